This design comes from an exercise in tuning for small area, a short achievable clock period and few clock cycles per item on the open sky130 flow, not from production work. In this exercise RTL edits were held to simulation tests only and were not proved equivalent to the original. The runs stand in the order in which they began. Some may have run side by side, so a run need not build on the results above it, and the first need not be the original design. Not every run is shown, and edits may drop behaviour that the tests do not exercise. Power is estimated from default activity; no workload was simulated.

==> flow/design.v <==
`default_nettype none
package selt_pkg;
    localparam int unsigned ENTRIES_DEF       = 32;
    localparam int unsigned RESOURCE_BITS_DEF = 12;
    localparam int unsigned ROUTE_BITS_DEF    = 8;
    localparam int unsigned SEC_PER_MIN       = 60;
    localparam logic [2:0] MODE_LOCK       = 3'd0;
    localparam logic [2:0] MODE_UNLOCK     = 3'd1;
    localparam logic [2:0] MODE_UNLOCK_ALL = 3'd2;
    localparam logic [2:0] MODE_TICK       = 3'd3;
    localparam logic [2:0] MODE_QUERY      = 3'd4;
    localparam logic [1:0] KIND_EXCLUSIVE = 2'd0;
    localparam logic [1:0] KIND_SHARED    = 2'd1;
    localparam logic [1:0] KIND_OVERLAP   = 2'd2;
    localparam logic [1:0] KIND_INVALID   = 2'd3;
    localparam logic [1:0] RES_INVALID    = 2'd3;
    localparam logic [2:0] ST_OK        = 3'd0;
    localparam logic [2:0] ST_DISABLED  = 3'd1;
    localparam logic [2:0] ST_BAD_LOCK  = 3'd2;
    localparam logic [2:0] ST_BAD_RES   = 3'd3;
    localparam logic [2:0] ST_CONFLICT  = 3'd4;
    localparam logic [2:0] ST_NOT_FOUND = 3'd5;
    localparam logic [2:0] ST_FULL      = 3'd6;
    localparam logic [1:0] CFG_ENABLED  = 2'd0;
    localparam logic [1:0] CFG_MAX_MIN  = 2'd1;
    localparam logic [1:0] CFG_INTERVAL = 2'd2;
    typedef struct packed {
        logic [2:0]                   mode;
        logic [1:0]                   resource_kind;
        logic [RESOURCE_BITS_DEF-1:0] resource_number;
        logic [ROUTE_BITS_DEF-1:0]    route_number;
        logic [1:0]                   lock_kind;
        logic [15:0]                  timeout_minutes;
    } t_in_item;
    typedef struct packed {
        logic [2:0]  status;
        logic [6:0]  conflict_count;
        logic        is_locked;
        logic [6:0]  live_lock_count;
        logic [31:0] lease_end;
        logic [6:0]  purged_count;
    } t_out_item;
    typedef struct packed {
        logic start;    
        logic scan;     
        logic commit;   
        logic finish;   
    } t_cmd;
    typedef struct packed {
        logic rd_valid;   
        logic last;       
    } t_sts;
endpackage
`default_nettype wire
`default_nettype none
module shared_exclusive_lock_table #(
    parameter int unsigned ENTRIES = selt_pkg::ENTRIES_DEF
) (
    input  wire logic        i_clk,
    input  wire logic        i_rst_n,
    input  wire logic        i_valid,
    output logic             o_stall,
    input  wire logic [42:0] i_data,
    output logic             o_valid,
    input  wire logic        i_stall,
    output logic      [56:0] o_data,
    input  wire logic        i_cfg_valid,
    output logic             o_cfg_ready,
    input  wire logic [1:0]  i_cfg_index,
    input  wire logic [15:0] i_cfg_data
);
    localparam int N  = ENTRIES;
    localparam int AW = $clog2(N);
    localparam logic [2:0] C_NONE  = 3'd0;
    localparam logic [2:0] C_LEASE = 3'd1;
    localparam logic [2:0] C_CONF  = 3'd2;
    localparam logic [2:0] C_LIVE  = 3'd3;
    localparam logic [2:0] C_PURGE = 3'd4;
    logic        r_en;
    logic [15:0] r_maxmin;
    logic [15:0] r_interval;
    logic        r_cfg_rdy;
    logic [N-1:0]       t_v;
    logic [N-1:0][13:0] t_key;    
    logic [N-1:0][7:0]  t_rt;
    logic [N-1:0]       t_sh;     
    logic [N-1:0][31:0] t_exp;
    logic [N-1:0][15:0] t_seq;
    logic [15:0]        r_gcnt;
    logic        r_vld;
    logic [42:0] r_req;
    logic        r_due;
    logic [31:0] r_now;
    logic [31:0] r_now1;
    logic [15:0] r_cd;
    logic        r_stall;
    logic         x_vld, x_lock, x_unl, x_ua, x_tick, x_query, x_slow, x_lockok, x_sh;
    logic [2:0]   x_pst;
    logic [13:0]  x_key;
    logic [7:0]   x_rt;
    logic [N-1:0] x_m;
    logic [31:0]  x_now;
    logic [21:0]  x_prod;
    logic        xo_vld;
    logic [2:0]  xo_st;
    logic [2:0]  xo_cls;
    logic [31:0] xo_pay;
    logic        q0_vld, q1_vld;
    logic [56:0] q0, q1;
    logic [5:0]    eng_k;
    logic          eng_found;
    logic [AW-1:0] eng_best;
    logic [15:0]   eng_age;
    logic adv, pop, push, running;
    assign running = x_vld && x_slow && !eng_k[5];
    assign adv     = !q1_vld && !running;
    assign pop     = q0_vld && !i_stall;
    assign push    = adv && xo_vld;
    logic [2:0]  p_mode;
    logic [13:0] p_key;
    logic [7:0]  p_rt;
    logic [1:0]  p_lk;
    logic [15:0] p_tmo;
    logic p_lock, p_unl, p_ua, p_tick, p_query, p_rk3, p_lk3, p_sh;
    assign p_mode  = r_req[42:40];
    assign p_key   = r_req[39:26];
    assign p_rt    = r_req[25:18];
    assign p_lk    = r_req[17:16];
    assign p_tmo   = r_req[15:0];
    assign p_lock  = p_mode == selt_pkg::MODE_LOCK;
    assign p_unl   = p_mode == selt_pkg::MODE_UNLOCK;
    assign p_ua    = p_mode == selt_pkg::MODE_UNLOCK_ALL;
    assign p_tick  = p_mode == selt_pkg::MODE_TICK;
    assign p_query = p_mode == selt_pkg::MODE_QUERY;
    assign p_rk3   = p_key[13:12] == selt_pkg::RES_INVALID;
    assign p_lk3   = p_lk == selt_pkg::KIND_INVALID;
    assign p_sh    = p_lk == selt_pkg::KIND_SHARED;
    logic [N-1:0] m_tab;
    always_comb begin
        for (int i = 0; i < N; i++) begin
            logic eqk, eqr, le;
            eqk = t_key[i] == p_key;
            eqr = t_rt[i] == p_rt;
            le  = t_exp[i] <= r_now;
            m_tab[i] = (p_lock && eqk && !le && !(t_sh[i] && p_sh))
                    || (p_query && eqk && !le)
                    || (p_unl && !p_rk3 && eqk && eqr)
                    || (p_ua && eqr)
                    || (p_tick && r_due && le);
        end
    end
    logic f_eqk, f_eqr, f_le, p_fix;
    assign f_eqk = x_key == p_key;
    assign f_eqr = x_rt == p_rt;
    assign f_le  = &r_now;
    assign p_fix = (p_lock && f_eqk && !f_le && !(x_sh && p_sh))
                || (p_query && f_eqk && !f_le)
                || (p_unl && !p_rk3 && f_eqk && f_eqr)
                || (p_ua && f_eqr)
                || (p_tick && r_due && f_le);
    logic [N-1:0] p_cand;
    logic p_one, p_two, p_slow;
    assign p_cand = t_v & m_tab;
    always_comb begin
        logic o, t;
        o = 1'b0;
        t = 1'b0;
        for (int i = 0; i < N; i++) begin
            t = t || (o && p_cand[i]);
            o = o || p_cand[i];
        end
        p_one = o;
        p_two = t;
    end
    assign p_slow = p_unl && r_en && (p_two || (p_one && x_vld && x_lockok && p_fix));
    logic [2:0] p_pst;
    always_comb begin
        p_pst = selt_pkg::ST_OK;
        if (p_lock) begin
            if (!r_en) p_pst = selt_pkg::ST_DISABLED;
            else if (p_lk3) p_pst = selt_pkg::ST_BAD_LOCK;
            else if (p_rk3) p_pst = selt_pkg::ST_BAD_RES;
        end else if (p_unl || p_ua || p_tick) begin
            if (!r_en) p_pst = selt_pkg::ST_DISABLED;
        end
    end
    logic [15:0] p_mn, p_mc;
    logic [21:0] p_prod;
    assign p_mn   = (p_tmo < r_maxmin) ? p_tmo : r_maxmin;
    assign p_mc   = (p_mn == 16'd0) ? 16'd1 : p_mn;
    assign p_prod = {p_mc, 6'd0} - {4'd0, p_mc, 2'd0};
    logic [N-1:0] vm, freev, lowf, clr, we;
    logic any, hasfree, grant, complete;
    assign vm      = t_v & x_m;
    assign any     = |vm;
    assign freev   = ~t_v;
    assign hasfree = |freev;
    always_comb begin
        logic seen;
        seen = 1'b0;
        for (int i = 0; i < N; i++) begin
            lowf[i] = freev[i] && !seen;
            seen    = seen || freev[i];
        end
    end
    assign grant    = x_vld && x_lockok && !any && hasfree;
    assign complete = adv && x_vld;
    assign we       = (complete && grant) ? lowf : '0;
    always_comb begin
        clr = '0;
        if (x_vld && r_en && (x_ua || x_tick || (x_unl && !x_slow))) clr = vm;
        if (x_vld && x_unl && x_slow && eng_found) clr[eng_best] = 1'b1;
    end
    logic [32:0] x_sum;
    logic [31:0] x_lease;
    assign x_sum   = {1'b0, x_now} + {11'd0, x_prod};
    assign x_lease = x_sum[32] ? 32'hFFFF_FFFF : x_sum[31:0];
    logic [2:0] x_st, x_cls;
    always_comb begin
        x_st  = x_pst;
        x_cls = C_NONE;
        if (x_lock) begin
            if (x_pst == selt_pkg::ST_OK) begin
                if (any) begin
                    x_st  = selt_pkg::ST_CONFLICT;
                    x_cls = C_CONF;
                end else if (!hasfree) begin
                    x_st = selt_pkg::ST_FULL;
                end else begin
                    x_cls = C_LEASE;
                end
            end
        end else if (x_unl) begin
            if (x_pst == selt_pkg::ST_OK && !(x_slow ? eng_found : any)) x_st = selt_pkg::ST_NOT_FOUND;
        end else if (x_ua || x_tick) begin
            if (x_pst == selt_pkg::ST_OK) x_cls = C_PURGE;
        end else if (x_query) begin
            x_cls = C_LIVE;
        end
    end
    logic [AW-1:0] eng_i;
    logic          eng_c;
    logic [15:0]   eng_cur_age;
    assign eng_i       = eng_k[AW-1:0];
    assign eng_c       = t_v[eng_i] && x_m[eng_i];
    assign eng_cur_age = r_gcnt - t_seq[eng_i];
    logic [5:0]  pc;
    logic [56:0] res;
    always_comb begin
        pc = '0;
        for (int i = 0; i < 32; i++) pc = pc + 6'(xo_pay[i]);
    end
    assign res = {xo_st,
                  (xo_cls == C_CONF) ? {1'b0, pc} : 7'd0,
                  (xo_cls == C_LIVE) && (|xo_pay),
                  (xo_cls == C_LIVE) ? {1'b0, pc} : 7'd0,
                  (xo_cls == C_LEASE) ? xo_pay : 32'd0,
                  (xo_cls == C_PURGE) ? {1'b0, pc} : 7'd0};
    logic r_vld_n, q1_vld_n, x_vld_n, x_slow_n, run_n, adv_n;
    logic [5:0] eng_k_n;
    assign r_vld_n  = r_stall ? 1'b1 : i_valid;
    assign q1_vld_n = q1_vld ? !pop : (push && q0_vld && !pop);
    assign x_vld_n  = adv ? r_vld : x_vld;
    assign x_slow_n = adv ? p_slow : x_slow;
    assign eng_k_n  = adv ? 6'd0 : (running ? eng_k + 6'd1 : eng_k);
    assign run_n    = x_vld_n && x_slow_n && !eng_k_n[5];
    assign adv_n    = !q1_vld_n && !run_n;
    logic acc_tick;
    assign acc_tick = !r_stall && i_valid && (i_data[42:40] == selt_pkg::MODE_TICK);
    always_ff @(posedge i_clk) begin
        if (!i_rst_n) begin
            r_en       <= 1'b0;
            r_maxmin   <= 16'd1440;
            r_interval <= 16'd30;
            r_cfg_rdy  <= 1'b0;
            t_v        <= '0;
            r_gcnt     <= '0;
            r_vld      <= 1'b0;
            r_now      <= '0;
            r_now1     <= 32'd1;
            r_cd       <= '0;
            r_stall    <= 1'b0;
            x_vld      <= 1'b0;
            x_slow     <= 1'b0;
            xo_vld     <= 1'b0;
            q0_vld     <= 1'b0;
            q1_vld     <= 1'b0;
            eng_k      <= '0;
            eng_found  <= 1'b0;
        end else begin
            r_cfg_rdy <= !(r_vld || x_vld || xo_vld || q0_vld || q1_vld);
            if (i_cfg_valid && r_cfg_rdy) begin
                case (i_cfg_index)
                    selt_pkg::CFG_ENABLED:  r_en       <= i_cfg_data[0];
                    selt_pkg::CFG_MAX_MIN:  r_maxmin   <= i_cfg_data;
                    selt_pkg::CFG_INTERVAL: r_interval <= i_cfg_data;
                    default: ;
                endcase
            end
            r_stall <= r_vld_n && !adv_n;
            if (!r_stall) r_vld <= i_valid;
            if (acc_tick) begin
                r_now  <= r_now1;
                r_now1 <= r_now1 + 32'd1;
                r_cd   <= (r_cd <= 16'd1) ? r_interval : r_cd - 16'd1;
            end
            if (adv) begin
                x_vld  <= r_vld;
                x_slow <= p_slow;
            end
            if (complete) begin
                t_v <= (t_v & ~clr) | we;
                if (grant) r_gcnt <= r_gcnt + 16'd1;
            end
            eng_k <= eng_k_n;
            if (adv) begin
                eng_found <= 1'b0;
            end else if (running && eng_c && (!eng_found || eng_cur_age < eng_age)) begin
                eng_found <= 1'b1;
            end
            if (adv) xo_vld <= x_vld;
            if (pop || !q0_vld) q0_vld <= q1_vld || push;
            if (q1_vld) begin
                if (pop) q1_vld <= 1'b0;
            end else if (push && q0_vld && !pop) begin
                q1_vld <= 1'b1;
            end
        end
    end
    always_ff @(posedge i_clk) begin
        if (!r_stall) begin
            r_req <= i_data;
            r_due <= (i_data[42:40] == selt_pkg::MODE_TICK) && (r_cd <= 16'd1);
        end
        if (adv) begin
            x_lock   <= p_lock;
            x_unl    <= p_unl;
            x_ua     <= p_ua;
            x_tick   <= p_tick;
            x_query  <= p_query;
            x_lockok <= p_lock && r_en && !p_lk3 && !p_rk3;
            x_sh     <= p_sh;
            x_pst    <= p_pst;
            x_key    <= p_key;
            x_rt     <= p_rt;
            x_now    <= r_now;
            x_prod   <= p_prod;
            for (int i = 0; i < N; i++) x_m[i] <= we[i] ? p_fix : m_tab[i];
            xo_st  <= x_st;
            xo_cls <= x_cls;
            xo_pay <= (x_cls == C_LEASE) ? x_lease : vm;
        end
        for (int i = 0; i < N; i++) begin
            if (we[i]) begin
                t_key[i] <= x_key;
                t_rt[i]  <= x_rt;
                t_sh[i]  <= x_sh;
                t_exp[i] <= x_lease;
                t_seq[i] <= r_gcnt;
            end
        end
        if (!adv && running && eng_c && (!eng_found || eng_cur_age < eng_age)) begin
            eng_best <= eng_i;
            eng_age  <= eng_cur_age;
        end
        if (pop || !q0_vld) q0 <= q1_vld ? q1 : res;
        if (!q1_vld && push && q0_vld && !pop) q1 <= res;
    end
    assign o_stall     = r_stall;
    assign o_valid     = q0_vld;
    assign o_data      = q0;
    assign o_cfg_ready = r_cfg_rdy;
endmodule
`default_nettype wire
==> flow/run.sh <==
#!/bin/bash
# synth_recipe.tcl (not shown) runs the flow's synth.tcl, then flattens the netlist and writes it again
# the make line also repeats each setting of config.mk as NAME=value (left out here)
make -C /OpenROAD-flow-scripts/flow DESIGN_CONFIG=/design/flow/config.mk WORK_HOME=/design/flow/orfs CLKGATE_MAP_FILE= SYNTH_SCRIPT=/design/flow/synth_recipe.tcl finish
==> flow/config.mk <==
export PLATFORM = sky130hd
export DESIGN_NAME = shared_exclusive_lock_table
export DESIGN_NICKNAME = shared_exclusive_lock_table
export VERILOG_FILES = /design/flow/design.v
export SDC_FILE = /design/flow/constraint.sdc
export NUM_CORES = 4
export LEC_CHECK = 0
export CAP_MARGIN = 20
export CORE_MARGIN = 2
export CORE_UTILIZATION = 30
export SLEW_MARGIN = 20
export SYNTH_MEMORY_MAX_BITS = 8192
==> flow/constraint.sdc <==
create_clock -name core_clock -period 10.0 [get_ports {i_clk}]
set_input_delay 2.0000 -clock core_clock [delete_from_list [all_inputs] [get_ports {i_clk}]]
set_output_delay 2.0000 -clock core_clock [all_outputs]
set_load 0.01 [all_outputs]
==> results.txt, run 1 <==
In this run the core area contains 241 standard-cell rows. Using the TritonRoute via totals, the vias-per-cell ratio works out to between 5 and 6. In this run, the number of DRC markers left after iteration 0 of detailed routing was roughly 9500. The min-delay analysis places its worst path in the category reg2reg. The number of top-level design ports is 126. At the placement stage, the worst setup path has a slack of about 3 ns.

For this block, the routed nets add up to ~400000 microns of wire. The most area-hungry cell type in the Yosys netlist is edfxtp_1. The die covers 437000 sq um. The highest fanout seen on the critical path came out at 41. The count of buffers from port buffering came out at approximately 120.

The worst setup path is launched from a flip-flop. Setup violations remaining at the end of the flow were counted as 0. The H-tree depth came out at 5. The share of Yosys cell area claimed by the top area cell type is 60.2%.

STA classifies the critical path endpoint as a flip-flop. The worst setup skew after layout is around 0.11 ns. Counting flops with a built-in enable in the synthesized netlist gives 2598.

Counting distinct cell types in the post-synthesis netlist gives 94. For this run, the detailed router's first-pass iteration total came to 6. The cell area after synthesis came out at roughly 130000 sq um. The count of buffering cells on the critical path with inverters included is 2. The library cell contributing the largest single delay on the critical path is dfxtp_4.

The combinational fraction of design power came out at about 5.6%. The max-cap violation count is 0. The cts-stage hold buffer count is 0.

For the worst-skew pair, the clock arrives at the later sink with an insertion delay of approximately 0.96 ns. The proportion of register bits with asynchronous set or reset after synthesis came out at 0%. The core utilization of the finished layout came out at between 30% and 40%. The endpoint arrival time on the critical path is roughly 7.5 ns. The global placement routability congestion came out at 0.929. The endpoint identified for the worst register-to-register timing path is eng_age[12].

The remaining antenna violation count after routing is 0. For this run, the post-layout net count is around 11000. The final-report max-slew violation count is 0. The most critical setup path has its endpoint at eng_age[12].

The net switching fraction of the power is approximately 23%. The most used flip-flop cell after synthesis is edfxtp_1. The tree is rooted in a clkbuf_16. Dividing the detail-routed wire length by the instance count gives between 20 and 30 microns. The synthesis-to-finish area growth came out at 15.1%. The share of total power dissipated in sequential elements is around 51%. Synthesis produced a netlist whose cell count is just under 9000. The completed layout was analyzed and its total power is roughly 26 mW. The pin count of the biggest net entering global routing is 76. The origin of the worst setup path is eng_k[0]. The die width is ~660 microns. The instance area after placement is between 100000 and 150000 sq um.

The worst setup path is of the reg2reg kind. The wire length of the first global-routing pass came out at between 500000 and 600000 microns. The sum of negative setup slack came out at 0 ns. Per report_power, the clock group accounts for between 40% and 50% of the total. The final cycle utilization of the critical path came out at between 60% and 70%. The run finished with no timing, DRC or antenna violations. The power per unit of standard cell area came out at about 170 nW/um^2. TritonCTS built the clock tree. For the worst setup path, the data required time is between 10 and 15 ns. The number of sinks driven by the clock tree came out at 2774. Across the whole layout, storage elements account for ~80000 sq um. The global-route total usage across every layer came out at roughly 18%.

The net switching power figure came out at slightly below 6 mW. The worst vdd rail ir drop is around 0.13 mV. The synthesized flop and latch total is around 2800. The worst reg2reg path depth came out at 21. The number of clock buffers inserted by TritonCTS is 300. The portion of the post-synthesis area used by sequential elements is 63.0%. The number of antenna violations at the first check in global routing is 22. On the worst path, the slowest cell contributes a delay of about 0.88 ns.

Buffers added to address setup during post-CTS repair amount to 0. Yosys attributes the largest share of cell area to edfxtp_1, ha_1, xor2_1, mux4_2, dfxtp_1. The HPWL reported at the end of detailed placement is 246000 microns. For this run, the number of Yosys warnings is 1. Traced cell by cell, the critical path runs through buf_4, mux4_2, mux4_2, mux2i_1, ha_1, a21o_1, a21o_1, a21oi_1, o21ai_0, a21oi_1, o21ai_0, a21oi_1, o21bai_1, a31oi_1, xnor2_1, ha_1, a2111oi_0, o21ai_0, a221o_1, a31oi_2, buf_4. The kind of cell with the highest combined delay along the critical path is compound AO/OA/AOI/OAI gates. The area of all placed cells without fillers is around 150000 sq um. The maximum clock frequency came out at around 0.15 GHz.

The global-route congestion overflow total is 0. The remaining max-slew budget at the tightest pin came out at 16.0%. The internal power came out at 19.7 mW. The hold violation total from the final report came out at 0. The clock period minus worst slack came out at between 6 and 7 ns.

The per-instance average area after synthesis came out at around 15 sq um. Setup slack on the critical path of the routed design comes to around 3.1 ns. The starting density of the core is 30.1%. The clock-pin slew of the registers on the worst-case setup and hold paths came out at about 0.060 ns. The total stage count of the critical path came out at 21. The vertical extent of the die came out at about 660 microns. The transition time at the pin with the least slew margin is 1.25 ns. For this run, design rule violations remaining after detail routing come to 0. The combined area of the multi-input logic cells came out at 46500 sq um. The static leakage is 49.9 nW. The via count of the first global-routing pass came out at roughly 79000. The worst register-to-register path begins at eng_k[0].

Setup repair after global routing left no endpoint under its margin. The area of the core came out at between 400000 and 500000 sq um. The slack of the worst reg-to-reg path came out at a little over 3 ns. After clock tree synthesis, the repair step resized 0 gates. Cells with a size suffix above 1 make up between 10% and 20% of the layout. The number of buffers on the longest clock path is 4.

The layout has approximately 41000 filler cells. The via count came out at between 80000 and 90000.
## Yosys cell counts (169+ instances only)
cell type	count
a21oi_1	444
dfxtp_1	176
edfxtp_1	2598
ha_1	1118
inv_1	260
mux4_2	169
nand2_1	485
nand3_1	187
nand4_1	300
nor2_1	311
nor4_1	177
o21ai_0	276
xnor2_1	321
xor2_1	503
## kinds of logic after synthesis
kind of cell,count (synthesis),share of synthesized area [%]
buf+inv,494,1.52
flops,2774,63.0
mux,265,3.73
fa+ha+maj,1144,11.2
other cells,1,0.00290
xor+xnor,824,5.57
compound gates,1446,7.17
simple gates,1964,7.84
## metal layers
metal | vias up | share of wire (%) | wire [microns] | track usage (%)
met5 | - | 0.0067 | 27 | 0
met4 | 4 | 3.8 | 15100 | 6.34
met3 | 682 | 8.3 | 33600 | 2.90
met2 | 3491 | 45 | 180000 | 28.1
met1 | 41000 | 43 | 175000 | 25.2
li1 | 35600 | - | - | -
## layout make-up
| cell class | count | share of cell area [%] |
|---|---|---|
| clock inverter | 165 | 1.14 |
| timing repair buffer | 369 | 2.11 |
| sequential | 2774 | 54.7 |
| multi-input combinational | 5646 | 31.2 |
| tap | 5710 | 4.79 |
| antenna | 9 | 0.0151 |
| clock buffer | 373 | 5.39 |
| inverter | 262 | 0.667 |
## cell usage in the layout, fill, tap and decap left out, types with 160 or more instances in the layout
cell       Yosys  layout
inv_1        260     211
nand4_1      300     300
nand3_1      187     186
nand2_1      485     480
buf_4          3     244
o21ai_0      276     273
mux4_2       169     169
edfxtp_1    2598    2598
xnor2_1      321     321
nor2_1       311     298
clkbuf_16      0     310
xor2_1       503     503
dfxtp_1      176     160
nor4_1       177     170
ha_1        1118    1118
a21oi_1      444     440
## worst min-delay path by stage
stage / cells past startpoint / slack (ns) / from / endpoint
finish: 0 / 0.46 / xo_st[2] / q1[56]
CTS: 0 / 0.46 / xo_st[2] / q1[56]
global placement: 0 / 0.44 / xo_st[2] / q1[56]
detailed placement: 0 / 0.45 / xo_st[2] / q1[56]
global route: 0 / 0.47 / xo_st[2] / q1[56]
floorplan: 0 / 0.41 / eng_k[2] / eng_best[2]
## power by group through the flow
stage	Clock [mW]	Sequential, mW	Combinational, mW
after CTS	11.4	13.0	1.41
after detailed placement	0	13.2	1.41
final	11.2	13.0	1.43
after global placement	0	13.2	1.40
after floorplan	0	13.2	0.604
after global routing	11.8	13.0	1.49
## state kept, by name (all words and copies together), names as in the netlist, 43 cells and up
| register | count |
|---|---|
| q0 | 54 |
| t_seq | 512 |
| t_rt | 256 |
| r_req | 43 |
| q1 | 54 |
| t_key | 448 |
| t_exp | 1024 |
## worst register-to-register path: cells and delay by family (launching register included)
family,cells,cell delay (ns)
adder cells (fa/ha/maj),2,0.53
multiplexers,3,1.42
AO/OA/AOI/OAI,13,2.79
XOR/XNOR,1,0.14
buffers and inverters,2,0.80
flip-flops,1,0.88
## metrics by stage
| stage | hold slack (ns) | cells |
|---|---|---|
| finish | 0.460 | 15300 |
| global route | 0.471 | 15300 |
| CTS | 0.456 | 15300 |
| detailed placement | 0.446 | 14800 |
| global placement | 0.445 | 14800 |
| floorplan | 0.406 | 8914 |
Testbench counts, summed over its fixed seeds: cycles 3,264, items 3,200.
==> inputs of run 2 (changes only) <==
--- a/flow/design.v
+++ b/flow/design.v
@@ -87,2 +87,3 @@
     logic [N-1:0][31:0] t_exp;
+    logic [N-1:0]       t_dead;   
     logic [N-1:0][15:0] t_seq;
@@ -114,3 +115,3 @@
     logic adv, pop, push, running;
-    assign running = x_vld && x_slow && !eng_k[5];
+    assign running = x_vld && x_slow && !(eng_k == 6'd34);
     assign adv     = !q1_vld && !running;
@@ -143,3 +144,3 @@
             eqr = t_rt[i] == p_rt;
-            le  = t_exp[i] <= r_now;
+            le  = t_dead[i];
             m_tab[i] = (p_lock && eqk && !le && !(t_sh[i] && p_sh))
@@ -241,7 +242,8 @@
     logic [AW-1:0] eng_i;
-    logic          eng_c;
-    logic [15:0]   eng_cur_age;
-    assign eng_i       = eng_k[AW-1:0];
-    assign eng_c       = t_v[eng_i] && x_m[eng_i];
-    assign eng_cur_age = r_gcnt - t_seq[eng_i];
+    assign eng_i = eng_k[AW-1:0];
+    logic          e1_vld, e1_c, e2_vld, e2_c;
+    logic [AW-1:0] e1_i, e2_i;
+    logic [15:0]   e1_seq, e2_age;
+    logic          e2_take;
+    assign e2_take = e2_vld && e2_c && (!eng_found || e2_age < eng_age);
     logic [5:0]  pc;
@@ -265,3 +267,3 @@
     assign eng_k_n  = adv ? 6'd0 : (running ? eng_k + 6'd1 : eng_k);
-    assign run_n    = x_vld_n && x_slow_n && !eng_k_n[5];
+    assign run_n    = x_vld_n && x_slow_n && !(eng_k_n == 6'd34);
     assign adv_n    = !q1_vld_n && !run_n;
@@ -289,2 +291,4 @@
             eng_found  <= 1'b0;
+            e1_vld     <= 1'b0;
+            e2_vld     <= 1'b0;
         end else begin
@@ -317,4 +321,8 @@
                 eng_found <= 1'b0;
-            end else if (running && eng_c && (!eng_found || eng_cur_age < eng_age)) begin
-                eng_found <= 1'b1;
+                e1_vld    <= 1'b0;
+                e2_vld    <= 1'b0;
+            end else begin
+                e1_vld <= running && !eng_k[5];
+                e2_vld <= e1_vld;
+                if (e2_take) eng_found <= 1'b1;
             end
@@ -353,2 +361,4 @@
         for (int i = 0; i < N; i++) begin
+            if (we[i]) t_dead[i] <= acc_tick ? (&r_now1) : (&r_now);
+            else if (acc_tick) t_dead[i] <= !(r_now1 == 32'd0) && (t_dead[i] || t_exp[i] == r_now1);
             if (we[i]) begin
@@ -361,5 +371,11 @@
         end
-        if (!adv && running && eng_c && (!eng_found || eng_cur_age < eng_age)) begin
-            eng_best <= eng_i;
-            eng_age  <= eng_cur_age;
+        e1_i   <= eng_i;
+        e1_c   <= t_v[eng_i] && x_m[eng_i];
+        e1_seq <= t_seq[eng_i];
+        e2_i   <= e1_i;
+        e2_c   <= e1_c;
+        e2_age <= r_gcnt - e1_seq;
+        if (e2_take) begin
+            eng_best <= e2_i;
+            eng_age  <= e2_age;
         end
--- a/flow/config.mk
+++ b/flow/config.mk
@@ -7,5 +7,7 @@
 export LEC_CHECK = 0
+export ABC_CLOCK_PERIOD_IN_PS = 4000
 export CAP_MARGIN = 20
 export CORE_MARGIN = 2
-export CORE_UTILIZATION = 30
+export CORE_UTILIZATION = 50
+export SETUP_SLACK_MARGIN = 5
 export SLEW_MARGIN = 20
==> run 2 against run 1 <==
  * Still clean on timing, DRC and antenna
  * Sequential share of layout area increased by 6.2 points
  * Synthesized cell count decreased by 11%
  * Sequential cell count increased by 78
  * Largest power group unchanged
  * Largest cell class unchanged
  * Non-clock buffer count decreased by 6
  * Area after synthesis decreased by 6.2%
  * Global-route usage increased by 12 points
  * Highest routed layer unchanged
  * Die area decreased by 44%
  * Maximum frequency increased by 35%
  * First-iteration DRC count increased by 7.2%
==> results.txt, run 2 <==
The global-route congestion overflow total came out at 0. The area of all placed cells without fillers came out at around 140000 sq um. The flip-flop count of the largest register, all copies and words added came out at 1024.

The cell area after synthesis is roughly 120000 sq um. The remaining max-slew budget at the tightest pin came out at between 20% and 30%. The number of enable flip-flop cells after synthesis came out at 2630.

The die width came out at about 500 microns. TritonCTS built the clock tree. Routability-driven placement finished with a final weighted congestion of around 0.9. The highest fanout seen on the critical path is 6. The number of buffers on the longest clock path is 4.

CTS built an H-tree with a depth of 5. The synthesized flop and latch total came out at between 2000 and 3000. The number of instances in the synthesized netlist is approximately 8000. By area the synthesized netlist is led by edfxtp_1, xnor2_1, dfxtp_1, xor2_1, mux4_2. The clock period minus worst slack is just over 5 ns.

Dividing the detail-routed wire length by the instance count gives between 30 and 40 microns. The max-cap violation count is 0. In this run the critical register-to-register path is launched from xo_pay[17].

The global-route total usage across every layer is a little under a third. Measured along the y axis, the die boundary spans 497 microns. The setup slack at placement is approximately 3.6 ns.

The critical path is of the reg2reg type. The cell sitting at the root of the clock tree is a clkbuf_16. Leaving out fill and tap cells, the most frequent cells in the layout are edfxtp_1, xnor2_1, xor2_1, nand2_1, nand4_1. The transition time at the pin with the least slew margin came out at between 1 and 1.5 ns. The run finished with no timing, DRC or antenna violations. The detailed-routing iteration count for the pre-antenna-repair pass is 8. The worst register-to-register path ends at q0[43]. The post-route DRC violation count came out at 0. In this run the most critical hold path is launched from e1_i[4]. The hold violation total from the final report is 0. The number of top-level design ports is about 130. The number of distinct standard cells referenced by the synthesized netlist came out at about 100. Following the worst setup path forward leads to its endpoint at q0[43]. The element type at the critical path end is a flip-flop. Among all cell types in the netlist, the one instantiated most often is edfxtp_1. The via count of the first global-routing pass is 67500. The number of vias per cell after detailed routing is between 6 and 7. After synthesis, the mean cell area works out to 15.3 sq um.

Tracing the worst setup path back leads to its startpoint at xo_pay[17]. Setup violations remaining at the end of the flow were counted as 0. The synthesized design spends more area on one cell type than any other, namely edfxtp_1. The core utilization of the finished layout is approximately 57%. After clock tree synthesis, the clock-pin slew on the worst setup and hold paths is approximately 0.06 ns.

In the synthesized netlist the dominant register cell turns out to be edfxtp_1. Based on the critical path, the design can be clocked at up to a little under 0.2 GHz. Setup slack closes at approximately 4.9 ns. The count of buffers from port buffering is 122. Setup slack on the worst reg-to-reg path comes out at 4.88 ns. The starting density of the core came out at approximately half. After layout, the worst path uses between 50% and 60% of the clock period.

The via count is roughly 72000. The total power came out at 25.7 mW. The die outline area came out at ~250000 sq um. By count the netlist is led by edfxtp_1, xnor2_1, xor2_1. The HPWL reported at the end of detailed placement came out at about 210000 microns.

The wire length of the first global-routing pass came out at approximately 520000 microns. Setup total negative slack on the finished layout was measured at 0 ns. The critical path required time came out at between 10 and 15 ns.

The number of antenna violations at the first check in global routing came out at 39. For this run, asynchronously set or reset flops after synthesis account for 0%. The number of clock buffers inserted by TritonCTS is between 300 and 400. The portion of the post-synthesis area used by sequential elements is 68.7%. Data arrives at the worst endpoint at between 5 and 6 ns. Counting every sink on the clock net gives 2852.

The final-report max-slew violation count was 0. The power per unit of standard cell area is ~190 nW/um^2. After the last flow step, the layout net total stands at around 8400. The pin count of the biggest net entering global routing came out at 108. The routed wire length came out at around 380000 microns. The remaining antenna violation count after routing is 0.

The number of rows in the core area came out at between 150 and 200. Setup repair after global routing could not meet its margin everywhere. Hold timing on the final database bottoms out at a slack of between 0.3 and 0.4 ns.

The worst setup path is launched from a flip-flop. In the final layout, the registers with the most flip-flops are t_exp (1024), t_seq (512), t_key (448). The min-delay analysis places its worst path in the category reg2reg. The worst vdd rail ir drop is 0.213 mV. The placed cell count came out at approximately 11000. The later pin in the worst-skew pair is clocked with a latency of 0.97 ns. The worst reg2reg path depth is 17. The synthesis-to-finish area growth came out at 12.9%. The commonest non-fill, non-tap cell in the layout is edfxtp_1.

The number of standard cells in the final layout excluding fillers is approximately 12000. The static leakage is between 40 and 50 nW. The number of cells on the worst hold path is 0. For this block, the initial DRC count from the detailed router was a little over 10000.

The number of warnings reported in the yosys synthesis log is 1. Cells with a size suffix above 1 make up about an eighth of the layout. The area of the core is approximately 240000 sq um. On the final layout, the worst clock skew is between 0.06 and 0.07 ns. The register with the most flip-flops in the final layout is t_exp. The synthesized design devotes to its leading area cell type between 60% and 70% of total area. Once placement finished, the instance area stood at approximately 130000 sq um.
==> run 2: kinds of logic after synthesis <==
family	share of synthesized area, %
flops	68.7
xor+xnor	13.3
simple gates	7.01
compound gates	3.45
buf+inv	2.12
mux	3.96
fa+ha+maj	1.46
other cells	0.00309
==> run 2: area by class of cell <==
cell class / instances / area [sq um]
timing repair buffer: 363 / 3190
inverter: 181 / 756
multi-input combinational: 4537 / 36100
clock inverter: 148 / 1180
fill: 18800 / 104000
clock buffer: 386 / 8360
timing repair inverter: 1 / 16.3
antenna: 11 / 27.5
tap: 3185 / 3990
sequential: 2852 / 83500
==> run 2: repair_timing <==
item | CTS | global route
resized for setup | 30 | 44
endpoints found under the setup margin | 1651 | 718
setup buffers | 12 | 14
hold buffers | 0 | 0
pin swaps | 17 | 13
gates cloned | 4 | 1
==> run 2: where the power goes <==
part	leakage (nW)	switching, mW	internal (mW)
registers	26.1	0.0573	13.2
logic	12.6	1.14	0.326
clock network	4.67	4.65	6.30
==> run 2: worst min path at each step <==
stage              end  slack, ns
6_report       e2_i[4]       0.32
5_1_grt        e2_i[4]       0.33
4_1_cts        e2_i[4]       0.32
3_5_place_dp   e2_i[4]       0.31
3_3_place_gp   e2_i[2]       0.31
2_1_floorplan     e2_c       0.31
==> run 2: worst max-delay path: stages, from the launching register on <==
cell and delay (ns):
edfxtp_1 0.43, fa_1 0.55, inv_1 0.05, fa_1 0.47, inv_1 0.05, fa_1 0.47, inv_1 0.05, fa_1 0.50
fa_1 0.44, fa_1 0.53, inv_2 0.05, ha_4 0.15, fa_2 0.36, a21o_1 0.20, a21oi_2 0.17, xor2_2 0.16
buf_6 0.14, o31ai_1 0.06
==> run 2: per-layer routing <==
layer / global-route usage [%] / wire length, microns
met5: 0 / 53
met4: 11.3 / 16400
met3: 4.01 / 33500
met2: 46.6 / 171000
met1: 43.8 / 157000
Testbench counts for the RTL of run 2, summed over its fixed seeds: cycles 3,266, items 3,200.
==> inputs of run 3 (changes only) <==
--- a/flow/design.v
+++ b/flow/design.v
@@ -92,6 +92,6 @@
     logic [42:0] r_req;
-    logic        r_due;
-    logic [31:0] r_now;
-    logic [31:0] r_now1;
-    logic [15:0] r_cd;
+    logic        r_due;     
+    logic [31:0] r_now;     
+    logic [31:0] r_now1;    
+    logic [15:0] r_cd;      
     logic        r_stall;
@@ -102,8 +102,3 @@
     logic [N-1:0] x_m;
-    logic [31:0]  x_now;
-    logic [21:0]  x_prod;
-    logic        xo_vld;
-    logic [2:0]  xo_st;
-    logic [2:0]  xo_cls;
-    logic [31:0] xo_pay;
+    logic [31:0]  x_lease;
     logic        q0_vld, q1_vld;
@@ -118,3 +113,3 @@
     assign pop     = q0_vld && !i_stall;
-    assign push    = adv && xo_vld;
+    assign push    = adv && x_vld;
     logic [2:0]  p_mode;
@@ -138,2 +133,10 @@
     assign p_sh    = p_lk == selt_pkg::KIND_SHARED;
+    logic [N-1:0] p_dead1, p_ucand;
+    assign r_due = p_tick && (r_cd <= 16'd1);
+    always_comb begin
+        for (int i = 0; i < N; i++) begin
+            p_dead1[i] = !(r_now1 == 32'd0) && (t_dead[i] || t_exp[i] == r_now1);
+            p_ucand[i] = p_unl && !p_rk3 && t_key[i] == p_key && t_rt[i] == p_rt;
+        end
+    end
     logic [N-1:0] m_tab;
@@ -144,3 +147,3 @@
             eqr = t_rt[i] == p_rt;
-            le  = t_dead[i];
+            le  = p_tick ? p_dead1[i] : t_dead[i];
             m_tab[i] = (p_lock && eqk && !le && !(t_sh[i] && p_sh))
@@ -155,3 +158,3 @@
     assign f_eqr = x_rt == p_rt;
-    assign f_le  = &r_now;
+    assign f_le  = p_tick ? (&r_now1) : (&r_now);
     assign p_fix = (p_lock && f_eqk && !f_le && !(x_sh && p_sh))
@@ -163,3 +166,3 @@
     logic p_one, p_two, p_slow;
-    assign p_cand = t_v & m_tab;
+    assign p_cand = t_v & p_ucand;
     always_comb begin
@@ -192,2 +195,6 @@
     assign p_prod = {p_mc, 6'd0} - {4'd0, p_mc, 2'd0};
+    logic [32:0] p_sum;
+    logic [31:0] p_lease;
+    assign p_sum   = {1'b0, r_now} + {11'd0, p_prod};
+    assign p_lease = p_sum[32] ? 32'hFFFF_FFFF : p_sum[31:0];
     logic [N-1:0] vm, freev, lowf, clr, we;
@@ -214,6 +221,2 @@
     end
-    logic [32:0] x_sum;
-    logic [31:0] x_lease;
-    assign x_sum   = {1'b0, x_now} + {11'd0, x_prod};
-    assign x_lease = x_sum[32] ? 32'hFFFF_FFFF : x_sum[31:0];
     logic [2:0] x_st, x_cls;
@@ -252,10 +255,10 @@
         pc = '0;
-        for (int i = 0; i < 32; i++) pc = pc + 6'(xo_pay[i]);
+        for (int i = 0; i < 32; i++) pc = pc + 6'(vm[i]);
     end
-    assign res = {xo_st,
-                  (xo_cls == C_CONF) ? {1'b0, pc} : 7'd0,
-                  (xo_cls == C_LIVE) && (|xo_pay),
-                  (xo_cls == C_LIVE) ? {1'b0, pc} : 7'd0,
-                  (xo_cls == C_LEASE) ? xo_pay : 32'd0,
-                  (xo_cls == C_PURGE) ? {1'b0, pc} : 7'd0};
+    assign res = {x_st,
+                  (x_cls == C_CONF) ? {1'b0, pc} : 7'd0,
+                  (x_cls == C_LIVE) && any,
+                  (x_cls == C_LIVE) ? {1'b0, pc} : 7'd0,
+                  (x_cls == C_LEASE) ? x_lease : 32'd0,
+                  (x_cls == C_PURGE) ? {1'b0, pc} : 7'd0};
     logic r_vld_n, q1_vld_n, x_vld_n, x_slow_n, run_n, adv_n;
@@ -269,4 +272,5 @@
     assign adv_n    = !q1_vld_n && !run_n;
-    logic acc_tick;
-    assign acc_tick = !r_stall && i_valid && (i_data[42:40] == selt_pkg::MODE_TICK);
+    logic r_go, r_go_tick;
+    assign r_go      = adv && r_vld;
+    assign r_go_tick = r_go && p_tick;
     always_ff @(posedge i_clk) begin
@@ -286,3 +290,2 @@
             x_slow     <= 1'b0;
-            xo_vld     <= 1'b0;
             q0_vld     <= 1'b0;
@@ -294,3 +297,3 @@
         end else begin
-            r_cfg_rdy <= !(r_vld || x_vld || xo_vld || q0_vld || q1_vld);
+            r_cfg_rdy <= !(r_vld || x_vld || q0_vld || q1_vld);
             if (i_cfg_valid && r_cfg_rdy) begin
@@ -305,3 +308,3 @@
             if (!r_stall) r_vld <= i_valid;
-            if (acc_tick) begin
+            if (r_go_tick) begin
                 r_now  <= r_now1;
@@ -328,3 +331,2 @@
             end
-            if (adv) xo_vld <= x_vld;
             if (pop || !q0_vld) q0_vld <= q1_vld || push;
@@ -340,3 +342,2 @@
             r_req <= i_data;
-            r_due <= (i_data[42:40] == selt_pkg::MODE_TICK) && (r_cd <= 16'd1);
         end
@@ -353,12 +354,8 @@
             x_rt     <= p_rt;
-            x_now    <= r_now;
-            x_prod   <= p_prod;
+            x_lease  <= p_lease;
             for (int i = 0; i < N; i++) x_m[i] <= we[i] ? p_fix : m_tab[i];
-            xo_st  <= x_st;
-            xo_cls <= x_cls;
-            xo_pay <= (x_cls == C_LEASE) ? x_lease : vm;
         end
         for (int i = 0; i < N; i++) begin
-            if (we[i]) t_dead[i] <= acc_tick ? (&r_now1) : (&r_now);
-            else if (acc_tick) t_dead[i] <= !(r_now1 == 32'd0) && (t_dead[i] || t_exp[i] == r_now1);
+            if (we[i]) t_dead[i] <= r_go_tick ? (&r_now1) : (&r_now);
+            else if (r_go_tick) t_dead[i] <= p_dead1[i];
             if (we[i]) begin
--- a/flow/config.mk
+++ b/flow/config.mk
@@ -7,6 +7,7 @@
 export LEC_CHECK = 0
-export ABC_CLOCK_PERIOD_IN_PS = 4000
 export CAP_MARGIN = 20
 export CORE_MARGIN = 2
-export CORE_UTILIZATION = 50
+export CORE_UTILIZATION = 60
+export CTS_BUF_LIST = sky130_fd_sc_hd__clkbuf_8
+export CTS_CLUSTER_SIZE = 20
 export SETUP_SLACK_MARGIN = 5
==> run 3 against run 2 <==
  * Routed wire length is 5.5% lower
  * Sequential cell count fell by 60
  * Clock-buffer cell count grew 116
  * Maximum frequency fell by 14%
  * Still clean on timing, DRC and antenna
  * Area after synthesis decreased by 1.4%
  * Worst setup slack worse by 0.82 ns
==> results.txt, run 3 <==
The run finished with no timing, DRC or antenna violations. The routed length per instance is around 31 microns. The die outline area is 203000 sq um. The H-tree depth is 5. For this run, asynchronously set or reset flops after synthesis account for 0%.

The portion of the post-synthesis area used by sequential elements is 68.2%. The clock period minus worst slack is 5.94 ns. In the synthesized netlist, the cells that appear most often are edfxtp_1, xnor2_1, xor2_1. The global-route congestion overflow total came out at 0. The final-report max-slew violation count is 0. Setup repair after global routing could not meet its margin everywhere. The worst setup skew after layout is 0.0965 ns.

Measured on the finished design, the core utilization comes to 67.7%. After detailed routing, the number of vias per cell comes to 6.27. The detailed router placed roughly 71000 vias in this run.

The origin of the worst setup path is r_req[10]. The startpoint identified for the worst register-to-register timing path is r_req[10]. The routed wire length is approximately 360000 microns.

By area the synthesized netlist is led by edfxtp_1, xnor2_1, xor2_1, dfxtp_1, mux4_2. The cts-stage hold buffer count is 0. For this run, the leading register cell type out of synthesis is edfxtp_1. The number of top-level design ports came out at 126. The total power came out at 23.9 mW. The number of rows in the core area is approximately 160. The top cell types in the final layout, fill and taps aside, are edfxtp_1, xnor2_1, xor2_1, clkbuf_8, nand2_1.

In the final timing run, aggregate negative setup slack is 0 ns. The final cycle utilization of the critical path is 59.4%. The register with the highest flop count is t_exp. Counting flops and latches in the post-synthesis netlist gives ~2800. The post-layout worst setup margin came out at slightly above 4 ns. Averaged over all synthesized cells, the footprint is roughly 15 sq um. The wire length of the first global-routing pass is 503000 microns.

The number of enable flip-flop cells after synthesis came out at around 2600. The maximum clock frequency came out at between 0.15 and 0.2 GHz. TritonCTS built the clock tree. The cell area after synthesis came out at 120000 sq um. The endpoint arrival time on the critical path is around 6.8 ns. The cell count after synthesis came out at slightly below 8000. The post-route DRC violation count is 0. The worst setup path is captured at a flip-flop. Across the run, the number of max-cap violations was 0.

The library cell used most frequently in the layout, excluding fill and tap cells, is edfxtp_1. The most area-hungry cell type in the Yosys netlist is edfxtp_1. STA classifies the critical path startpoint as a flip-flop. The global-route total usage across every layer came out at between 30% and 40%. The static leakage is 44.8 nW.

The largest registers in the layout are t_exp (1024), t_seq (512), t_key (448). The net total in the final layout came out at approximately 8500. In this run the tool buffered the top-level ports with between 100 and 150 buffer cells.

Once detail routing completed, the nets flagged for antenna violations numbered 0. The share of Yosys cell area claimed by the top area cell type is 64.5%. Of all nets on the critical path, the largest fanout is 5. The slack of the worst reg-to-reg path came out at just over 4 ns. The number of fill cells came out at 13800.

After legalization and detailed placement, the total HPWL measured approximately 200000 microns. The number of antenna violations at the first check in global routing is 14. The clock-pin slew of the registers on the worst-case setup and hold paths is 0.06 ns.

The worst hold path belongs to the class reg2reg. The remaining max-slew budget at the tightest pin came out at 20.8%. The detailed-routing iteration count for the pre-antenna-repair pass is 6. Of the cells placed in the final design, the portion with a size suffix greater than 1 is between 15 and 20%. CTS placed an instance of clkbuf_8 at the clock tree root. The worst vdd rail ir drop is about 0.17 mV. The largest single stage delay on the critical path is approximately 0.45 ns. The area of the core is 198000 sq um. The hold violation total from the final report is 0. The number of warnings reported in the yosys synthesis log came out at 1.

The global placement routability congestion is between 0.9 and 1. The worst-skew pair later-pin latency came out at between 1 and 1.5 ns. The number of sinks driven by the clock tree is 2792. The detailed router finished its first iteration with roughly 8600 violations. The worst hold path begins at e1_i[2]. The critical path in this run is classified as reg2reg. The power per unit of standard cell area is 179 nW/um^2. The library cell contributing the largest single delay on the critical path is o41ai_2.

The number of distinct standard cells referenced by the synthesized netlist came out at 96. The die width is 451 microns. The via count of the first global-routing pass came out at ~70000. The setup slack at placement is 2.09 ns.

The dominant cell by count in the synthesized netlist is edfxtp_1. The transition time at the pin with the least slew margin came out at approximately 1.2 ns. The pin count of the biggest net entering global routing is 103. The number of clock buffers inserted by TritonCTS came out at around 460. The setup violation total in the final timing report is 0.

The initial utilization of the core area, before any placement, comes to about three fifths. The register with the most flip-flops in the layout has just over 1000 of them. The critical path required time is roughly 11 ns. Relative to the synthesized area, the layout overhead comes to 11.8%. The vertical extent of the die came out at about 450 microns. The critical path's most frequent cell is o21ai_2.

The clock passes through at most 4 buffers.
## run 3: changes by cell type in the layout (fill, tap and decap cells not counted), moves of 29 or more
cell and change:
dfxtp_2 +30, clkbuf_8 +494, buf_4 +49, o21ai_0 -66
xnor2_1 -29, inv_1 +139, clkbuf_16 -321, xor2_1 +32
clkbuf_1 -57, clkinv_1 +47, a21oi_1 -54, edfxtp_1 -59
## run 3: worst paths after layout
| kind | end | depth (start not counted) |
|---|---|---|
| setup / recovery | x_lease[31] | 29 |
| hold / removal | e2_i[2] | 0 |
| setup reg to reg | x_lease[31] | 29 |
| hold reg to reg | e2_i[2] | 0 |
## run 3: kinds of logic (layout without fill, tap and decap cells)
group | after synthesis | in the layout | synth area share [%]
other | 1 | 8 | 0.00313
adders and majority gates | 124 | 124 | 1.46
xor gates and xnor gates | 1845 | 1845 | 13.5
muxes | 270 | 270 | 4.09
DFF | 2792 | 2792 | 68.2
and+or+nand+nor | 1658 | 1661 | 7.13
AOI/OAI and AO/OA | 629 | 630 | 3.39
buffers and inverters | 540 | 1362 | 2.28
## run 3: what timing repair did
action / in CTS / in global routing
setup endpoints to repair: 477 / 237
cloned: 3 / 1
gates resized for setup: 95 / 51
pin swaps: 61 / 42
setup buffers: 33 / 11
## run 3: layout make-up
cell class	count	area [sq um]	area share (%)
Antenna cell	5	12.5	0.00934
Timing Repair Buffer	398	3410	2.54
Sequential cell	2792	81700	61.0
Tap cell	2640	3300	2.47
Clock inverter	321	1560	1.16
Inverter	141	566	0.422
Multi-Input combinational cell	4533	36500	27.2
Clock buffer	502	6910	5.16
## run 3: power by group
part           internal (mW)  switching, mW
registers               13.0         0.0636
clock network           4.83           4.49
logic                  0.356           1.19
total                   18.2           5.74
## run 3: stage by stage
stage          instance area, sq um  hold slack (ns)  instances
2_1_floorplan                120000            0.310       7861
3_3_place_gp                 124000            0.311      10500
3_5_place_dp                 124000            0.312      10500
4_1_cts                      134000            0.325      11300
5_1_grt                      134000            0.336      11300
6_report                     134000            0.324      11300
## run 3: critical path, delay by kind of cell, from the launching register on
family | cells | cell delay (ns)
and+or+nand+nor | 7 | 0.76
adders and majority gates | 3 | 0.89
xor gates and xnor gates | 1 | 0.16
AOI/OAI and AO/OA | 13 | 2.45
muxes | 4 | 0.94
buffers and inverters | 1 | 0.07
DFF | 1 | 0.42
## run 3: layer usage
metal | vias to the layer above | wire length (microns) | track usage, %
met1 | 36400 | 138000 | 46.6
met5 | - | 38 | 0
met2 | 3706 | 171000 | 56.8
met4 | 6 | 15100 | 13.9
li1 | 30100 | - | -
met3 | 807 | 33500 | 6.90
Testbench counts for the RTL of run 3, summed over its fixed seeds: cycles 3,258, items 3,200.
==> inputs of run 4 (changes only) <==
--- a/flow/design.v
+++ b/flow/design.v
@@ -102,3 +102,7 @@
     logic [N-1:0] x_m;
-    logic [31:0]  x_lease;
+    logic [21:0]  x_prod;
+    logic        xo_vld;
+    logic [2:0]  xo_st;
+    logic [2:0]  xo_cls;
+    logic [31:0] xo_pay;     
     logic        q0_vld, q1_vld;
@@ -110,6 +114,6 @@
     logic adv, pop, push, running;
-    assign running = x_vld && x_slow && !(eng_k == 6'd34);
+    assign running = x_vld && x_slow && !(eng_k == 6'd33);
     assign adv     = !q1_vld && !running;
     assign pop     = q0_vld && !i_stall;
-    assign push    = adv && x_vld;
+    assign push    = adv && xo_vld;
     logic [2:0]  p_mode;
@@ -195,6 +199,2 @@
     assign p_prod = {p_mc, 6'd0} - {4'd0, p_mc, 2'd0};
-    logic [32:0] p_sum;
-    logic [31:0] p_lease;
-    assign p_sum   = {1'b0, r_now} + {11'd0, p_prod};
-    assign p_lease = p_sum[32] ? 32'hFFFF_FFFF : p_sum[31:0];
     logic [N-1:0] vm, freev, lowf, clr, we;
@@ -246,7 +246,25 @@
     assign eng_i = eng_k[AW-1:0];
-    logic          e1_vld, e1_c, e2_vld, e2_c;
-    logic [AW-1:0] e1_i, e2_i;
-    logic [15:0]   e1_seq, e2_age;
+    logic          e1_vld, e1_c;
+    logic [AW-1:0] e1_i;
+    logic [15:0]   e1_seq, e1_age;
     logic          e2_take;
-    assign e2_take = e2_vld && e2_c && (!eng_found || e2_age < eng_age);
+    assign e1_age  = r_gcnt - e1_seq;
+    assign e2_take = e1_vld && e1_c && (!eng_found || e1_age < eng_age);
+    logic [32:0] x_sum;
+    logic [31:0] x_lease;
+    assign x_sum   = {1'b0, r_now} + {11'd0, x_prod};
+    assign x_lease = x_sum[32] ? 32'hFFFF_FFFF : x_sum[31:0];
+    function automatic logic [3:0] pc8(input logic [7:0] b);
+        logic [1:0] a0, a1, a2, a3;
+        logic [2:0] c0, c1;
+        a0 = {1'b0, b[0]} + {1'b0, b[1]};
+        a1 = {1'b0, b[2]} + {1'b0, b[3]};
+        a2 = {1'b0, b[4]} + {1'b0, b[5]};
+        a3 = {1'b0, b[6]} + {1'b0, b[7]};
+        c0 = {1'b0, a0} + {1'b0, a1};
+        c1 = {1'b0, a2} + {1'b0, a3};
+        pc8 = {1'b0, c0} + {1'b0, c1};
+    endfunction
+    logic [15:0] x_pcs;
+    assign x_pcs = {pc8(vm[31:24]), pc8(vm[23:16]), pc8(vm[15:8]), pc8(vm[7:0])};
     logic [5:0]  pc;
@@ -254,11 +272,10 @@
     always_comb begin
-        pc = '0;
-        for (int i = 0; i < 32; i++) pc = pc + 6'(vm[i]);
+        pc = ({2'd0, xo_pay[3:0]} + {2'd0, xo_pay[7:4]}) + ({2'd0, xo_pay[11:8]} + {2'd0, xo_pay[15:12]});
     end
-    assign res = {x_st,
-                  (x_cls == C_CONF) ? {1'b0, pc} : 7'd0,
-                  (x_cls == C_LIVE) && any,
-                  (x_cls == C_LIVE) ? {1'b0, pc} : 7'd0,
-                  (x_cls == C_LEASE) ? x_lease : 32'd0,
-                  (x_cls == C_PURGE) ? {1'b0, pc} : 7'd0};
+    assign res = {xo_st,
+                  (xo_cls == C_CONF) ? {1'b0, pc} : 7'd0,
+                  (xo_cls == C_LIVE) && (|xo_pay[15:0]),
+                  (xo_cls == C_LIVE) ? {1'b0, pc} : 7'd0,
+                  (xo_cls == C_LEASE) ? xo_pay : 32'd0,
+                  (xo_cls == C_PURGE) ? {1'b0, pc} : 7'd0};
     logic r_vld_n, q1_vld_n, x_vld_n, x_slow_n, run_n, adv_n;
@@ -270,3 +287,3 @@
     assign eng_k_n  = adv ? 6'd0 : (running ? eng_k + 6'd1 : eng_k);
-    assign run_n    = x_vld_n && x_slow_n && !(eng_k_n == 6'd34);
+    assign run_n    = x_vld_n && x_slow_n && !(eng_k_n == 6'd33);
     assign adv_n    = !q1_vld_n && !run_n;
@@ -290,2 +307,3 @@
             x_slow     <= 1'b0;
+            xo_vld     <= 1'b0;
             q0_vld     <= 1'b0;
@@ -295,5 +313,4 @@
             e1_vld     <= 1'b0;
-            e2_vld     <= 1'b0;
         end else begin
-            r_cfg_rdy <= !(r_vld || x_vld || q0_vld || q1_vld);
+            r_cfg_rdy <= !(r_vld || x_vld || xo_vld || q0_vld || q1_vld);
             if (i_cfg_valid && r_cfg_rdy) begin
@@ -321,2 +338,3 @@
             end
+            if (adv) xo_vld <= x_vld;
             eng_k <= eng_k_n;
@@ -325,6 +343,4 @@
                 e1_vld    <= 1'b0;
-                e2_vld    <= 1'b0;
             end else begin
                 e1_vld <= running && !eng_k[5];
-                e2_vld <= e1_vld;
                 if (e2_take) eng_found <= 1'b1;
@@ -354,3 +370,6 @@
             x_rt     <= p_rt;
-            x_lease  <= p_lease;
+            x_prod   <= p_prod;
+            xo_st    <= x_st;
+            xo_cls   <= x_cls;
+            xo_pay   <= (x_cls == C_LEASE) ? x_lease : {16'd0, x_pcs};
             for (int i = 0; i < N; i++) x_m[i] <= we[i] ? p_fix : m_tab[i];
@@ -371,8 +390,5 @@
         e1_seq <= t_seq[eng_i];
-        e2_i   <= e1_i;
-        e2_c   <= e1_c;
-        e2_age <= r_gcnt - e1_seq;
         if (e2_take) begin
-            eng_best <= e2_i;
-            eng_age  <= e2_age;
+            eng_best <= e1_i;
+            eng_age  <= e1_age;
         end
==> flow/flow/run.sh (new file) <==
#!/bin/bash
set -euo pipefail
bash standard.sh SETUP_SLACK_MARGIN=6.3 finish > standard_flow.log 2>&1
==> flow/standard.sh (new file) <==
#!/bin/bash
# synth_recipe.tcl (not shown) runs the flow's synth.tcl, then flattens the netlist and writes it again
# the make line also repeats each setting of config.mk as NAME=value (left out here)
make -C /OpenROAD-flow-scripts/flow DESIGN_CONFIG=/design/flow/config.mk WORK_HOME=/design/flow/orfs CLKGATE_MAP_FILE= SYNTH_SCRIPT=/design/flow/synth_recipe.tcl "${@:-finish}"
--- a/flow/config.mk
+++ b/flow/config.mk
@@ -9,5 +9,3 @@
 export CORE_MARGIN = 2
-export CORE_UTILIZATION = 60
-export CTS_BUF_LIST = sky130_fd_sc_hd__clkbuf_8
-export CTS_CLUSTER_SIZE = 20
+export CORE_UTILIZATION = 55
 export SETUP_SLACK_MARGIN = 5
removed: flow/run.sh
==> run 4 against run 3 <==
  * Utilization down 3.7 points
  * Final cell count up 1.3%
  * Sequential cell count up 4
  * Die area up 9.3%
  * First-iteration DRC count up 4.4%
  * Highest routed layer unchanged
  * Hold slack better by 0.081 ns
  * Largest power group unchanged
==> results.txt, run 4 <==
The flow ran to the end and the layout has no timing, DRC or antenna violations. On the final layout, the worst clock skew is around 0.07 ns. The fraction of synthesized area in multiplexers is between 4 and 5%.

The remaining antenna violation count after routing came out at 0. Headroom to the max-slew limit came out at just over 20%. In the layout the commonest cells are edfxtp_1, xnor2_1, xor2_1, nand2_1, nand4_1.

The tree is rooted in a clkbuf_16. After detailed routing, the total wire length is 385000 microns. The number of top-level design ports came out at approximately 130. For this run, the total global-route usage over all layers was measured as roughly 34%. The post-route DRC violation count came out at 0. The number of antenna violations at the first check in global routing is 31.

The worst-skew pair later-pin latency came out at about 0.97 ns. The die is roughly 470 microns tall. The routed length per instance is 33.5 microns.

The clock period minus worst slack is roughly 3.9 ns. The critical path in this run is classified as reg2reg. The clock-pin slew of the registers on the worst-case setup and hold paths is around 0.060 ns. The synthesis-to-finish area growth came out at 15.8%. The multi-input combinational cells in the finished layout cover a total of 37700 sq um. The number of warnings reported in the yosys synthesis log came out at 1. The pin count of the biggest net entering global routing is around 110. The number of distinct standard cells referenced by the synthesized netlist came out at 97. The die outline area is about 220000 sq um.

The register share of total power came out at between 50% and 60%. The portion of the post-synthesis area used by sequential elements is 68.2%. The hold violation total from the final report is 0. In the post-synthesis netlist, the biggest area contributors are edfxtp_1, xnor2_1, xor2_1, dfxtp_1, mux4_2.

Once the floorplan was initialized, standard cells occupied a little under three fifths of the core. The final-report max-slew violation count came out at 0. The count of buffers from port buffering came out at 122.

By area, the combinational part of the netlist is dominated by XOR/XNOR gates. The max-cap violation count came out at 0. Setup repair after global routing could not meet its margin everywhere. At the worst endpoint, the required time is around 11 ns.

The net switching fraction of the power is between 20% and 30%. In the final layout, the registers with the most flip-flops are t_exp (1024), t_seq (512), t_key (448). The combined flip-flop and latch cell area came out at about 80000 sq um. The internal power is between 15 and 20 mW.

The core utilization of the finished layout came out at around 64%. The area fraction in compound gates after synthesis is under 10%. Among all flip-flop cells after synthesis, the most frequent one is edfxtp_1. The power share of the clock group is between 40% and 50%. The highest fanout seen on the critical path came out at 6. The sum of negative setup slack is 0 ns. The number of enable flip-flop cells after synthesis is 2597.

The number of buffers on the longest clock path is 4. The worst vdd rail ir drop came out at ~0.2 mV. Leaving out fill and tap cells, the most frequent cell in the layout is edfxtp_1. The area of the core came out at about 220000 sq um. In the synthesized netlist, the number of instances is 7926. The number of sinks driven by the clock tree came out at 2796. The fraction of the mapped netlist area in adder cells came out at 1.59%.

The proportion of layout cells with a drive suffix above 1 came out at about 16%. The net switching power figure is ~5.8 mW. TritonCTS built the clock tree.

Sorting the synthesized cells by how often they occur yields edfxtp_1, xnor2_1, xor2_1. Summed over all nets, the half-perimeter wirelength after detailed placement is 214000 microns. The signal on the critical path passes through ha_4, a2111oi_4, nand2_1, a21oi_2, o41ai_4, buf_4, nor2_4, buf_6, nor2_4, a21oi_4, ha_4, a21o_1, a21oi_4, o21ai_2, a21oi_2, nor2_1, a21oi_2, o311a_4, o211ai_2, xor2_1.

The xor/xnor cell area share of the yosys netlist is 13.4%. For the pin with the worst max-slew slack, the measured transition is between 1 and 1.5 ns. The final cycle utilization of the critical path came out at approximately 39%. The starting DRC count in detailed routing came out at ~8900.

The number of clock buffers inserted by TritonCTS is 306. For this design the ratio of total power to cell area is approximately 180 nW/um^2. edfxtp_1 is the most common cell in the netlist. For this design, the CTS-stage hold fixing added 0 buffers.

By instance count, the cell type seen most on the critical path is a21oi_2. On the worst path, the slowest cell contributes a delay of roughly 0.42 ns. The die width came out at around 470 microns. Of the total synthesized cell area, the portion taken by AND, OR, NAND and NOR gates is ~7.3%. The H-tree depth came out at 5. The synthesized flop and latch total came out at ~2800. The per-instance average area after synthesis is around 15 sq um. The number of vias per cell after detailed routing came out at roughly 6.3. For this run, asynchronously set or reset flops after synthesis account for 0%. The cell area after synthesis came out at between 100000 and 150000 sq um. The setup violation total in the final timing report came out at 0.

The register with the most flip-flops in the layout has ~1000 of them. Of all cell types, the one taking the most synthesized area is edfxtp_1. The wire length of the first global-routing pass came out at 533000 microns. The filler cells instantiated in the layout total about 16000. The static leakage came out at between 40 and 50 nW. More flip-flops sit in one register than any other, and that register is t_exp. Detailed routing inserted a total of just over 70000 vias.

The global placement routability congestion came out at just under 1. The combinational fraction of design power came out at ~6.3%. The share of Yosys cell area claimed by the top area cell type came out at 64.9%.

The via count of the first global-routing pass came out at 69000. The maximum clock frequency is 0.258 GHz. The slowest stage of the critical path is the edfxtp_1 cell. The detailed-routing iteration count for the pre-antenna-repair pass is 6. The worst hold path belongs to the class reg2reg. The nature of the critical path startpoint is a flip-flop. The number of rows in the core area came out at ~170. The net total in the final layout is ~8600. At the worst endpoint, the arrival time is ~4.5 ns. The element type at the critical path end is a flip-flop. The global-route congestion overflow total is 0.
-- run 4: cell types whose count changed in the layout (fill, tap and decap cells not counted), moves of 26 or more --
cell / before / now
buf_6: 6 / 72
clkinv_1: 102 / 50
clkdlybuf4s50_1: 122 / 64
a21oi_1: 176 / 212
edfxtp_1: 2571 / 2597
inv_1: 280 / 127
nor2_1: 261 / 224
clkbuf_16: 0 / 317
clkbuf_8: 502 / 8
clkbuf_1: 0 / 79
dlygate4sd2_1: 0 / 57
buf_12: 3 / 38
-- run 4: layout make-up --
type	count	share of cell area, %
inverters	153	0.467
multi-input cells	4602	27.1
diodes	12	0.0216
repair inverters	1	0.00540
repair buffers	530	3.89
flip-flops and latches	2796	59.1
well taps	2854	2.57
clock inverters	124	0.916
clock buffers	402	5.96
-- run 4: worst paths after layout --
kind / start / endpoint / slack (ns) / depth (start not counted)
max: r_req[5] / x_prod[21] / 6.12 / 20
min: e1_i[3] / eng_best[3] / 0.40 / 0
max reg2reg: r_req[5] / x_prod[21] / 6.12 / 20
min reg2reg: e1_i[3] / eng_best[3] / 0.40 / 0
-- run 4: critical path, delay by kind of cell (launching register included) --
| kind | cells | cell delay, ns |
|---|---|---|
| buffers and inverters | 2 | 0.31 |
| xor gates and xnor gates | 1 | 0.15 |
| and+or+nand+nor | 4 | 0.40 |
| DFF | 1 | 0.42 |
| adders and majority gates | 2 | 0.49 |
| AOI/OAI and AO/OA | 11 | 1.85 |
-- run 4: power by group through the flow --
stage | sequential (mW) | combinational (mW) | clock [mW]
2_1_floorplan | 13.3 | 0.605 | 0
3_3_place_gp | 13.3 | 1.40 | 0
3_5_place_dp | 13.3 | 1.40 | 0
4_1_cts | 13.0 | 1.52 | 11.1
5_1_grt | 13.0 | 1.66 | 11.6
6_report | 13.0 | 1.63 | 11.0
-- run 4: kinds of logic after synthesis --
group           after synthesis
simple gates               1660
buf+inv                     543
fa+ha+maj                   137
compound gates              672
flops                      2796
other cells                   1
mux                         280
xor+xnor                   1837
-- run 4: repair_timing --
item,in CTS,in global routing
gates cloned,22,2
endpoints found under the setup margin,3166,1240
gates resized for setup,319,149
pin swaps,63,71
setup buffers,105,55
-- run 4: through the flow --
step | power (mW) | worst slack, ns | hold WS [ns] | std cells | area [sq um]
3_5_place_dp | 14.7 | 4.87 | 0.389 | 10800 | 126000
6_report | 25.7 | 6.12 | 0.404 | 11500 | 139000
4_1_cts | 25.7 | 6.09 | 0.404 | 11400 | 138000
2_1_floorplan | 13.9 | 5.08 | 0.351 | 7928 | 121000
5_1_grt | 26.3 | 5.92 | 0.407 | 11500 | 139000
3_3_place_gp | 14.7 | 4.98 | 0.389 | 10700 | 126000
-- run 4: layer usage --
layer | up-vias | GRT usage (%) | routed length, microns | part of all wire [%]
li1 | 30400 | - | - | -
met1 | 37300 | 47.7 | 155000 | 40
met2 | 3699 | 54.1 | 178000 | 46
met3 | 740 | 6.44 | 34800 | 9.0
met4 | 6 | 12.8 | 17000 | 4.4
met5 | - | 0 | 36 | 0.0094
Testbench counts for the RTL of run 4, summed over its fixed seeds: cycles 3,265, items 3,200.
==> inputs of run 5 (changes only) <==
--- a/flow/design.v
+++ b/flow/design.v
@@ -102,3 +102,3 @@
     logic [N-1:0] x_m;
-    logic [21:0]  x_prod;
+    logic [21:0]  x_prod;    
     logic        xo_vld;
@@ -114,3 +114,3 @@
     logic adv, pop, push, running;
-    assign running = x_vld && x_slow && !(eng_k == 6'd33);
+    assign running = x_vld && x_slow && !(eng_k == 6'd34);
     assign adv     = !q1_vld && !running;
@@ -194,7 +194,7 @@
     end
-    logic [15:0] p_mn, p_mc;
-    logic [21:0] p_prod;
-    assign p_mn   = (p_tmo < r_maxmin) ? p_tmo : r_maxmin;
-    assign p_mc   = (p_mn == 16'd0) ? 16'd1 : p_mn;
-    assign p_prod = {p_mc, 6'd0} - {4'd0, p_mc, 2'd0};
+    logic [21:0] p_t60, p_m60, p_prod;
+    assign p_t60  = {p_tmo, 6'd0} - {4'd0, p_tmo, 2'd0};
+    assign p_m60  = {r_maxmin, 6'd0} - {4'd0, r_maxmin, 2'd0};
+    assign p_prod = (p_tmo < r_maxmin) ? ((p_tmo == 16'd0) ? 22'd60 : p_t60)
+                                       : ((r_maxmin == 16'd0) ? 22'd60 : p_m60);
     logic [N-1:0] vm, freev, lowf, clr, we;
@@ -246,12 +246,22 @@
     assign eng_i = eng_k[AW-1:0];
-    logic          e1_vld, e1_c;
-    logic [AW-1:0] e1_i;
-    logic [15:0]   e1_seq, e1_age;
+    logic          e1_vld, e1_c, e2_vld, e2_c;
+    logic [AW-1:0] e1_i, e2_i;
+    logic [15:0]   e1_seq, e2_age;
     logic          e2_take;
-    assign e1_age  = r_gcnt - e1_seq;
-    assign e2_take = e1_vld && e1_c && (!eng_found || e1_age < eng_age);
+    logic [15:0]   eng_seq;    
+    always_comb begin
+        eng_seq = '0;
+        for (int i = 0; i < N; i++) eng_seq = eng_seq | ((eng_i == AW'(i)) ? t_seq[i] : 16'd0);
+    end
+    assign e2_take = e2_vld && e2_c && (!eng_found || e2_age < eng_age);
     logic [32:0] x_sum;
     logic [31:0] x_lease;
-    assign x_sum   = {1'b0, r_now} + {11'd0, x_prod};
-    assign x_lease = x_sum[32] ? 32'hFFFF_FFFF : x_sum[31:0];
+    logic [22:0] x_lo;
+    logic [9:0]  x_hi1;
+    logic        x_sat;
+    assign x_lo    = {1'b0, r_now[21:0]} + {1'b0, x_prod};
+    assign x_hi1   = r_now[31:22] + 10'd1;
+    assign x_sat   = x_lo[22] && (&r_now[31:22]);
+    assign x_sum   = {x_sat, x_lo[22] ? x_hi1 : r_now[31:22], x_lo[21:0]};
+    assign x_lease = x_sum[31:0] | {32{x_sat}};
     function automatic logic [3:0] pc8(input logic [7:0] b);
@@ -287,3 +297,3 @@
     assign eng_k_n  = adv ? 6'd0 : (running ? eng_k + 6'd1 : eng_k);
-    assign run_n    = x_vld_n && x_slow_n && !(eng_k_n == 6'd33);
+    assign run_n    = x_vld_n && x_slow_n && !(eng_k_n == 6'd34);
     assign adv_n    = !q1_vld_n && !run_n;
@@ -313,2 +323,3 @@
             e1_vld     <= 1'b0;
+            e2_vld     <= 1'b0;
         end else begin
@@ -343,4 +354,6 @@
                 e1_vld    <= 1'b0;
+                e2_vld    <= 1'b0;
             end else begin
                 e1_vld <= running && !eng_k[5];
+                e2_vld <= e1_vld;
                 if (e2_take) eng_found <= 1'b1;
@@ -389,6 +402,9 @@
         e1_c   <= t_v[eng_i] && x_m[eng_i];
-        e1_seq <= t_seq[eng_i];
+        e1_seq <= eng_seq;
+        e2_i   <= e1_i;
+        e2_c   <= e1_c;
+        e2_age <= r_gcnt - e1_seq;
         if (e2_take) begin
-            eng_best <= e1_i;
-            eng_age  <= e1_age;
+            eng_best <= e2_i;
+            eng_age  <= e2_age;
         end
==> flow/flow/run.sh (replaced) <==
#!/bin/bash
set -euo pipefail
bash standard.sh SETUP_SLACK_MARGIN=6.4 \
  "CTS_ARGS=-sink_clustering_enable -repair_clock_nets -dont_use_dummy_load" \
  finish > standard_flow.log 2>&1
--- a/flow/config.mk
+++ b/flow/config.mk
@@ -13 +13,2 @@
 export SYNTH_MEMORY_MAX_BITS = 8192
+export TNS_END_PERCENT = 5
==> run 5 against run 4 <==
  * Via count up 4.5%
  * Non-clock buffer count up 153
  * Total power down 7.7%
  * Combinational power down 29%
  * Sequential power about the same
  * Still clean on timing, DRC and antenna
  * Design area up 0.13%
  * Clock-buffer cell count down 94
  * Critical path depth down 11
  * Critical path type unchanged
  * Clock skew up 0.011 ns
==> results.txt, run 5 <==
In this run the cell area measured after placement is between 100000 and 150000 sq um. The first TritonRoute pass finished after 6 iterations. The number of distinct standard cells referenced by the synthesized netlist is 89. In this run the number of H-tree levels came out at 5.

The slack of the worst reg-to-reg path is roughly 6 ns. The prevailing post-synth register cell is edfxtp_1. The library cell used most frequently in the layout, excluding fill and tap cells, is edfxtp_1.

The mapped netlist covers 120000 sq um. The per-instance average area after synthesis is between 10 and 15 sq um. The clock network accounts for 40.4% of the total power. The tightest min-delay check is of the reg2reg type. The number of vias per cell after detailed routing is 6.46.

The number of rows in the core area is 171. In the synthesized netlist the async set-or-reset flop fraction comes to 0%. In this run the most critical hold path is launched from e1_i[0]. The pin count of the biggest net entering global routing came out at 102.

Compared with the post-synthesis result, the final layout area differs by 16.0%. The placed cell count came out at around 11000. Ranked by flip-flop count, first place goes to t_exp. The net switching power figure came out at roughly 5.0 mW. The TritonCTS clock tree is built. The count of buffers from port buffering is about 120. The highest fanout seen on the critical path is 18.

The die width is 471 microns. The worst setup path is launched from a flip-flop. The end point of the worst hold path is e2_i[0].

The library cells used most frequently in the layout, excluding fill and tap cells, are edfxtp_1, xnor2_1, xor2_1, nand2_1, nand4_1. The share of Yosys cell area claimed by the top area cell type came out at between 60% and 70%. STA classifies the critical path endpoint as a flip-flop. The number of buffers on the longest clock path came out at 4.

The flow ran to the end and the layout has no timing, DRC or antenna violations. The static leakage came out at roughly 46 nW. The clock drives between 2000 and 3000 sinks. The final cycle utilization of the critical path came out at ~40%. The number of standard cells in the final layout excluding fillers came out at about 12000. The proportion of layout cells with a drive suffix above 1 came out at around 14%.

The remaining antenna violation count after routing came out at 0. The clock-pin slew of the registers on the worst-case setup and hold paths is roughly 0.060 ns. The number of warnings reported in the yosys synthesis log is 1. The global-route total usage across every layer came out at between 30% and 40%.

The final layout contains routed wiring with a total length of around 420000 microns. The global placement routability congestion came out at 0.924. The worst hold path passes through 0 cells. The final-report max-slew violation count is 0.

The remaining max-slew budget at the tightest pin came out at around 19%. The finished cells cover between 100000 and 150000 sq um. The maximum clock frequency is between 0.2 and 0.3 GHz. The number of enable flip-flop cells after synthesis is roughly 2600. The transition time at the pin with the least slew margin is between 1 and 1.5 ns. The largest total area in the synthesized netlist belongs to edfxtp_1. Summing the sequential cell areas from Yosys gives between 60% and 70% of the chip area. The number of instances in the synthesized netlist is 8205. In the final layout, the registers with the most flip-flops are t_exp (1024), t_seq (512), t_key (448). The endpoint arrival time on the critical path came out at approximately 4.7 ns.

The die outline area is ~220000 sq um. The routed length per instance is about 36 microns. The number of clock buffers inserted by TritonCTS is just over 300. The synthesized flop and latch total came out at 2819. The HPWL reported at the end of detailed placement is approximately 230000 microns. After clock tree synthesis, the flow added hold-fix buffers numbering 0.

The internal power is between 15 and 20 mW. The clock period minus worst slack came out at around 4 ns. The number of fill cells is 15800. The via count is roughly 75000. The number of top-level design ports came out at approximately 130. The net total in the final layout came out at 9041. The register with the most flip-flops in the layout has 1024 of them. The power per unit of standard cell area came out at about 170 nW/um^2. Of the total power, registers draw a little over half. The total overflow left after global routing is 0. The net switching fraction of the power came out at between 20% and 30%. Setup repair after global routing could not meet its margin everywhere. The total power is between 20 and 25 mW. The area of the core came out at between 200000 and 250000 sq um. Sorting the synthesized cells by how often they occur yields edfxtp_1, xnor2_1, xor2_1. Measured along the y axis, the die boundary spans approximately 470 microns. The worst-skew pair later-pin latency is roughly 0.96 ns. The cell at the root of the clock tree is clkbuf_16. The first routing iteration left around 10000 violations. The combinational fraction of design power is between 4 and 5%.

The sum of negative setup slack is 0 ns. The hold violation total from the final report came out at 0. The path type of the worst setup path is reg2reg. The starting density of the core came out at a little under three fifths. The wire length of the first global-routing pass came out at about 560000 microns. The worst register-to-register path begins at r_now1[16]. The critical path required time came out at about 11 ns.

The post-route DRC violation count came out at 0. The capture point of the worst reg-to-reg path is x_m[4]. The most common cell in the synthesized netlist is edfxtp_1. The worst vdd rail ir drop is 0.191 mV. The max-cap violation count is 0. The number of antenna violations at the first check in global routing came out at 29.

In the post-synthesis netlist, the biggest area contributors are edfxtp_1, xnor2_1, xor2_1, dfxtp_1, nand4_1. The setup violation total in the final timing report is 0. The worst reg2reg path depth came out at 9.

The clock arrives with 0.0826 ns of skew. The via count of the first global-routing pass is between 70000 and 80000.
## run 5: final cells by class
| cell class | instances | area, sq um | area share, % |
|---|---|---|---|
| diodes | 12 | 30.0 | 0.0216 |
| clock buffers | 308 | 7710 | 5.53 |
| inverters | 156 | 609 | 0.438 |
| multi-input cells | 4854 | 36900 | 26.5 |
| flip-flops and latches | 2819 | 82600 | 59.3 |
| well taps | 2854 | 3570 | 2.56 |
| repair buffers | 683 | 7830 | 5.63 |
## run 5: per-layer routing
metal	vias to the layer above	part of all wire, %	global-route usage [%]
li1	31600	-	-
met1	38700	38	48.7
met2	4290	47	57.7
met3	872	10	7.56
met4	10	5.0	15.3
met5	-	0.013	0
## run 5: cells by family after synthesis
family / Yosys count / synth area share, %
adders and majority gates: 156 / 1.78
buffers and inverters: 549 / 1.98
and+or+nand+nor: 1791 / 7.78
DFF: 2819 / 68.7
muxes: 102 / 1.01
AOI/OAI and AO/OA: 935 / 5.25
xor gates and xnor gates: 1852 / 13.5
other: 1 / 0.00312
## run 5: worst max path at each step
stage                             to        from  slack [ns]
final                         x_m[4]  r_now1[16]        6.03
after floorplan              x_m[24]    eng_k[3]        4.65
after global placement    t_exp[804]    eng_k[3]        3.74
after global routing      xo_pay[22]   x_prod[2]        6.00
after CTS                    r_stall   r_req[38]        6.08
after detailed placement  t_seq[483]    eng_k[3]        3.74
## run 5: timing repair
action | 4_1_cts | 5_1_grt
pin swaps | 47 | 63
setup endpoints to repair | 3712 | 2857
resized for setup | 360 | 142
cloned | 48 | 21
setup buffers | 103 | 136
## run 5: power by group through the flow
stage	Clock, mW	Combinational (mW)	Sequential [mW]
after floorplan	0	0.482	13.2
after global placement	0	1.01	13.2
after detailed placement	0	1.02	13.2
after CTS	9.65	1.06	13.0
after global routing	10.1	1.18	13.0
final	9.57	1.15	13.0
## run 5: critical path: stages (launching register included)
cell     delay (ns)
dfxtp_4        0.45
buf_4          0.43
buf_4          0.52
xnor2_1        0.19
nand4_1        0.14
nor4_2         0.47
nand4_1        0.84
a21oi_1        0.45
a21oi_1        0.10
mux2i_1        0.18
## run 5: per-stage QoR
step | worst slack [ns] | hold WS, ns | util (%)
after floorplan | 4.65 | 0.310 | -
after global routing | 6.00 | 0.316 | 64.2
after global placement | 3.74 | 0.312 | 58.0
final | 6.03 | 0.314 | 64.2
after detailed placement | 3.74 | 0.313 | 58.1
after CTS | 6.08 | 0.313 | 63.1
Testbench counts for the RTL of run 5, summed over its fixed seeds: cycles 3,266, items 3,200.
==> inputs of run 6 (changes only) <==
==> flow/flow/run.sh (replaced) <==
#!/bin/bash
set -euo pipefail
bash standard.sh SETUP_SLACK_MARGIN=6.4 \
  "CTS_ARGS=-sink_clustering_enable -repair_clock_nets -dont_use_dummy_load -sink_clustering_size 30 -sink_clustering_max_diameter 80" \
  finish > standard_flow.log 2>&1
==> run 6 against run 5 <==
  * Utilization down 1.7 points
  * First-iteration DRC count up 0.98%
  * Maximum frequency down 1.2%
  * Critical endpoint is now x_m[10]
  * Clock-buffer cell count down 165
  * Final cell count down 1.1%
  * Synthesized cell count unchanged
  * Sequential power about the same
==> results.txt, run 6 <==
The worst hold path belongs to the class reg2reg. The hold violation total from the final report is 0. The synthesized flop and latch total came out at approximately 2800. The worst-skew pair later-pin latency is around 0.85 ns.

The setup path with the least slack is of type reg2reg. The area of all placed cells without fillers came out at roughly 140000 sq um. The worst-case IR drop observed on VDD is 0.181 mV.

The count of buffering cells on the critical path with inverters included is 2. The tool flagged a number of max-cap violations equal to 0. Overall power consumption after layout is estimated at approximately 20 mW. In the final layout, the registers with the most flip-flops are t_exp (1024), t_seq (512), t_key (448). The core region is between 200000 and 250000 sq um.

The number of clock buffers inserted by TritonCTS is between 100 and 150. The per-instance average area after synthesis came out at ~15 sq um. The number of top-level design ports came out at 126. The detailed-routing iteration count for the pre-antenna-repair pass came out at 8. After synthesis, flip-flops and latches occupy 68.7% of the total area. The register with the highest flop count is t_exp. The stage delay of the slowest cell on the critical path came out at 0.89 ns. The count of buffers from port buffering came out at about 120.

The number of antenna violations at the first check in global routing came to 27. The number of vias per cell after detailed routing is around 6.5. Synthesis handed over a netlist of between 8000 and 9000 instances. The synthesis-to-finish area growth came out at 13.0%. The run finished with no timing, DRC or antenna violations. The cell that appears most often on the critical path is buf_4. STA classifies the critical path endpoint as a flip-flop. The die outline area is ~220000 sq um. The clock period minus worst slack is between 4 and 5 ns.

The instance area after placement is ~130000 sq um. Setup repair after global routing could not meet its margin everywhere. The final-report max-slew violation count is 0. The post-route DRC violation count is 0.

After detailed routing, the average wire length per cell comes to 35.7 microns. The longest clock path from root to sink contains 3 buffers. Summing over every cut layer, the via total after detailed routing is about 75000. The setup violation total in the final timing report is 0. The H-tree depth came out at 4.

Dividing total power by cell area gives a power density of 150 nW/um^2. The post-route netlist has 12.9% of its cells at a drive strength greater than 1. The clock-pin slew of the registers on the worst-case setup and hold paths came out at 0.11 ns. Entering global routing, the biggest net connects a little over 100 pins.

The global-route total usage across every layer is 35.6%. For this run, the number of Yosys warnings is 1. The number of distinct standard cells referenced by the synthesized netlist is 89. The endpoint arrival time on the critical path came out at 4.68 ns. TritonCTS built the clock tree. The proportion of register bits with asynchronous set or reset after synthesis is 0%. The via count of the first global-routing pass is about 70000. At the worst endpoint, the required time is 10.67 ns.

The cell at the root of the clock tree is clkbuf_16. Sorting the synthesized cells by how often they occur yields edfxtp_1, xnor2_1, xor2_1. The remaining antenna violation count after routing is 0. The first global-routing pass estimated 549000 microns of wire. Once the floorplan was initialized, standard cells occupied between 50% and 60% of the core. Leaving out fill and tap cells, the most frequent cell in the layout is edfxtp_1. Summed over all layers, the global routing overflow is 0. The library cell contributing the largest single delay on the critical path is nor4_1. In the layout the commonest cells are edfxtp_1, xnor2_1, xor2_1, nand2_1, nand4_1.

The number of rows in the core area came out at around 170. From left edge to right edge, the die measures 471 microns. In this run, the number of DRC markers left after iteration 0 of detailed routing was about 10000. The maximum clock frequency is between 0.2 and 0.25 GHz. The final cycle utilization of the critical path is between 40 and 50%. The worst setup skew after layout came out at slightly above 0.08 ns. The highest fanout seen on the critical path is 14. The register with the most flip-flops in the layout has a little over 1000 of them.

The nature of the critical path startpoint is a flip-flop. The routed wire length came out at approximately 410000 microns. In the post-synthesis netlist, the biggest area contributors are edfxtp_1, xnor2_1, xor2_1, dfxtp_1, nand4_1. The remaining max-slew budget at the tightest pin is between 10% and 20%. edfxtp_1 takes more of the synthesized area than any other cell. The vertical extent of the die is roughly 470 microns. Summed over all cells, the static leakage comes to 44.2 nW.

Traced cell by cell, the critical path runs through buf_4, buf_4, xnor2_1, nand4_1, nor4_1, a41oi_1, nor2_1, a21oi_1, mux2i_1. On the critical path the largest part of the delay comes from simple AND/OR/NAND/NOR gates. The final layout contains just under 9000 nets. The number of sinks driven by the clock tree came out at around 2800. The number of enable flip-flop cells after synthesis came out at 2597. The share of Yosys cell area claimed by the top area cell type came out at between 60% and 70%. The HPWL reported at the end of detailed placement is around 230000 microns. The transition time at the pin with the least slew margin is 1.26 ns. Summed over all failing endpoints, the final setup total negative slack is 0 ns.

The cell area after synthesis is 120000 sq um. The congestion estimate from routability-driven global placement came to 0.924. The dominant cell by count in the synthesized netlist is edfxtp_1. The cts-stage hold buffer count came out at 0. The prevailing post-synth register cell is edfxtp_1.
run 6: cell counts after synthesis:
Identical to the previous run, type by type.
run 6: cell families (layout without fill, tap and decap cells):
kind of cell,count (synthesis),count (layout),share of synthesized area (%)
AND/OR/NAND/NOR,1791,1800,7.78
other,1,31,0.00312
buffers and inverters,549,1010,1.98
AO/OA/AOI/OAI,935,935,5.25
adder cells (fa/ha/maj),156,156,1.78
flip-flops,2819,2819,68.7
multiplexers,102,104,1.01
XOR/XNOR,1852,1852,13.5
run 6: worst reg2reg max path, stage by stage (launching register included):
cell     delay [ns]
dfxtp_4        0.56
buf_4          0.51
buf_4          0.48
xnor2_1        0.19
nand4_1        0.13
nor4_1         0.90
a41oi_1        0.32
nor2_1         0.46
a21oi_1        0.13
mux2i_1        0.18
run 6: power breakdown:
| part | switching (mW) | internal [mW] | leakage (nW) | total [mW] |
|---|---|---|---|---|
| logic | 0.838 | 0.369 | 16.3 | 1.21 |
| registers | 0.0495 | 12.9 | 26.1 | 13.0 |
| clock network | 3.58 | 2.56 | 1.76 | 6.13 |
| total | 4.46 | 15.8 | 44.2 | 20.3 |
run 6: path summary, 6_finish.rpt:
kind	from	to	slack, ns	depth (start not counted)
worst max-delay path	r_now1[9]	x_m[10]	5.98	9
worst min register to register	e1_i[0]	e2_i[0]	0.27	0
worst min-delay path	e1_i[0]	e2_i[0]	0.27	0
worst max register to register	r_now1[9]	x_m[10]	5.98	9
run 6: per-stage QoR:
step	utilization [%]	std cells	hold slack [ns]	worst slack, ns
2_1_floorplan	-	8207	0.310	4.65
3_3_place_gp	58.0	11100	0.312	3.74
3_5_place_dp	58.1	11100	0.313	3.74
4_1_cts	61.2	11300	0.269	6.10
5_1_grt	62.5	11600	0.272	5.96
6_report	62.5	11600	0.271	5.98
run 6: metal layers:
metal  vias to the layer above  global-route usage [%]  wire length [microns]
met5                         -                       0                     61
met4                         8                    14.2                  20600
met3                       780                    6.25                  40900
met2                      4306                    57.5                 193000
met1                     38300                    48.4                 157000
li1                      31300                       -                      -
run 6: timing repair:
action,in CTS,in global routing
pin swaps,36,65
endpoints found under the setup margin,3714,2822
gates resized for setup,336,171
setup buffers,103,161
gates cloned,42,25
run 6: final cells by class:
type	count	area, sq um
inverters	156	609
clock buffers	143	3580
multi-input cells	4850	37000
diodes	28	70.1
well taps	2854	3570
repair buffers	711	8270
flip-flops and latches	2819	82600
fillers	16200	81300
==> inputs of run 7 (changes only) <==
--- a/flow/design.v
+++ b/flow/design.v
@@ -95,2 +95,4 @@
     logic [31:0] r_now1;    
+    logic [31:0] r_now2;    
+    logic [N-1:0] t_dn;     
     logic [15:0] r_cd;      
@@ -141,3 +143,3 @@
         for (int i = 0; i < N; i++) begin
-            p_dead1[i] = !(r_now1 == 32'd0) && (t_dead[i] || t_exp[i] == r_now1);
+            p_dead1[i] = !(r_now1 == 32'd0) && (t_dead[i] || t_dn[i]);
             p_ucand[i] = p_unl && !p_rk3 && t_key[i] == p_key && t_rt[i] == p_rt;
@@ -302,2 +304,4 @@
     assign r_go_tick = r_go && p_tick;
+    logic [31:0] r_now1_n;
+    assign r_now1_n  = r_go_tick ? r_now2 : r_now1;
     always_ff @(posedge i_clk) begin
@@ -313,2 +317,3 @@
             r_now1     <= 32'd1;
+            r_now2     <= 32'd2;
             r_cd       <= '0;
@@ -338,3 +343,4 @@
                 r_now  <= r_now1;
-                r_now1 <= r_now1 + 32'd1;
+                r_now1 <= r_now2;
+                r_now2 <= r_now2 + 32'd1;
                 r_cd   <= (r_cd <= 16'd1) ? r_interval : r_cd - 16'd1;
@@ -390,2 +396,3 @@
         for (int i = 0; i < N; i++) begin
+            t_dn[i] <= we[i] ? (&r_now1_n) : (t_exp[i] == r_now1_n);
             if (we[i]) t_dead[i] <= r_go_tick ? (&r_now1) : (&r_now);
==> flow/flow/run.sh (replaced) <==
#!/bin/bash
set -euo pipefail
bash standard.sh SETUP_SLACK_MARGIN=6.3 MATCH_CELL_FOOTPRINT=0 \
  "BUFFER_PORTS_ARGS=-buffer_cell sky130_fd_sc_hd__buf_4" \
  "CTS_ARGS=-sink_clustering_enable -repair_clock_nets -dont_use_dummy_load -sink_clustering_size 24 -sink_clustering_max_diameter 80" \
  finish > standard_flow.log 2>&1
--- a/flow/config.mk
+++ b/flow/config.mk
@@ -13,2 +13 @@
 export SYNTH_MEMORY_MAX_BITS = 8192
-export TNS_END_PERCENT = 5
==> run 7 against run 6 <==
  * Now fails the layout checks on max-capacitance violations, max-slew violations
  * Non-clock buffer count decreased by 31
  * Hold slack improved by 0.056 ns
  * Clock skew increased by 0.0011 ns
  * Critical path depth increased by 8
  * Synthesized cell count increased by 3.2%
  * Die area increased by 2.7%
  * Sequential power about the same
  * Clock power increased by 4.4%
  * Critical path type unchanged
  * Critical endpoint is now t_seq[331]
  * Largest cell class unchanged
  * Largest power group unchanged
==> results.txt, run 7 <==
The flow ran to the end, but the layout failed its checks. The checks that failed: max-capacitance violations, max-slew violations. The static leakage is approximately 45 nW. The most common cell in the synthesized netlist is edfxtp_1. The setup violation total in the final timing report is 0. Leaving out fill and tap cells, the most frequent cell in the layout is edfxtp_1.

The synthesis-to-finish area growth came out at 12.6%. By area the synthesized netlist is led by edfxtp_1, xnor2_1, dfxtp_1, xor2_1, nor4_1. The via count of the first global-routing pass was 72600.

The routed wire length is about 430000 microns. The die covers 228000 sq um. The library cell contributing the largest single delay on the critical path is edfxtp_1. The pin count of the biggest net entering global routing is approximately 130. Across the routed clock network, the largest skew measured is 0.0829 ns. After detailed routing, the average wire length per cell comes to 36.4 microns. From left edge to right edge, the die measures 477 microns. The element type at the critical path end is a flip-flop. TritonCTS built the clock tree. The portion of the post-synthesis area used by sequential elements came out at approximately two thirds. The endpoint identified for the worst register-to-register timing path is t_seq[331]. After clock tree synthesis, the clock-pin slew on the worst setup and hold paths is ~0.10 ns. Of all nets on the critical path, the largest fanout is 10. The remaining antenna violation count after routing came out at 0. The remaining max-slew budget at the tightest pin is -9.11%.

The power per unit of standard cell area came out at ~150 nW/um^2. The mapped netlist covers roughly 120000 sq um. The final-report max-slew violation count came out at 5.

Summing the areas of all and, or, nand and nor instances in the mapped netlist gives 8.74% of the synthesized area. The number of clock buffers inserted by TritonCTS came out at approximately 150. The worst register-to-register path has a setup slack of roughly 6.2 ns. In this run the deepest clock path goes through 3 buffers.

The number of antenna violations at the first check in global routing was 31. The cts-stage hold buffer count is 0. Subtracting the final worst setup slack from the clock period gives 3.77 ns. The HPWL reported at the end of detailed placement is about 250000 microns. The synthesized flop and latch total is a little under 3000. Summing the areas of all compound-gate instances in the mapped netlist gives about 5.2% of the synthesized area. The stage delay of the slowest cell on the critical path came out at about 0.42 ns. The worst reg2reg path depth came out at 17.

The most area-hungry cell type in the Yosys netlist is edfxtp_1. Sorting the synthesized cells by how often they occur yields edfxtp_1, xnor2_1, xor2_1. The max-cap violation count came out at 1.

Dividing the synthesized area by the synthesized cell count gives around 15 sq um. The critical path crosses 17 cells after its start point. The number of warnings reported in the yosys synthesis log came out at 1. The fraction of the mapped netlist area in adder cells came out at between 1.5 and 2%.

The endpoint arrival time on the critical path came out at between 4 and 5 ns. The first detailed-routing pass ran for 9 iterations. The transition time at the pin with the least slew margin is ~1.6 ns. The maximum clock frequency came out at about 0.27 GHz. The count of buffering cells on the critical path with inverters included came out at 7. The number of instances in the synthesized netlist came out at around 8500.

The cell family contributing the most delay on the critical path is simple AND/OR/NAND/NOR gates. The worst-skew pair later-pin latency is 0.87 ns. The count of buffers from port buffering came out at 122. The critical path required time is roughly 11 ns. The nature of the critical path startpoint is a flip-flop.

The number of rows in the core area is roughly 170. Setup repair after global routing could not meet its margin everywhere. The synthesized netlist devotes between 10% and 20% of its cell area to XOR and XNOR gates. The share of Yosys cell area claimed by the top area cell type is approximately 63%. The wire length of the first global-routing pass came out at ~580000 microns. Adding up every negative setup slack in the final design gives 0 ns. In the layout the commonest cells are edfxtp_1, xnor2_1, xor2_1, buf_4, nand2_1. The number of top-level design ports came out at about 130. In the final layout, the registers with the most flip-flops are t_exp (1024), t_seq (512), t_key (448). The worst vdd rail ir drop is roughly 0.16 mV.

The number of vias per cell after detailed routing is 6.59. The flip-flop count of the largest register, all copies and words added is ~1000. Traced cell by cell, the critical path runs through nand2_2, buf_4, buf_4, ha_1, nand4_1, nor4_2, nand2_2, nor3b_4, buf_6, nand3_4, nor2_4, nand4_1, buf_6, nor3_4, buf_12, buf_16, clkbuf_16. The proportion of register bits with asynchronous set or reset after synthesis came out at 0%. The destination of the critical timing path is t_seq[331]. The worst min-delay path category is reg2reg. The H-tree generated during clock tree synthesis spans 4 levels.

The floorplan step set the die height to approximately 480 microns. The startpoint identified for the worst register-to-register timing path is x_m[1]. In this run the standard cell core region covers between 200000 and 250000 sq um. The number of different library cells used by synthesis comes to approximately 100.

CTS placed an instance of clkbuf_16 at the clock tree root. The via count came out at 78500. The starting DRC count in detailed routing came out at 12500.

The proportion of layout cells with a drive suffix above 1 came out at roughly 14%. By startpoint and endpoint, the worst setup path is classified as reg2reg. For this run, the share of the core covered by cells in the final layout is between 60% and 70%. The global placement routability congestion is 0.987. Yosys mapped a number of flops with a built-in enable equal to 2597. The largest family of logic cells by synthesized area is XOR/XNOR gates. The number of sinks driven by the clock tree came out at around 2900.

The post-route DRC violation count is 0. The global-route congestion overflow total came out at 0. The hold violation total from the final report was 0. The origin of the worst setup path is x_m[1]. The register with the highest flop count is t_exp. The global-route total usage across every layer came out at a little under two fifths. The number of fill cells came out at 16700. The final cycle utilization of the critical path came out at a little under two fifths. The fraction of synthesized area in multiplexers is under 10%.

Once the floorplan was initialized, standard cells occupied between 50% and 60% of the core. The net total in the final layout is roughly 9000. Among all flip-flop cells after synthesis, the most frequent one is edfxtp_1.
[run 7: per-layer routing]
| layer | global-route usage [%] | up-vias | wire length (microns) |
|---|---|---|---|
| met5 | 0 | - | 357 |
| met4 | 14.6 | 14 | 21900 |
| met3 | 6.88 | 902 | 50400 |
| met2 | 54.4 | 5076 | 189000 |
| met1 | 53.8 | 40200 | 173000 |
| li1 | - | 32300 | - |
[run 7: metrics by stage]
stage / setup slack, ns / cell area, sq um / hold WS [ns] / power, mW / instances
2_1_floorplan: 4.82 / 124000 / 0.310 / 14.0 / 8469
3_3_place_gp: 3.67 / 129000 / 0.310 / 14.6 / 11400
3_5_place_dp: 3.54 / 129000 / 0.312 / 14.6 / 11400
4_1_cts: 6.04 / 136000 / 0.329 / 20.8 / 11700
5_1_grt: 6.12 / 139000 / 0.336 / 21.3 / 11900
6_report: 6.23 / 139000 / 0.327 / 20.8 / 11900
[run 7: repair_timing]
| item | CTS | global route |
|---|---|---|
| setup buffers | 106 | 152 |
| pin swaps | 49 | 43 |
| setup endpoints to repair | 3561 | 2202 |
| resized for setup | 434 | 226 |
| cloned | 28 | 22 |
[run 7: worst min path at each step]
stage	start	endpoint	cells after the start
CTS	e1_c	e2_c	0
global placement	e1_i[4]	e2_i[4]	0
finish	e1_c	e2_c	0
floorplan	e1_c	e2_c	0
global route	e1_c	e2_c	0
detailed placement	e1_i[2]	e2_i[2]	0
[run 7: report_power, final]
group	internal [mW]	switching (mW)	total (mW)	leakage (nW)
sequential	13.2	0.0382	13.2	25.9
combinational	0.310	0.875	1.18	17.5
clock	2.70	3.70	6.40	1.86
[run 7: area by class of cell]
cell class                 count  area, sq um  share of cell area [%]
tap                         2975         3720                    2.68
antenna                       13         32.5                  0.0234
timing repair buffer         680         7730                    5.57
clock buffer                 151         3780                    2.72
sequential                  2883        83800                    60.3
multi-input combinational   5067        39200                    28.2
inverter                     148          578                   0.416
timing repair inverter         2         15.0                  0.0108
[run 7: logic make-up after synthesis]
kind of cell             count (synthesis)
AO/OA/AOI/OAI                          910
XOR/XNOR                              1859
adder cells (fa/ha/maj)                155
buffers and inverters                  528
flip-flops                            2883
multiplexers                           125
other                                    1
AND/OR/NAND/NOR                       2006
[run 7: worst register-to-register path: stages (launching register included)]
cell	delay, ns
edfxtp_1	0.42
nand2_2	0.10
buf_4	0.10
buf_4	0.10
ha_1	0.17
nand4_1	0.11
nor4_2	0.26
nand2_2	0.14
nor3b_4	0.22
buf_6	0.16
nand3_4	0.13
nor2_4	0.28
nand4_1	0.20
buf_6	0.19
nor3_4	0.16
buf_12	0.17
buf_16	0.23
clkbuf_16	0.28
Testbench counts for the RTL of run 7, summed over its fixed seeds: cycles 3,266, items 3,200.
==> inputs of run 8 (changes only) <==
--- a/flow/design.v
+++ b/flow/design.v
@@ -108,3 +108,4 @@
     logic [2:0]  xo_cls;
-    logic [31:0] xo_pay;     
+    logic [31:0] xo_lease;
+    logic [15:0] xo_pcs;     
     logic        q0_vld, q1_vld;
@@ -114,6 +115,7 @@
     logic [AW-1:0] eng_best;
-    logic [15:0]   eng_age;
+    logic [16:0]   eng_key;    
+    logic          adv_r;      
     logic adv, pop, push, running;
     assign running = x_vld && x_slow && !(eng_k == 6'd34);
-    assign adv     = !q1_vld && !running;
+    assign adv     = adv_r;
     assign pop     = q0_vld && !i_stall;
@@ -250,3 +252,15 @@
     logic [AW-1:0] e1_i, e2_i;
-    logic [15:0]   e1_seq, e2_age;
+    logic [15:0]   e1_seq;
+    logic [16:0]   e2_key;
+    function automatic logic gt17(input logic [16:0] a, input logic [16:0] b);
+        logic [16:0] g, q;
+        g = a & ~b;
+        q = ~(a ^ b);
+        for (int w = 1; w < 17; w = w * 2)
+            for (int i = 0; i + w < 17; i = i + 2 * w) begin
+                g[i] = g[i + w] | (q[i + w] & g[i]);
+                q[i] = q[i + w] & q[i];
+            end
+        gt17 = g[0];
+    endfunction
     logic          e2_take;
@@ -257,3 +271,3 @@
     end
-    assign e2_take = e2_vld && e2_c && (!eng_found || e2_age < eng_age);
+    assign e2_take = e2_vld && e2_c && (!eng_found || gt17(e2_key, eng_key));
     logic [32:0] x_sum;
@@ -284,3 +298,3 @@
     always_comb begin
-        pc = ({2'd0, xo_pay[3:0]} + {2'd0, xo_pay[7:4]}) + ({2'd0, xo_pay[11:8]} + {2'd0, xo_pay[15:12]});
+        pc = ({2'd0, xo_pcs[3:0]} + {2'd0, xo_pcs[7:4]}) + ({2'd0, xo_pcs[11:8]} + {2'd0, xo_pcs[15:12]});
     end
@@ -288,5 +302,5 @@
                   (xo_cls == C_CONF) ? {1'b0, pc} : 7'd0,
-                  (xo_cls == C_LIVE) && (|xo_pay[15:0]),
+                  (xo_cls == C_LIVE) && (|xo_pcs),
                   (xo_cls == C_LIVE) ? {1'b0, pc} : 7'd0,
-                  (xo_cls == C_LEASE) ? xo_pay : 32'd0,
+                  (xo_cls == C_LEASE) ? xo_lease : 32'd0,
                   (xo_cls == C_PURGE) ? {1'b0, pc} : 7'd0};
@@ -320,2 +334,3 @@
             r_stall    <= 1'b0;
+            adv_r      <= 1'b1;
             x_vld      <= 1'b0;
@@ -340,2 +355,3 @@
             r_stall <= r_vld_n && !adv_n;
+            adv_r   <= adv_n;
             if (!r_stall) r_vld <= i_valid;
@@ -392,3 +408,4 @@
             xo_cls   <= x_cls;
-            xo_pay   <= (x_cls == C_LEASE) ? x_lease : {16'd0, x_pcs};
+            xo_lease <= x_lease;
+            xo_pcs   <= x_pcs;
             for (int i = 0; i < N; i++) x_m[i] <= we[i] ? p_fix : m_tab[i];
@@ -412,6 +429,6 @@
         e2_c   <= e1_c;
-        e2_age <= r_gcnt - e1_seq;
+        e2_key <= {!gt17({1'b0, e1_seq}, {1'b0, r_gcnt}), e1_seq};
         if (e2_take) begin
             eng_best <= e2_i;
-            eng_age  <= e2_age;
+            eng_key  <= e2_key;
         end
==> run 8 against run 7 <==
  * The run now finishes clean
  * Die area barely moved
  * Design area fell by 0.10%
  * Via count rose by 0.44%
  * Area after synthesis barely moved
  * Non-clock buffer count fell by 50
==> results.txt, run 8 <==
The number of antenna violations at the first check in global routing is 51. In the final layout, the registers with the most flip-flops are t_exp (1024), t_seq (512), t_key (448). In this run the count of I/O pins placed on the die edge is around 130.

The final cycle utilization of the critical path came out at 37.6%. At the pin with the least slew margin, the transition time is between 1 and 1.5 ns. Among all flip-flop cells after synthesis, the most frequent one is edfxtp_1. The most area-hungry cell type in the Yosys netlist is edfxtp_1.

The die is about 480 microns tall. The via count came out at ~80000. Counting the buffers created by CTS gives between 150 and 200. The number of fill cells came out at 16600. The remaining max-slew budget at the tightest pin came out at a little under a quarter. STA classifies the critical path endpoint as a flip-flop.

The area of all placed cells without fillers is between 100000 and 150000 sq um. The global-route total usage across every layer came out at about 39%. The portion of the post-synthesis area used by sequential elements came out at 68.4%.

The synthesized flop and latch total came out at just under 3000. The number of enable flip-flop cells after synthesis came out at 2614. Leaving out fill and tap cells, the most frequent cells in the layout are edfxtp_1, xnor2_1, xor2_1, nand2_1, nor4_1. Across the whole layout, storage elements account for between 80000 and 90000 sq um.

The net total in the final layout came out at between 9000 and 10000. The area of the core is about 220000 sq um. The critical path goes through ha_2, inv_2, fa_2, nand2b_4, a21oi_4, o211a_1, o2111ai_2, nand3_2, o41ai_4, o211a_4, buf_12, buf_6, nor3b_4, o211ai_1, mux2_4, buf_12.

The cell area after synthesis is 123000 sq um. The flow ran to the end and the layout has no timing, DRC or antenna violations. The kind of cell with the highest combined delay along the critical path is compound AO/OA/AOI/OAI gates.

The flip-flop count of the largest register, all copies and words added came out at between 1000 and 1500. The min-delay analysis places its worst path in the category reg2reg. The via count of the first global-routing pass came out at 72300. Among all stages on the critical path, the largest delay is contributed by mux2_4.

The routed wire length came out at around 460000 microns. Summing all multi-input logic gate instances after layout gives between 30000 and 40000 sq um. Between clock sinks in the finished design, the worst skew comes to 0.107 ns. The final-report max-slew violation count is 0. Based on the critical path, the design can be clocked at up to approximately 0.27 GHz. The library cell used most frequently in the layout, excluding fill and tap cells, is edfxtp_1. The critical path is of the reg2reg type.

The number of buffers on the longest clock path is 3. The proportion of layout cells with a drive suffix above 1 came out at between 10 and 15%. The sum of negative setup slack is 0 ns. The HPWL reported at the end of detailed placement is roughly 240000 microns. The detailed-routing iteration count for the pre-antenna-repair pass came out at 9.

The starting density of the core came out at between 50% and 60%. In the synthesized netlist, the cells that appear most often are edfxtp_1, xnor2_1, nand2_1. The tree is rooted in a clkbuf_16. The dominant cell by count in the synthesized netlist is edfxtp_1. The remaining antenna violation count after routing is 0. The pin count of the biggest net entering global routing is a little under 80.

The number of rows in the core area came out at roughly 170. The number of vias per cell after detailed routing is between 6 and 7. The endpoint arrival time on the critical path came out at 4.30 ns.

The cts-stage hold buffer count is 0. The setup violation total in the final timing report came out at 0. After detailed routing, the number of remaining DRC violations is 0. The count of buffering cells on the critical path with inverters included is 4.

Ranked by total cell area, the synthesized netlist is headed by edfxtp_1, xnor2_1, dfxtp_1, xor2_1, nor4_1. By instance count, the cell type seen most on the critical path is buf_12. TritonCTS built the clock tree. Dividing total power by cell area gives a power density of approximately 150 nW/um^2. Along the worst path, the maximum fanout reaches 17. The first global-routing pass estimated between 600000 and 700000 microns of wire.

The per-instance average area after synthesis is between 10 and 15 sq um. The clock period minus worst slack came out at about 3.8 ns. The hold violation total from the final report was 0.

The global-route congestion overflow total is 0. The instance area after placement came out at 128000 sq um. STA classifies the critical path startpoint as a flip-flop.

The area growth from synthesis to layout is 12.6%. The number of sinks driven by the clock tree is roughly 2900. After layout, the worst setup slack is 6.24 ns. For this run, the number of Yosys warnings is 1. The die covers 228000 sq um. The worst vdd rail ir drop is between 0.15 and 0.2 mV. Setup repair after global routing could not meet its margin everywhere. The congestion estimate from routability-driven global placement came to about 1.0. The number of distinct standard cells referenced by the synthesized netlist is roughly 100. The register with the highest flop count is t_exp. The routed length per instance came out at between 30 and 40 microns.

The max-cap violation count is 0. The worst-skew pair later-pin latency is 0.88 ns. The critical path required time is approximately 11 ns.

The number of instances in the synthesized netlist is about 8400. The count of buffers from port buffering came out at 122. The static leakage is around 45 nW. Counting flops with an async set or reset pin after synthesis yields a share of 0%. The first routing iteration left between 10000 and 15000 violations. The H-tree was split into 4 levels. The top cell type by area accounts for between 60 and 70% of the synthesized area. After clock tree synthesis, the clock-pin slew on the worst setup and hold paths is 0.09 ns. The die width is approximately 480 microns. The stage delay of the slowest cell on the critical path came out at around 0.43 ns. Prior to clock tree synthesis, the placed netlist has a worst setup slack of roughly 4.2 ns.
## run 8: changes by cell type after synthesis, moves of 26 or more
cell / delta
xor2_1: -209
xnor2_1: +201
buf_2: -102
a21boi_0: -90
a21oi_1: +89
buf_4: +82
nor2_1: +81
nand2_1: -58
and2_1: -53
nor2b_1: -51
o21ai_0: +46
nor4_1: -38
o211ai_1: +30
o21a_1: -26
## run 8: final cells by class
type                            count  area share, %
Sequential cell                  2902           60.8
Multi-Input combinational cell   4940           27.4
Timing Repair Buffer              630           5.84
Clock buffer                      152           2.74
Tap cell                         2975           2.68
Inverter                          163          0.487
Antenna cell                       35         0.0632
## run 8: logic make-up (layout without fill, tap and decap cells)
group,Yosys count,after routing,share of synthesized area [%]
buffers and inverters,535,945,2.19
adder cells (fa/ha/maj),153,153,1.70
multiplexers,129,133,1.52
AND/OR/NAND/NOR,1860,1880,7.97
flip-flops,2902,2902,68.4
XOR/XNOR,1851,1851,13.2
other,1,38,0.00304
AO/OA/AOI/OAI,919,920,5.04
## run 8: repair_timing
item | CTS | global route
hold endpoints to repair | 0 | 0
setup buffers | 94 | 56
pin swaps | 51 | 28
resized for setup | 485 | 143
gates cloned | 82 | 39
setup endpoints to repair | 2463 | 1693
## run 8: through the flow
| stage | total power [mW] | hold WS (ns) | utilization [%] | cells |
|---|---|---|---|---|
| 2_1_floorplan | 14.1 | 0.310 | - | 8352 |
| 5_1_grt | 21.7 | 0.336 | 62.3 | 11800 |
| 3_3_place_gp | 14.6 | 0.310 | 57.7 | 11300 |
| 3_5_place_dp | 14.6 | 0.312 | 57.7 | 11300 |
| 4_1_cts | 21.2 | 0.334 | 61.4 | 11700 |
| 6_report | 21.3 | 0.333 | 62.3 | 11800 |
## run 8: path summary, 6_finish.rpt
path	from	to	slack (ns)	depth (start not counted)
worst max register to register	x_prod[2]	xo_lease[31]	6.24	16
worst max-delay path	x_prod[2]	xo_lease[31]	6.24	16
worst min register to register	e1_i[3]	e2_i[3]	0.33	0
worst min-delay path	e1_i[3]	e2_i[3]	0.33	0
## run 8: power breakdown
| part | total (mW) | internal, mW | switching [mW] | leakage [nW] |
|---|---|---|---|---|
| combinational | 1.58 | 0.493 | 1.09 | 16.8 |
| sequential | 13.3 | 13.3 | 0.0435 | 26.7 |
| clock | 6.47 | 2.71 | 3.75 | 1.87 |
## run 8: per-layer routing
layer	vias to the layer above	wire [microns]	GRT usage [%]
li1	31900	-	-
met1	40400	172000	53.0
met2	5421	204000	59.2
met3	1143	56900	9.04
met4	24	29200	18.2
met5	-	184	0
Testbench counts for the RTL of run 8, summed over its fixed seeds: cycles 3,266, items 3,200.
==> inputs of run 9 (changes only) <==
--- a/flow/flow/run.sh
+++ b/flow/flow/run.sh
@@ -2,3 +2,3 @@
 set -euo pipefail
-bash standard.sh SETUP_SLACK_MARGIN=6.3 MATCH_CELL_FOOTPRINT=0 \
+bash standard.sh SETUP_SLACK_MARGIN=6.5 MATCH_CELL_FOOTPRINT=0 \
   "BUFFER_PORTS_ARGS=-buffer_cell sky130_fd_sc_hd__buf_4" \
==> run 9 against run 8 <==
  * Still clean
  * Sequential share of layout area shrank 1.2 points
  * Utilization up 1.3 points
  * Clock-buffer cell count did not move
  * Final cell count up 1.4%
  * Largest cell class unchanged
  * Largest power group unchanged
==> results.txt, run 9 <==
Pin placement for this block handled 126 I/O pins. In the synthesized netlist the dominant register cell turns out to be edfxtp_1. Combinational logic burns 7.7% of the power. The setup violation total in the final timing report is 0. The number of vias per cell after detailed routing came out at 6.73. The per-instance average area after synthesis is between 10 and 15 sq um. The flip-flop count of the largest register, all copies and words added is around 1000. After clock tree synthesis, the clock-pin slew on the worst setup and hold paths is 0.09 ns. The wire length of the first global-routing pass came out at 623000 microns. The net switching fraction of the power came out at a little under a quarter. The worst hold path begins at e1_i[3]. The die outline area came out at about 230000 sq um. Setup repair after global routing could not meet its margin everywhere. The number of distinct standard cells referenced by the synthesized netlist came out at between 100 and 150. The worst setup path is captured at a flip-flop. The worst-case IR drop observed on VDD is 0.162 mV. In the post-synthesis netlist, the biggest area contributors are edfxtp_1, xnor2_1, dfxtp_1, xor2_1, nor4_1. Of all nets on the critical path, the largest fanout is 8. The proportion of layout cells with a drive suffix above 1 came out at between 15 and 20%. The H-tree was split into 4 levels. The internal power came out at 16.5 mW. The number of instances in the synthesized netlist came out at roughly 8400. Ranked by flip-flop count, first place goes to t_exp. The net total in the final layout is ~9100. Sequential cells burn roughly 62% of the power.

The starting density of the core came out at a little under three fifths. For this block, the initial DRC count from the detailed router was 12800. The dominant cell by count in the synthesized netlist is edfxtp_1.

The HPWL reported at the end of detailed placement is 244000 microns. The routed length per instance is ~40 microns. The cts-stage hold buffer count came out at 0.

For the worst-skew pair, the clock arrives at the later sink with an insertion delay of between 0.8 and 0.9 ns. The worst setup skew after layout came out at 0.110 ns. For this run, global-route usage on met1 was measured as 53.7%. The stage delay of the slowest cell on the critical path is around 0.42 ns.

The post-route DRC violation count is 0. TritonCTS built the clock tree. The final-report max-slew violation count came out at 0.

The detailed-routing iteration count for the pre-antenna-repair pass came out at 7. Sorting the synthesized cells by how often they occur yields edfxtp_1, xnor2_1, nand2_1. For the worst setup path, the data required time is ~11 ns. The number of buffers on the longest clock path is 3.

The endpoint arrival time on the critical path came out at around 4.5 ns. The area of the core came out at 223000 sq um. The library cells used most frequently in the layout, excluding fill and tap cells, are edfxtp_1, xnor2_1, buf_4, xor2_1, nand2_1. The global-route total usage across every layer came out at between 40 and 50%.

The via count of the first global-routing pass came out at about 73000. Setup slack on the worst reg-to-reg path comes out at 6.16 ns. The number of cells on the worst hold path is 0. The power share of the clock group came out at between 30% and 40%. The share of Yosys cell area claimed by the top area cell type is 63.7%. Summing every instance area after synthesis gives about 120000 sq um.

Leaving out fill and tap cells, the most frequent cell in the layout is edfxtp_1. The number of sinks driven by the clock tree came out at 2902. The max-cap violation count is 0. The number of enable flip-flop cells after synthesis came out at between 2000 and 3000. The worst register-to-register path begins at x_prod[2]. Walking the worst path, the cells encountered are ha_4, inv_2, fa_2, nand2b_4, a21oi_4, o211a_1, o2111ai_2, nand3_2, o41ai_4, o211a_4, nor3b_4, buf_6, o21bai_4, buf_12, buf_6, clkbuf_16, o21ai_4, clkbuf_16. The hold violation total from the final report is 0. The number of warnings reported in the yosys synthesis log is 1. The net switching power figure came out at a little under 5 mW.

After global routing, the most crowded layer is met2. The path class of the tightest hold or removal check is reg2reg. The area growth from synthesis to layout is 14.9%. The worst hold path terminates at e2_i[3]. At the pin with the least slew margin, the transition time is 1.11 ns. STA classifies the critical path startpoint as a flip-flop. After floorplanning, the core was divided into roughly 170 placement rows.

The global placement routability congestion came out at 1.02. The largest registers in the layout are t_exp (1024), t_seq (512), t_key (448). The count of buffering cells on the critical path with inverters included is 6. For met3 alone, demand over resource in global routing was between 10% and 20%. The root buffer cell chosen for the clock tree is clkbuf_16. The smallest clock period supported by the final layout is computed as approximately 3.8 ns.

Wires add up to ~480000 microns. The routed layout has approximately 80000 vias. Entering global routing, the biggest net connects between 70 and 80 pins. The worst reg2reg path depth is 18. For this run the aggregate overflow at the end of global routing stands at 0. The remaining max-slew budget at the tightest pin came out at approximately 26%.

The final cycle utilization of the critical path came out at between 30% and 40%. The sum of negative setup slack is 0 ns. The endpoint identified for the worst register-to-register timing path is t_exp[852].

From bottom edge to top edge, the die measures 477 microns. The synthesized flop and latch total is between 2000 and 3000. The slowest stage of the critical path is the edfxtp_1 cell. The path type of the worst setup path is reg2reg. The power per unit of standard cell area is between 150 and 200 nW/um^2. In this run the remaining antenna-violating nets after routing total 0. The most area-hungry cell type in the Yosys netlist is edfxtp_1.

The number of antenna violations at the first check in global routing came to 65. The static leakage came out at about 47 nW. Of all flip-flops after synthesis, the portion carrying an async set or reset was 0%. The number of clock buffers inserted by TritonCTS came out at 152.

The run finished with no timing, DRC or antenna violations. The portion of the post-synthesis area used by sequential elements came out at approximately two thirds. The count of buffers from port buffering is 122. The maximum clock frequency came out at roughly 0.26 GHz. Measured along the x axis, the die boundary spans around 480 microns. The core utilization of the finished layout came out at about 64%. Global routing consumed, on the met2 layer, between 50 and 60% of the routing resources.

On the critical path the largest part of the delay comes from compound AO/OA/AOI/OAI gates.
==> run 9: how the worst max path moves through the flow <==
stage,startpoint,end,cells after the start
3_3_place_gp,r_req[42],t_dn[11],12
6_report,x_prod[2],t_exp[852],18
5_1_grt,x_prod[2],t_exp[980],18
3_5_place_dp,r_req[42],t_dn[11],12
4_1_cts,x_prod[2],xo_lease[20],18
2_1_floorplan,adv_r,x_m[15],6
==> run 9: worst register-to-register path: cells and delay by family (launching register included) <==
family,cells,cell delay (ns)
AOI/OAI and AO/OA,7,1.28
buffers and inverters,6,1.02
and+or+nand+nor,3,0.53
adders and majority gates,2,0.50
DFF,1,0.42
==> run 9: metal layers <==
metal	up-vias	wire length, microns
met5	-	180
met3	1328	62900
met1	41000	174000
li1	32200	-
met2	5912	208000
met4	28	32900
==> run 9: layout make-up <==
| type | count | area, sq um |
|---|---|---|
| sequential | 2902 | 84300 |
| inverter | 163 | 687 |
| timing repair buffer | 765 | 10300 |
| fill | 16300 | 80900 |
| multi-input combinational | 4941 | 38600 |
| timing repair inverter | 2 | 22.5 |
| antenna | 64 | 160 |
| tap | 2975 | 3720 |
| clock buffer | 152 | 3800 |
==> run 9: power groups by stage <==
stage | logic, mW | clock network, mW | registers, mW
after detailed placement | 1.03 | 0 | 13.6
after CTS | 1.49 | 6.48 | 13.3
after floorplan | 0.483 | 0 | 13.6
after global routing | 1.64 | 6.87 | 13.3
final | 1.66 | 6.48 | 13.3
after global placement | 1.02 | 0 | 13.6
==> run 9: timing repair <==
item	4_1_cts	5_1_grt
setup endpoints to repair	2993	1767
gates resized for setup	749	180
cloned	120	28
setup buffers	163	97
pin swaps	73	63
==> run 9: logic make-up (layout without fill, tap and decap cells) <==
| kind of cell | count (synthesis) | count (layout) | share of synthesized area (%) |
|---|---|---|---|
| flip-flops | 2902 | 2902 | 68.4 |
| buffers and inverters | 535 | 1082 | 2.19 |
| multiplexers | 129 | 133 | 1.52 |
| AO/OA/AOI/OAI | 919 | 920 | 5.04 |
| XOR/XNOR | 1851 | 1851 | 13.2 |
| AND/OR/NAND/NOR | 1860 | 1881 | 7.97 |
| adder cells (fa/ha/maj) | 153 | 153 | 1.70 |
| other | 1 | 67 | 0.00304 |
==> run 9: through the flow <==
stage / instances / instance area (sq um) / worst slack [ns] / hold slack [ns] / power, mW
final: 12000 / 142000 / 6.16 / 0.333 / 21.4
after floorplan: 8352 / 123000 / 4.87 / 0.310 / 14.1
after global placement: 11300 / 128000 / 4.34 / 0.310 / 14.6
after detailed placement: 11300 / 128000 / 4.22 / 0.312 / 14.6
after CTS: 11800 / 139000 / 6.17 / 0.334 / 21.3
after global routing: 11900 / 141000 / 6.09 / 0.336 / 21.8
==> inputs of run 10 (changes only) <==
--- a/flow/flow/run.sh
+++ b/flow/flow/run.sh
@@ -2,3 +2,3 @@
 set -euo pipefail
-bash standard.sh SETUP_SLACK_MARGIN=6.5 MATCH_CELL_FOOTPRINT=0 \
+bash standard.sh SETUP_SLACK_MARGIN=6.3 MATCH_CELL_FOOTPRINT=0 \
   "BUFFER_PORTS_ARGS=-buffer_cell sky130_fd_sc_hd__buf_4" \
--- a/flow/config.mk
+++ b/flow/config.mk
@@ -9,3 +9,3 @@
 export CORE_MARGIN = 2
-export CORE_UTILIZATION = 55
+export CORE_UTILIZATION = 60
 export SETUP_SLACK_MARGIN = 5
==> run 10 against run 9 <==
  * Combinational power shrank 11%
  * Sequential power is essentially flat
  * Final cell count shrank 3.9%
  * Worst setup slack lost 0.015 ns
  * Maximum frequency shrank 0.38%
  * Via count shrank 2.2%
  * Global-route usage shrank 0.28 points
  * Hold slack is essentially flat
  * Clock power shrank 1%
  * Critical path depth grew 1
  * Critical path type unchanged
==> results.txt, run 10 <==
t_exp holds more flip-flops than any other register. The number of antenna violations at the first check in global routing came out at 46. In this run the power density over the cells is between 150 and 200 nW/um^2. The number of standard cells in the final layout excluding fillers is ~12000.

The final-report max-slew violation count is 0. The global-route congestion overflow total came out at 0. The placed cell count is 11000. The count of buffers from port buffering came out at 122. Once routing completed, OpenROAD measured the worst setup slack at 6.15 ns. The starting density of the core came out at approximately three fifths.

The combined area of the multi-input logic cells came out at 38300 sq um. At the later pin of the worst-skew pair, clock insertion delay measures roughly 0.86 ns. The most used flip-flop cell after synthesis is edfxtp_1. The hold violation total from the final report came out at 0. The net switching fraction of the power is 22.6%. Setup repair after global routing could not meet its margin everywhere. Once detailed placement completed, the half-perimeter wirelength came to roughly 230000 microns. The count of buffering cells on the critical path with inverters included came out at 7. The final critical path takes up between 30% and 40% of the cycle.

TritonCTS built the clock tree. The slowest stage of the critical path belongs to the cell edfxtp_1. The clock-pin slew of the registers on the worst-case setup and hold paths is ~0.080 ns. Dividing the synthesized area by the synthesized cell count gives 14.8 sq um. After synthesis the netlist holds a flip-flop and latch count of 2902.

In this run the worst path has a maximum fanout of 16. The detailed-routing iteration count for the pre-antenna-repair pass is 6. The number of top-level design ports came out at between 100 and 150. The via count of the first global-routing pass came out at 72200.

The combinational fraction of design power came out at 7.0%. The combined flip-flop and latch cell area is approximately 84000 sq um. Using the TritonRoute via totals, the vias-per-cell ratio works out to slightly below 7. The nature of the critical path startpoint is a flip-flop. In the layout the commonest cells are edfxtp_1, xnor2_1, nand2_1, xor2_1, nor4_1. The signal on the critical path passes through ha_2, inv_2, fa_2, nand2b_4, a21oi_4, o211a_1, o2111ai_2, nand3_2, o41ai_4, o211a_1, buf_6, nor3b_4, buf_6, o21bai_4, buf_12, buf_6, clkbuf_16, o21ai_4, buf_12. Counting along the longest clock path gives a buffer depth of 3. The net switching power figure is approximately 4.8 mW. STA puts the critical path data required time at 10.64 ns.

The number of distinct standard cells referenced by the synthesized netlist is 102. After floorplanning, the core was divided into around 170 placement rows. The vertical extent of the die came out at about 460 microns. For the final routed database, the setup TNS stands at 0 ns. The die outline area is 209000 sq um. The wire length of the first global-routing pass is roughly 580000 microns.

The number of fill cells is between 10000 and 15000. STA classifies the critical path endpoint as a flip-flop. The global placement routability congestion came out at 1.04.

By startpoint and endpoint, the worst setup path is classified as reg2reg. The number of enable flip-flop cells after synthesis came out at about 2600. The pin count of the biggest net entering global routing is 77.

The flow ran to the end and the layout has no timing, DRC or antenna violations. The die is 457 microns wide. Counting instances in the post-synthesis netlist gives the leading cell types as edfxtp_1, xnor2_1, nand2_1. The synthesized design devotes to its leading area cell type between 60% and 70% of total area.

For this block, the via count after detailed routing is between 70000 and 80000. The routed length on met1 came out at approximately 160000 microns. The proportion of register bits with asynchronous set or reset after synthesis is 0%. The global-route total usage across every layer is between 30% and 40%. The worst vdd rail ir drop is approximately 0.18 mV. The setup violation total in the final timing report came out at 0. Among the stages of the critical path, the cell type that occurs most often is buf_6. The area growth from synthesis to layout is 12.0%.

The uppermost metal layer occupied by signal nets is met5. The number of warnings reported in the yosys synthesis log came out at 1. The remaining antenna violation count after routing came out at 0. For this block, the initial DRC count from the detailed router was about 13000. The area of the core came out at 204000 sq um.

In this run, flip-flops and latches consume 62.8% of the power. The worst setup skew after layout came out at between 0.08 and 0.09 ns. edfxtp_1 is the most common cell in the netlist.

On the critical path the largest part of the delay comes from compound AO/OA/AOI/OAI gates. The library cell used most frequently in the layout, excluding fill and tap cells, is edfxtp_1. The register with the most flip-flops in the layout has 1024 of them. The proportion of layout cells with a drive suffix above 1 came out at 12.6%.

The number of instances in the synthesized netlist is 8350. The max-cap violation count came out at 0. The share of total power dissipated in the clock network is 30.2%. The portion of the post-synthesis area used by sequential elements came out at between 60 and 70%. The setup slack at placement came out at 4.45 ns. The static leakage came out at 45.1 nW. STA puts the critical path data arrival time at ~4.5 ns. CTS saw roughly 2900 sinks. The number of clock buffers inserted by TritonCTS is 151. The internal power is around 16 mW.

The cell at the root of the clock tree is clkbuf_16. The routed length per instance came out at around 38 microns. The post-route DRC violation count came out at 0. Wire segments on met3 add up to about 58000 microns in the final route. The largest registers in the layout are t_exp (1024), t_seq (512), t_key (448).

The routed wire length came out at between 400000 and 500000 microns. For this run, the top clock speed supported by timing is approximately 0.26 GHz. The net total in the final layout is roughly 9000.

The stage delay of the slowest cell on the critical path came out at 0.39 ns. The smallest clock period supported by the final layout is computed as roughly 3.9 ns. Sorting the synthesized cells by area gives the leading types as edfxtp_1, xnor2_1, dfxtp_1, xor2_1, nor4_1. The amount of wire on met2 after detailed routing came out at ~190000 microns. The min-delay analysis places its worst path in the category reg2reg. The transition time at the pin with the least slew margin is about 1.2 ns.

The cell area after synthesis came out at 123000 sq um. The H-tree depth came out at 4. edfxtp_1 takes more of the synthesized area than any other cell. The remaining max-slew budget at the tightest pin came out at between 10% and 20%.
run 10: what timing repair did:
| action | CTS | global route |
|---|---|---|
| hold buffers | 0 | 0 |
| resized for setup | 467 | 202 |
| setup buffers | 94 | 61 |
| pin swaps | 47 | 37 |
| endpoints found under the setup margin | 2689 | 1819 |
| gates cloned | 49 | 46 |
run 10: kinds of logic after synthesis:
logic type | count (synthesis) | synth area share (%)
AO/OA/AOI/OAI | 919 | 5.04
flip-flops | 2902 | 68.4
AND/OR/NAND/NOR | 1860 | 7.97
other | 1 | 0.00304
adder cells (fa/ha/maj) | 153 | 1.70
multiplexers | 129 | 1.52
buffers and inverters | 535 | 2.19
XOR/XNOR | 1851 | 13.2
run 10: path summary, 6_finish.rpt:
kind | slack [ns] | cells past startpoint | startpoint | end
setup / recovery | 6.15 | 19 | x_prod[2] | t_exp[596]
hold reg to reg | 0.33 | 0 | e1_c | e2_c
hold / removal | 0.33 | 0 | e1_c | e2_c
setup reg to reg | 6.15 | 19 | x_prod[2] | t_exp[596]
run 10: final cells by class:
type	instances	area share [%]
diodes	57	0.103
repair buffers	587	5.34
multi-input cells	4950	27.8
inverters	163	0.479
flip-flops and latches	2902	61.1
well taps	2688	2.44
clock buffers	151	2.74
repair inverters	2	0.0127
run 10: power groups by stage:
stage          Combinational (mW)  Clock, mW  Sequential [mW]
3_3_place_gp                 1.01          0             13.6
6_report                     1.48       6.40             13.3
3_5_place_dp                 1.02          0             13.6
4_1_cts                      1.26       6.40             13.3
5_1_grt                      1.48       6.78             13.3
2_1_floorplan               0.483          0             13.6
run 10: routing by layer:
layer	up-vias	track usage, %
met4	34	19.0
li1	31900	-
met1	39800	54.5
met2	5799	60.4
met3	1216	9.66
met5	-	0
run 10: through the flow:
step                total power, mW  utilization, %  hold slack [ns]  cell area [sq um]
floorplan                      14.1               -            0.310             123000
global placement               14.6            62.6            0.310             128000
detailed placement             14.6            62.6            0.312             128000
CTS                            21.0            66.3            0.334             135000
global route                   21.6            67.4            0.337             138000
finish                         21.2            67.5            0.333             138000

## re-timing with driven ports
How much do the figures lean on ideal ports? The routed layouts below were timed once more, with nothing changed but the port constraints.
Step 1 sets driving cells, clkbuf_16 on the clock port and buf_2 on the other inputs (assumed; they add their load-dependent delay and slew).
Step 2 adds t to the input delays and takes it off the output delays; t is the mean of the earliest and latest rising clock arrival at the registers after step 1. Input paths then give back, and output paths get back, about the clock's delay inside the block.
a / b / c = ideal / step 1 / step 2; a / b = the first two.
run | t, ns | setup slack, ns | worst hold slack (ns) | worst register clock-pin slew, ns
run 1 | 1.018 | 3.112 / 3.112 / 3.112 | 0.460 / 0.460 / 0.460 | 0.07 / 0.07
run 2 | 1.023 | 4.882 / 4.882 / 4.242 | 0.324 / 0.324 / 0.324 | 0.07 / 0.07
run 3 | 1.192 | 4.060 / 4.060 / 4.060 | 0.324 / 0.324 / 0.324 | 0.07 / 0.07
run 4 | 1.023 | 6.124 / 6.124 / 5.560 | 0.404 / 0.404 / 0.404 | 0.07 / 0.07
run 5 | 1.017 | 6.029 / 5.973 / 5.343 | 0.314 / 0.314 / 0.314 | 0.06 / 0.06
run 6 | 0.910 | 5.982 / 5.982 / 5.563 | 0.271 / 0.271 / 0.271 | 0.11 / 0.11
run 7 | 0.913 | 6.233 / 6.233 / 6.216 | 0.327 / 0.327 / 0.327 | 0.11 / 0.11
run 8 | 0.919 | 6.241 / 6.241 / 5.621 | 0.333 / 0.333 / 0.333 | 0.10 / 0.10
run 9 | 0.939 | 6.162 / 6.161 / 5.859 | 0.333 / 0.333 / 0.333 | 0.10 / 0.10
run 10 | 0.925 | 6.147 / 6.147 / 5.955 | 0.333 / 0.333 / 0.333 | 0.10 / 0.10
For run 5, which loses most, drivers alone change the setup slack by -0.056 ns; drivers and shift together by -0.686 ns.
